This design comes from an exercise in tuning for a short achievable clock period and few clock cycles on the open sky130 flow, not from production work.
At most, simulation tests tie the RTL to the original design; equivalence was not proved.
Order is by start time. A run may have started before the one above it ended, and the first run may already hold edits.
Not every run is shown, and edits may drop behaviour that the tests do not exercise.
The RTL of runs 2 to 4 was laid out without a check of its function.
Power is estimated from default activity; no workload was simulated.

$ cat design/flow/design.v
`timescale 1ns/1ns
package cpuIsaPkg;
    typedef logic [8-1:0] data_t;                  
    typedef logic [8-1:0] addr_t;                  
    typedef logic [$clog2(4)-1:0] regIdx_t;      
    typedef logic [2*8-1:0] instr_t;               
    typedef enum logic [3:0] {
        LDI = 4'd0,      
        LDM = 4'd1,      
        STM = 4'd2,      
        MOV = 4'd3,
        AND = 4'd4,
        OR  = 4'd5,
        NOT = 4'd6,
        ADD = 4'd7,
        SUB = 4'd8,
        LSL = 4'd9,
        LSR = 4'd10,
        INC = 4'd11,
        DEC = 4'd12,
        BRA = 4'd13,
        BNE = 4'd14,     
        NOP = 4'd15
    } opcode_e;
    typedef enum logic [1:0] {
        FETCH_HI = 2'd0,
        FETCH_LO = 2'd1,
        EXEC     = 2'd2
    } step_e;
    typedef struct packed {
        logic z;
        logic c;
        logic n;
    } flags_t;
    typedef enum logic [1:0] {
        WB_ALU = 2'd0,
        WB_IMM = 2'd1,
        WB_MEM = 2'd2
    } wbSrc_e;
    typedef struct packed {
        logic    regWe;
        regIdx_t regWsel;
        regIdx_t rdSelA;
        regIdx_t rdSelB;
        wbSrc_e  wbSrc;
        opcode_e aluOp;
        logic    flagsWe;
        logic    fetchHi;        
        logic    fetchLo;        
        logic    memWe;
        logic    branch;         
        logic    branchIfNz;     
        data_t   operand;        
    } ctrl_t;
    typedef struct packed {
        logic  we;
        addr_t addr;
        data_t data;
    } memLoad_t;
    typedef struct packed {
        logic  we;
        addr_t addr;
        data_t data;
    } memWrite_t;
    typedef struct packed {
        addr_t  pc;
        flags_t flags;
        logic   instrDone;
    } cpuStatus_t;
endpackage
`timescale 1ns/1ns
module instrDecoder
(
    input  logic   clk,
    input  logic   rst,
    input  cpuIsaPkg::data_t  rdData,
    input  cpuIsaPkg::flags_t flags,
    output cpuIsaPkg::ctrl_t  ctrl,
    output logic   instrDone
);
    cpuIsaPkg::step_e   step;
    cpuIsaPkg::instr_t  ir;
    cpuIsaPkg::opcode_e opcode;
    cpuIsaPkg::regIdx_t dst;
    cpuIsaPkg::regIdx_t src;
    always_ff @(posedge clk) begin
        if (rst) begin
            step <= cpuIsaPkg::FETCH_HI;
        end else begin
            case (step)
                cpuIsaPkg::FETCH_HI: step <= cpuIsaPkg::FETCH_LO;
                cpuIsaPkg::FETCH_LO: step <= cpuIsaPkg::EXEC;
                default:  step <= cpuIsaPkg::FETCH_HI;
            endcase
        end
    end
    always_ff @(posedge clk) begin
        if (!rst && step == cpuIsaPkg::FETCH_HI) begin
            ir[15:8] <= rdData;
        end
        if (!rst && step == cpuIsaPkg::FETCH_LO) begin
            ir[7:0] <= rdData;
        end
    end
    assign opcode = cpuIsaPkg::opcode_e'(ir[15:12]);
    assign dst    = ir[11:10];
    assign src    = ir[9:8];
    always_comb begin
        ctrl         = '0;
        ctrl.regWsel = dst;
        ctrl.rdSelA  = dst;          
        ctrl.rdSelB  = src;
        ctrl.wbSrc   = cpuIsaPkg::WB_ALU;
        ctrl.aluOp   = opcode;
        ctrl.operand = ir[7:0];
        ctrl.fetchHi = (step == cpuIsaPkg::FETCH_HI);
        ctrl.fetchLo = (step == cpuIsaPkg::FETCH_LO);
        if (step == cpuIsaPkg::EXEC) begin
            case (opcode)
                cpuIsaPkg::LDI: begin
                    ctrl.regWe = 1'b1;
                    ctrl.wbSrc = cpuIsaPkg::WB_IMM;
                end
                cpuIsaPkg::LDM: begin
                    ctrl.regWe = 1'b1;
                    ctrl.wbSrc = cpuIsaPkg::WB_MEM;
                end
                cpuIsaPkg::STM: begin
                    ctrl.memWe  = 1'b1;
                    ctrl.rdSelA = src;   
                end
                cpuIsaPkg::MOV, cpuIsaPkg::AND, cpuIsaPkg::OR, cpuIsaPkg::NOT, cpuIsaPkg::ADD, cpuIsaPkg::SUB, cpuIsaPkg::LSL, cpuIsaPkg::LSR, cpuIsaPkg::INC, cpuIsaPkg::DEC: begin
                    ctrl.regWe   = 1'b1;
                    ctrl.flagsWe = 1'b1;
                end
                cpuIsaPkg::BRA: ctrl.branch = 1'b1;
                cpuIsaPkg::BNE: ctrl.branchIfNz = ~flags.z;
                default: ;
            endcase
        end
    end
    assign instrDone = (step == cpuIsaPkg::EXEC);
endmodule
`timescale 1ns/1ns
module regFile
(
    input  logic  clk,
    input  logic  rst,
    input  cpuIsaPkg::ctrl_t ctrl,
    input  cpuIsaPkg::data_t aluResult,
    input  cpuIsaPkg::data_t rdData,
    output cpuIsaPkg::data_t rdA,
    output cpuIsaPkg::data_t rdB
);
    cpuIsaPkg::data_t regs [4];
    cpuIsaPkg::data_t wbData;
    always_comb begin
        case (ctrl.wbSrc)
            cpuIsaPkg::WB_IMM:  wbData = ctrl.operand;
            cpuIsaPkg::WB_MEM:  wbData = rdData;        
            default: wbData = aluResult;
        endcase
    end
    always_ff @(posedge clk) begin
        if (rst) begin
            for (int i = 0; i < 4; i++) begin
                regs[i] <= '0;
            end
        end else if (ctrl.regWe) begin
            regs[ctrl.regWsel] <= wbData;
        end
    end
    assign rdA = regs[ctrl.rdSelA];
    assign rdB = regs[ctrl.rdSelB];
endmodule
`timescale 1ns/1ns
module aluCore
(
    input  logic   clk,
    input  logic   rst,
    input  cpuIsaPkg::ctrl_t  ctrl,
    input  cpuIsaPkg::data_t  a,
    input  cpuIsaPkg::data_t  b,
    output cpuIsaPkg::data_t  result,
    output cpuIsaPkg::flags_t flags
);
    logic carry;
    logic carryWe;
    always_comb begin
        carry   = flags.c;
        carryWe = 1'b0;
        case (ctrl.aluOp)
            cpuIsaPkg::MOV: result = b;
            cpuIsaPkg::AND: result = a & b;
            cpuIsaPkg::OR:  result = a | b;
            cpuIsaPkg::NOT: result = ~b;
            cpuIsaPkg::ADD: begin
                {carry, result} = {1'b0, a} + {1'b0, b};
                carryWe = 1'b1;
            end
            cpuIsaPkg::SUB: begin
                {carry, result} = {1'b0, a} - {1'b0, b};
                carry   = ~carry;            
                carryWe = 1'b1;
            end
            cpuIsaPkg::LSL: begin
                carry   = b[7];
                result  = {b[6:0], 1'b0};
                carryWe = 1'b1;
            end
            cpuIsaPkg::LSR: begin
                carry   = b[0];
                result  = {1'b0, b[7:1]};
                carryWe = 1'b1;
            end
            cpuIsaPkg::INC: result = b + 8'd1;
            cpuIsaPkg::DEC: result = b - 8'd1;
            default: result = '0;            
        endcase
    end
    always_ff @(posedge clk) begin
        if (rst) begin
            flags <= '0;
        end else if (ctrl.flagsWe) begin
            flags.z <= (result == '0);
            flags.n <= result[7];
            if (carryWe) begin
                flags.c <= carry;            
            end
        end
    end
endmodule
`timescale 1ns/1ns
module addrUnit
(
    input  logic  clk,
    input  logic  rst,
    input  cpuIsaPkg::ctrl_t ctrl,
    output cpuIsaPkg::addr_t pc,
    output cpuIsaPkg::addr_t memAddr
);
    logic fetching;
    logic taken;
    assign fetching = ctrl.fetchHi | ctrl.fetchLo;
    assign taken = ctrl.branch | ctrl.branchIfNz;
    always_ff @(posedge clk) begin
        if (rst) begin
            pc <= '0;
        end else if (fetching) begin
            pc <= pc + 8'd1;
        end else if (taken) begin
            pc <= cpuIsaPkg::addr_t'(ctrl.operand);     
        end
    end
    assign memAddr = fetching ? pc : cpuIsaPkg::addr_t'(ctrl.operand);
endmodule
`timescale 1ns/1ns
module dataMemory
(
    input  logic      clk,
    input  cpuIsaPkg::memLoad_t  load,
    input  cpuIsaPkg::addr_t     addr,
    input  cpuIsaPkg::memWrite_t wr,
    output cpuIsaPkg::data_t     rdData
);
    cpuIsaPkg::data_t mem [256];
    always_ff @(posedge clk) begin
        if (load.we) begin
            mem[load.addr] <= load.data;
        end else if (wr.we) begin
            mem[wr.addr] <= wr.data;
        end
    end
    assign rdData = mem[addr];
endmodule
`timescale 1ns/1ns
module cpuTop
(
    input  logic       clk,
    input  logic       rst,
    input  logic       load_we,
    input  logic [7:0] load_addr,
    input  logic [7:0] load_data,
    output logic       store_we,
    output logic [7:0] store_addr,
    output logic [7:0] store_data,
    output logic [7:0] status_pc,
    output logic [2:0] status_flags,
    output logic       status_instrDone
);
    cpuIsaPkg::ctrl_t     ctrl;
    cpuIsaPkg::data_t     rdData;
    cpuIsaPkg::data_t     rdA;
    cpuIsaPkg::data_t     rdB;
    cpuIsaPkg::data_t     aluResult;
    cpuIsaPkg::flags_t    flags;
    cpuIsaPkg::addr_t     pc;
    cpuIsaPkg::addr_t     memAddr;
    logic                 instrDone;
    cpuIsaPkg::memLoad_t  load;
    cpuIsaPkg::memWrite_t store;
    assign load.we   = load_we;
    assign load.addr = load_addr;
    assign load.data = load_data;
    instrDecoder decoder_i (
        .clk(clk), .rst(rst), .rdData(rdData), .flags(flags),
        .ctrl(ctrl), .instrDone(instrDone)
    );
    regFile regs_i (
        .clk(clk), .rst(rst), .ctrl(ctrl), .aluResult(aluResult),
        .rdData(rdData), .rdA(rdA), .rdB(rdB)
    );
    aluCore alu_i (
        .clk(clk), .rst(rst), .ctrl(ctrl), .a(rdA), .b(rdB),
        .result(aluResult), .flags(flags)
    );
    addrUnit addr_i (.clk(clk), .rst(rst), .ctrl(ctrl), .pc(pc), .memAddr(memAddr));
    dataMemory mem_i (
        .clk(clk), .load(load), .addr(memAddr), .wr(store), .rdData(rdData)
    );
    assign store.we   = ctrl.memWe;
    assign store.addr = cpuIsaPkg::addr_t'(ctrl.operand);
    assign store.data = rdA;
    assign store_we         = store.we;
    assign store_addr       = store.addr;
    assign store_data       = store.data;
    assign status_pc        = pc;
    assign status_flags     = flags;
    assign status_instrDone = instrDone;
endmodule
$ cat design/flow/run.sh
#!/bin/bash
# synth_recipe.tcl (not shown) runs the flow's synth.tcl, then flattens the netlist and writes it again
# the make line also repeats each setting of config.mk as NAME=value (left out here)
make -C /OpenROAD-flow-scripts/flow DESIGN_CONFIG=/design/flow/config.mk WORK_HOME=/design/flow/orfs CLKGATE_MAP_FILE= SYNTH_SCRIPT=/design/flow/synth_recipe.tcl finish
$ cat design/flow/config.mk
export PLATFORM = sky130hd
export DESIGN_NAME = cpuTop
export DESIGN_NICKNAME = cpuTop
export VERILOG_FILES = /design/flow/design.v
export SDC_FILE = /design/flow/constraint.sdc
export NUM_CORES = 4
export LEC_CHECK = 0
export CAP_MARGIN = 20
export CORE_MARGIN = 2
export CORE_UTILIZATION = 40
export SLEW_MARGIN = 20
$ cat design/flow/constraint.sdc
create_clock -name core_clock -period 7.0 [get_ports {clk}]
set_input_delay 1.4000 -clock core_clock [delete_from_list [all_inputs] [get_ports {clk}]]
set_output_delay 1.4000 -clock core_clock [all_outputs]
set_load 0.01 [all_outputs]
==> results of run 1 <==
## routing by layer
layer / global-route usage / wire (um) / vias up / share of wire
met5: 0 / 112 / - / 0.00029
met4: 0.147 / 21800 / 14 / 0.057
met3: 0.0788 / 48500 / 1024 / 0.13
met2: 0.427 / 167000 / 5551 / 0.43
met1: 0.390 / 147000 / 40000 / 0.38
li1: - / - / 33300 / -
## power groups by stage
stage	Sequential (mW)	Combinational (mW)	Clock, mW
finish	14.0	5.41	11.6
detailed placement	14.3	5.20	0
floorplan	14.3	3.25	0
CTS	14.0	5.22	11.6
global route	14.0	5.64	12.2
global placement	14.3	5.13	0
## path summary, 6_finish.rpt
check	startpoint	to	slack, ps	cells past startpoint
setup / recovery	decoder_i.step[1]	regs_i.regs[0][2]	870	10
hold / removal	alu_i.flags[0]	alu_i.flags[0]	520	2
setup reg to reg	decoder_i.step[1]	regs_i.regs[0][2]	870	10
hold reg to reg	alu_i.flags[0]	alu_i.flags[0]	520	2
## cells by family after synthesis
| kind of cell | after synthesis |
|---|---|
| adder cells (fa/ha/maj) | 37 |
| AO/OA/AOI/OAI | 3629 |
| flip-flops | 2111 |
| AND/OR/NAND/NOR | 1653 |
| XOR/XNOR | 6 |
| buffers and inverters | 1005 |
| multiplexers | 48 |
## through the flow
| step | std cells | hold slack, ps | cell area, um^2 |
|---|---|---|---|
| floorplan | 8489 | 476 | 101000 |
| global placement | 11300 | 514 | 105000 |
| detailed placement | 11300 | 506 | 105000 |
| CTS | 11700 | 521 | 112000 |
| global route | 11700 | 535 | 112000 |
| finish | 11700 | 517 | 112000 |
## flip-flops by register name, indices dropped and copies added, names as in the netlist, named ones only
signal	cells
addr_i.pc	8
alu_i.flags	3
decoder_i.ir	16
decoder_i.step	2
mem_i.mem	2048
regs_i.regs	32
## worst max-delay path, delay by kind of cell, from the launching register on
kind / cells / cell delay, ps
AOI/OAI and AO/OA: 5 / 2500
buffers and inverters: 3 / 2220
DFF: 1 / 550
and+or+nand+nor: 2 / 480
## cell usage in the layout, fill, tap and decap left out, types with 18 or more instances in the layout
master and count:
a2111oi_0 23, a211o_1 64, a211oi_1 1006, a21o_1 69, a21oi_1 900, a221oi_1 46, a22oi_1 108, a2bb2oi_1 44
a31oi_1 43, and3_1 25, buf_12 61, buf_4 172, bufinv_16 20, clkbuf_1 49, clkbuf_16 224, clkdlybuf4s50_1 47
clkinv_1 55, clkinv_2 39, edfxtp_1 2096, ha_1 34, inv_1 202, mux2i_1 21, nand2_1 336, nand2b_1 173
nand3_1 111, nand3b_1 18, nand4_1 19, nor2_1 614, nor2b_1 37, nor3_1 104, nor4_1 124, o2111ai_1 75
o211ai_1 175, o21ai_0 401, o21bai_1 247, o221ai_1 110, o22ai_1 90, o31ai_1 29, or3_1 29
## area by class of cell
class,instances,area [um^2],share of cell area
flip-flops and latches,2111,63300,0.563
diodes,17,42.5,0.000379
clock buffers,273,5790,0.0515
inverters,207,823,0.00733
multi-input cells,5373,34000,0.303
repair buffers,284,3060,0.0272
well taps,3348,4190,0.0373
clock inverters,126,1180,0.0105
==> metrics.yaml, run 1 <==
synth-edff-count: 2096
async_reset_ff_frac: 0
gp_congestion: 0.923
synth_compound_area_frac: 0.243
yosysSeqAreaShare: 0.624
clk_pin_slew_ps: 70
fin_tns_setup_ps: 0
fmaxAchievable_mhz: 163
rsz0062_at_grt: "false"
criticalPathCategory: "reg2reg"
crit_fanout: 70
die_area_mm2: 0.257
synth_mux_area_frac: 0.00692
drive_above_1_share: 0.0773
irDropWorstVdd_mv: 0.255
synth_adder_area_share: 0.00479
arrival_ps: 6740
grt_pass1_vias: 74700
cellLeakagePower_nw: 35.2
grt_max_degree: 160
pre_cts_slack_ps: 1150
route.vias.total: 79900
dp_hpwl_um: 226000
drt_wl_total_um: 384000
htreeDepth: 4
track_usage: 0.289
grt_overflow_total: 0
required_ps: 7610
synth.most_common_cell: "edfxtp_1"
fin_skew_ps: 60.8
drt_iter0_drc: 12800
portBuffers: 47
syn_inst: 8489
power.total_mw: 31.1
synth_cell_types: 104
yosys_warnings: 5
cts.root.buffer_cell: "clkbuf_16"
critPathLaunchType: "flip-flop"
area_delta_synth_final_pct: 10.9
clkPwrFrac: 0.374
syn_avg_cell_area_um2: 11.9
nets: 8255
die_width_um: 507
synthSimpleGateAreaFrac: 0.0766
routedWlPerCell_um: 32.8
synth_area_leader_cell: "edfxtp_1"
p_sw_mw: 9.03
p_per_area_mw_per_mm2: 277
p_sw_frac: 0.291
drtAntennaViolNets: 0
setup_ws_ps: 868
cts_tree: "done"
final-max-slew-violation-count: 0
fp.dieH_um: 507
share_seq_of_total_power: 0.452
cts_resized: 0
clk_latency_ps: 900
antenna_found_initial: 22
critPathMaxStageDelay_ps: 980
post-route-util: 0.446
period_share: 0.876
cp_common_cell: "buf_4"
slew-limit-headroom: 0.0794
core_mm2: 0.252
maxCapViolations: 0
num_rows: 184
cts.sinks: 2111
clockBufferDepth: 3
dr.pass1.iters: 8
holdBufCountCts: 0
synthTopCellsByArea: "edfxtp_1 (62%), a211oi_1 (7.5%), a21oi_1 (4.4%)"
fillers: 22300
synth_xor_area_frac: 0.000519
period_needed_ps: 6130
start_util: 0.403
worstMarginPinSlew_ps: 1380
setup_viol: 0
slowest_stage: "a2bb2oi_1"
path_cells: "buf_4 -> buf_4 -> o21ai_4 -> nor2_4 -> buf_4 -> a22o_1 -> a2bb2oi_1 -> o41ai_2 -> a221oi_2 -> nor3b_1"
syn_area_mm2: 0.101
drc: 0
ys_ff_latch: 2111
ys.flop_type: "edfxtp_1"
post_cts_buffers: 0
comb_power_share: 0.174
intPower_mw: 22.1
via_per_inst: 6.80
numCtsBuffers: 222
yosysTopAreaCellShare: 0.621
synth_comb_area_leader: "compound AO/OA/AOI/OAI gates"
end_kind: "flip-flop"
hp-class: "reg2reg"
grt_pass1_wl_um: 546000
synth_commonest_cells: "edfxtp_1 (2,096), a211oi_1 (1,008), a21oi_1 (900), nor2_1 (616), o21ai_0 (409)"
syn_nets: 8545
outcome: "timing/DRC/antenna clean"
io_pins: 48
hold_viol_final: 0
Testbench counts, summed over its fixed seeds: cycles 16,969.
==> inputs of run 2 (changes only) <==
==> design/flow/design.v (replaced) <==
`timescale 1ns/1ns
package cpuIsaPkg;
    typedef logic [8-1:0] data_t;                  
    typedef logic [8-1:0] addr_t;                  
    typedef logic [$clog2(4)-1:0] regIdx_t;      
    typedef logic [2*8-1:0] instr_t;               
    typedef enum logic [3:0] {
        LDI = 4'd0,      
        LDM = 4'd1,      
        STM = 4'd2,      
        MOV = 4'd3,
        AND = 4'd4,
        OR  = 4'd5,
        NOT = 4'd6,
        ADD = 4'd7,
        SUB = 4'd8,
        LSL = 4'd9,
        LSR = 4'd10,
        INC = 4'd11,
        DEC = 4'd12,
        BRA = 4'd13,
        BNE = 4'd14,     
        NOP = 4'd15
    } opcode_e;
    typedef enum logic [1:0] {
        FETCH_HI = 2'd0,
        FETCH_LO = 2'd1,
        EXEC     = 2'd2
    } step_e;
    typedef struct packed {
        logic z;
        logic c;
        logic n;
    } flags_t;
    typedef enum logic [1:0] {
        WB_ALU = 2'd0,
        WB_IMM = 2'd1,
        WB_MEM = 2'd2
    } wbSrc_e;
    typedef struct packed {
        logic    regWe;
        regIdx_t regWsel;
        regIdx_t rdSelA;
        regIdx_t rdSelB;
        wbSrc_e  wbSrc;
        opcode_e aluOp;
        logic    flagsWe;
        logic    fetchHi;        
        logic    fetchLo;        
        logic    memWe;
        logic    branch;         
        logic    branchIfNz;     
        data_t   operand;        
    } ctrl_t;
    typedef struct packed {
        logic  we;
        addr_t addr;
        data_t data;
    } memLoad_t;
    typedef struct packed {
        logic  we;
        addr_t addr;
        data_t data;
    } memWrite_t;
    typedef struct packed {
        addr_t  pc;
        flags_t flags;
        logic   instrDone;
    } cpuStatus_t;
endpackage
`timescale 1ns/1ns
module cpuTop
(
    input  logic       clk,
    input  logic       rst,
    input  logic       load_we,
    input  logic [7:0] load_addr,
    input  logic [7:0] load_data,
    output logic       store_we,
    output logic [7:0] store_addr,
    output logic [7:0] store_data,
    output logic [7:0] status_pc,
    output logic [2:0] status_flags,
    output logic       status_instrDone
);
    localparam logic [3:0] LDI = 4'd0,  LDM = 4'd1,  STM = 4'd2,  MOV = 4'd3,
                           AND = 4'd4,  OR  = 4'd5,  NOT = 4'd6,  ADD = 4'd7,
                           SUB = 4'd8,  LSL = 4'd9,  LSR = 4'd10, INC = 4'd11,
                           DEC = 4'd12, BRA = 4'd13, BNE = 4'd14;
    function automatic logic [255:0] decode8(input logic [7:0] x);
        logic [15:0] lo, hi;
        lo = 16'd1 << x[3:0];
        hi = 16'd1 << x[7:4];
        for (int i = 0; i < 256; i++) begin
            decode8[i] = hi[i / 16] & lo[i % 16];
        end
    endfunction
    logic       ldWe;
    logic [7:0] ldAddr;
    logic [7:0] ldData;
    always_ff @(posedge clk) begin
        ldWe   <= load_we;
        ldAddr <= load_addr;
        ldData <= load_data;
    end
    wire  [255:0] col  [8];          
    wire  [255:0] colN [8];          
    logic [7:0] regs [4];
    logic       fz, fc, fn;
    logic [255:0] pcOH;              
    logic [7:0]   pcF;               
    logic [7:0]   fHi;
    logic [7:0]   fLo;
    logic [255:0] fLoOH;
    for (genvar j = 0; j < 8; j++) begin : g_fetch
        assign fHi[j] = |(pcOH & col[j]);
        assign fLo[j] = |(pcOH & colN[j]);
    end
    assign fLoOH = decode8(fLo);
    logic         exV;
    logic         exSt;              
    logic [3:0]   exOp;
    logic [1:0]   exD;
    logic [1:0]   exS;
    logic [7:0]   exImm;
    logic [255:0] exImmOH;
    logic [7:0]   exPc;              
    logic [7:0]   exSd;              
    logic [7:0] a, b, res, ldmData;
    logic       cNew;
    logic       isAlu;
    logic       zRes;
    logic       zNext;
    logic       kill;
    logic       taken;
    assign a = regs[exD];
    assign b = regs[exS];
    for (genvar j = 0; j < 8; j++) begin : g_ldm
        assign ldmData[j] = |(exImmOH & col[j]);
    end
    always_comb begin
        cNew = fc;
        case (exOp)
            MOV: res = b;
            AND: res = a & b;
            OR:  res = a | b;
            NOT: res = ~b;
            ADD: {cNew, res} = {1'b0, a} + {1'b0, b};
            SUB: begin
                res  = a - b;
                cNew = (a >= b);
            end
            LSL: begin
                res  = {b[6:0], 1'b0};
                cNew = b[7];
            end
            LSR: begin
                res  = {1'b0, b[7:1]};
                cNew = b[0];
            end
            INC: res = b + 8'd1;
            DEC: res = b - 8'd1;
            default: res = b;
        endcase
    end
    always_comb begin
        case (exOp)
            MOV:     zRes = (b == 8'h00);
            AND:     zRes = ((a & b) == 8'h00);
            OR:      zRes = ((a | b) == 8'h00);
            NOT:     zRes = (b == 8'hFF);
            ADD:     zRes = ((a ^ b) == {(a[6:0] | b[6:0]), 1'b0});
            SUB:     zRes = (a == b);
            LSL:     zRes = (b[6:0] == 7'h00);
            LSR:     zRes = (b[7:1] == 7'h00);
            INC:     zRes = (b == 8'hFF);
            DEC:     zRes = (b == 8'h01);
            default: zRes = fz;
        endcase
    end
    logic       wbEn;
    logic [7:0] wbData;
    assign isAlu  = exV && (exOp >= MOV) && (exOp <= DEC);
    assign wbEn   = exV && ((exOp == LDI) || (exOp == LDM) || isAlu);
    assign wbData = (exOp == LDI) ? exImm : (exOp == LDM) ? ldmData : res;
    assign zNext = isAlu ? zRes : fz;
    assign kill  = exSt && ((exImm == pcF) || (8'(exImm - 8'd1) == pcF));
    assign taken = (fHi[7:4] == BRA) || ((fHi[7:4] == BNE) && !zNext);
    always_ff @(posedge clk) begin
        if (rst) begin
            pcOH <= 256'd1;
            pcF  <= '0;
            exV  <= 1'b0;
            exSt <= 1'b0;
        end else begin
            exV  <= !kill;
            exSt <= !kill && (fHi[7:4] == STM);
            if (!kill) begin
                pcOH <= taken ? fLoOH : {pcOH[253:0], pcOH[255:254]};
                pcF  <= taken ? fLo : 8'(pcF + 8'd2);
            end
        end
        exPc <= pcF;
        if (wbEn && (exD == fHi[1:0])) begin
            exSd <= wbData;
        end else begin
            exSd <= regs[fHi[1:0]];
        end
        if (!kill) begin
            exOp    <= fHi[7:4];
            exD     <= fHi[3:2];
            exS     <= fHi[1:0];
            exImm   <= fLo;
            exImmOH <= fLoOH;
        end
    end
    always_ff @(posedge clk) begin
        if (rst) begin
            for (int i = 0; i < 4; i++) begin
                regs[i] <= '0;
            end
            fz <= 1'b0;
            fc <= 1'b0;
            fn <= 1'b0;
        end else begin
            if (wbEn) begin
                regs[exD] <= wbData;
            end
            if (isAlu) begin
                fz <= zRes;
                fn <= res[7];
                fc <= cNew;
            end
        end
    end
    logic [255:0] ldOH;
    assign ldOH = decode8(ldAddr);
    for (genvar i = 0; i < 256; i++) begin : g_mem
        logic [7:0] q;
        always_ff @(posedge clk) begin
            if (ldWe && ldOH[i]) begin
                q <= ldData;
            end else if (!ldWe && exSt && exImmOH[i]) begin
                q <= exSd;
            end
        end
        for (genvar j = 0; j < 8; j++) begin : g_bit
            assign col[j][i]                 = q[j];
            assign colN[j][(i + 255) % 256]  = q[j];
        end
    end
    assign store_we         = exSt;
    assign store_addr       = exImm;
    assign store_data       = exSd;
    assign status_pc        = exPc;
    assign status_flags     = {fz, fc, fn};
    assign status_instrDone = exV;
endmodule
--- a/design/flow/config.mk
+++ b/design/flow/config.mk
@@ -9,3 +9,4 @@
 export CORE_MARGIN = 2
 export CORE_UTILIZATION = 40
+export SETUP_SLACK_MARGIN = 4.5
 export SLEW_MARGIN = 20
==> run 2 against run 1 <==
Net effect:
- the flow now stops in global routing
- synthesized cell count grew 41%
- synthesized area grew 47%
==> metrics.yaml, run 2 <==
outcome: "aborted with a tool error"  # was timing/DRC/antenna clean
haltStage: "global routing"
tool.error: "[ERROR GRT-0116] Global routing finished with congestion. Check the congestion regions in the DRC Viewer."
cts.sinks: 2658  # was 2,111
synth_cell_types: 73  # was 104
ys.flop_type: "edfxtp_1"  # unchanged
dp_hpwl_um: 1640000  # was 226,000 um
grt_max_degree: 155
syn_avg_cell_area_um2: 12.5  # was 11.9 um^2
grt_pass1_vias: 201000
cts.root.buffer_cell: "clkbuf_16"  # unchanged
syn_inst: 12000  # was 8,489
gp_congestion: 2.02  # was 0.923
synth_area_leader_cell: "edfxtp_1"  # unchanged
grt_overflow_total: 76600
fp.dieH_um: 614  # was 507 um
portBuffers: 47  # unchanged
track_usage: 1.23
numCtsBuffers: 307  # was 222
synth_commonest_cells: "edfxtp_1 (2,352), mux2_2 (2,058), clkbuf_1 (1,343), a221oi_1 (1,269), a22o_1 (1,257)"  # was edfxtp_1 (2,096), a211oi_1 (1,008), a21oi_1 (900), nor2_1 (616), o21ai_0 (409)
htreeDepth: 5  # was 4
start_util: 0.401  # was 0.403
synth.most_common_cell: "edfxtp_1"  # unchanged
yosysTopAreaCellShare: 0.474  # was 0.621
syn_nets: 12000  # was 8,545
synthTopCellsByArea: "edfxtp_1 (47%), mux2_2 (16%), a221oi_1 (7.5%)"  # was edfxtp_1 (62%), a211oi_1 (7.5%), a21oi_1 (4.4%)
grt_pass1_wl_um: 2940000
syn_area_mm2: 0.149  # was 0.101 mm^2
holdBufCountCts: 0  # unchanged
placed_area_mm2: 0.164  # was 0.105 mm^2
yosys_warnings: 1  # was 5
async_reset_ff_frac: 0  # unchanged
yosysSeqAreaShare: 0.515  # was 0.624
clockBufferDepth: 4  # was 3
synth-edff-count: 2352  # was 2,096
io_pins: 48  # unchanged
die_width_um: 614  # was 507 um
num_rows: 224  # was 184
ys_ff_latch: 2658  # was 2,111
run 2: cell types whose count changed after synthesis, moves of 243 or more:
cell / delta
clkbuf_1: +1059
a211oi_1: -1005
o21bai_1: -243
edfxtp_1: +256
buf_2: -348
o21ai_0: -383
nand4_1: +417
a21oi_1: -856
a221oi_1: +1223
dfxtp_1: +291
a22oi_1: +456
a22o_1: +1242
mux2_2: +2052
run 2: worst max path at each step:
stage                   start          to  cells past startpoint
4_1_cts           exImmOH[57]  regs[1][6]                     12
3_3_place_gp   g_mem[71].q[5]   pcOH[210]                     11
3_5_place_dp        pcOH[222]   pcOH[238]                     13
2_1_floorplan        exImm[0]   pcOH[100]                     12
run 2: metrics by stage:
step | hold WS (ps) | setup slack (ps) | cells | power (mW)
3_3_place_gp | 382 | 876 | 17000 | 42.3
2_1_floorplan | 329 | 716 | 12000 | 31.9
4_1_cts | 414 | 2600 | 18900 | 67.0
3_5_place_dp | 389 | 1030 | 17000 | 42.7
run 2: repair_timing:
| action | in CTS |
|---|---|
| resized for setup | 2786 |
| gates cloned | 116 |
| setup endpoints to repair | 5010 |
| pin swaps | 408 |
| setup buffers | 1186 |
run 2: kinds of logic after synthesis:
kind of cell	Yosys count	share of synthesized area
compound gates	3638	0.206
xor+xnor	25	0.00147
fa+ha+maj	35	0.00304
buf+inv	1538	0.0397
flops	2658	0.515
mux	2310	0.174
simple gates	1753	0.0610
run 2: power by group through the flow:
stage | clock [mW] | combinational [mW] | sequential, mW
after global placement | 0 | 21.3 | 21.0
after CTS | 16.4 | 30.6 | 20.0
after detailed placement | 0 | 21.8 | 20.9
after floorplan | 0 | 12.1 | 19.8
run 2: layer usage:
metal / GRT usage / overflow
met3: 1.07 / 9311
met4: 1.12 / 7181
met2: 1.54 / 43600
met5: 0.938 / 839
met1: 1.13 / 15600
==> inputs of run 3 (changes only) <==
--- a/design/flow/design.v
+++ b/design/flow/design.v
@@ -87,13 +87,5 @@
                            AND = 4'd4,  OR  = 4'd5,  NOT = 4'd6,  ADD = 4'd7,
                            SUB = 4'd8,  LSL = 4'd9,  LSR = 4'd10, INC = 4'd11,
-                           DEC = 4'd12, BRA = 4'd13, BNE = 4'd14;
-    function automatic logic [255:0] decode8(input logic [7:0] x);
-        logic [15:0] lo, hi;
-        lo = 16'd1 << x[3:0];
-        hi = 16'd1 << x[7:4];
-        for (int i = 0; i < 256; i++) begin
-            decode8[i] = hi[i / 16] & lo[i % 16];
-        end
-    endfunction
+                           DEC = 4'd12, BRA = 4'd13, BNE = 4'd14, NOP = 4'd15;
     logic       ldWe;
     logic [7:0] ldAddr;
@@ -104,39 +96,53 @@
         ldData <= load_data;
     end
-    wire  [255:0] col  [8];          
-    wire  [255:0] colN [8];          
+    logic [7:0]  mem  [256];
+    logic [15:0] word [128];
+    for (genvar k = 0; k < 128; k++) begin : g_word
+        assign word[k] = {mem[2 * k], mem[2 * k + 1]};
+    end
     logic [7:0] regs [4];
     logic       fz, fc, fn;
-    logic [255:0] pcOH;              
-    logic [7:0]   pcF;               
-    logic [7:0]   fHi;
-    logic [7:0]   fLo;
-    logic [255:0] fLoOH;
-    for (genvar j = 0; j < 8; j++) begin : g_fetch
-        assign fHi[j] = |(pcOH & col[j]);
-        assign fLo[j] = |(pcOH & colN[j]);
-    end
-    assign fLoOH = decode8(fLo);
-    logic         exV;
-    logic         exSt;              
-    logic [3:0]   exOp;
-    logic [1:0]   exD;
-    logic [1:0]   exS;
-    logic [7:0]   exImm;
-    logic [255:0] exImmOH;
-    logic [7:0]   exPc;              
-    logic [7:0]   exSd;              
+    logic [7:0]  pcF;                
+    logic [6:0]  wIdx;               
+    logic        odd2;               
+    logic [7:0]  hiSave;             
+    logic [15:0] fWord;
+    logic [7:0]  fHi;
+    logic [7:0]  fLo;
+    logic        fOk;                
+    assign fWord = word[wIdx];
+    assign fHi   = odd2 ? hiSave : fWord[15:8];
+    assign fLo   = odd2 ? fWord[15:8] : fWord[7:0];
+    assign fOk   = odd2 || !pcF[0];
+    logic [7:0]  pcP2;
+    assign pcP2  = 8'(pcF + 8'd2);
+    logic       exV;                 
+    logic       exSt;                
+    logic [7:0] exSd;                
+    logic [7:0] stAddr;              
+    logic [7:0] exPc;                
+    logic [3:0] exOp;
+    logic [1:0] exD;
+    logic [1:0] exS;
+    logic [7:0] exImm;
     logic [7:0] a, b, res, ldmData;
     logic       cNew;
     logic       isAlu;
+    logic       isStm;
     logic       zRes;
     logic       zNext;
     logic       kill;
     logic       taken;
-    assign a = regs[exD];
-    assign b = regs[exS];
-    for (genvar j = 0; j < 8; j++) begin : g_ldm
-        assign ldmData[j] = |(exImmOH & col[j]);
-    end
+    logic       issue;
+    logic       ldP;
+    logic [1:0] ldDst;
+    logic [7:0] ldQ;
+    logic [7:0] rEff [4];
+    for (genvar k = 0; k < 4; k++) begin : g_reff
+        assign rEff[k] = (ldP && (ldDst == 2'(k))) ? ldQ : regs[k];
+    end
+    assign a       = rEff[exD];
+    assign b       = rEff[exS];
+    assign ldmData = mem[exImm];
     always_comb begin
         cNew = fc;
@@ -181,37 +187,56 @@
     logic       wbEn;
     logic [7:0] wbData;
-    assign isAlu  = exV && (exOp >= MOV) && (exOp <= DEC);
-    assign wbEn   = exV && ((exOp == LDI) || (exOp == LDM) || isAlu);
-    assign wbData = (exOp == LDI) ? exImm : (exOp == LDM) ? ldmData : res;
-    assign zNext = isAlu ? zRes : fz;
-    assign kill  = exSt && ((exImm == pcF) || (8'(exImm - 8'd1) == pcF));
+    assign isStm  = (exOp == STM);
+    assign isAlu  = (exOp >= MOV) && (exOp <= DEC);
+    assign wbEn   = (exOp == LDI) || isAlu;
+    assign wbData = (exOp == LDI) ? exImm : res;
+    assign zNext  = isAlu ? zRes : fz;
+    assign kill  = isStm && ((exImm == pcF) || (8'(exImm - 8'd1) == pcF));
+    logic sdWait;
+    assign sdWait = (exOp == LDM) && (fHi[7:4] == STM) && (fHi[1:0] == exD);
+    assign issue  = fOk && !kill && !sdWait;
     assign taken = (fHi[7:4] == BRA) || ((fHi[7:4] == BNE) && !zNext);
     always_ff @(posedge clk) begin
         if (rst) begin
-            pcOH <= 256'd1;
             pcF  <= '0;
+            wIdx <= '0;
+            odd2 <= 1'b0;
             exV  <= 1'b0;
             exSt <= 1'b0;
+            exOp <= NOP;
         end else begin
-            exV  <= !kill;
-            exSt <= !kill && (fHi[7:4] == STM);
-            if (!kill) begin
-                pcOH <= taken ? fLoOH : {pcOH[253:0], pcOH[255:254]};
-                pcF  <= taken ? fLo : 8'(pcF + 8'd2);
-            end
-        end
-        exPc <= pcF;
+            exV  <= issue;
+            exSt <= issue && (fHi[7:4] == STM);
+            exOp <= issue ? fHi[7:4] : NOP;
+            if (kill) begin
+                wIdx <= pcF[7:1];
+                odd2 <= 1'b0;
+            end else if (sdWait) begin
+            end else if (!fOk) begin
+                wIdx <= 7'(wIdx + 7'd1);
+                odd2 <= 1'b1;
+            end else if (taken) begin
+                pcF  <= fLo;
+                wIdx <= fLo[7:1];
+                odd2 <= 1'b0;
+            end else begin
+                pcF  <= pcP2;
+                wIdx <= pcP2[7:1];
+                odd2 <= 1'b0;
+            end
+        end
+        hiSave <= fWord[7:0];
+        exPc   <= pcF;
+        stAddr <= fLo;
+        exD    <= fHi[3:2];
+        exS    <= fHi[1:0];
+        exImm  <= fLo;
         if (wbEn && (exD == fHi[1:0])) begin
             exSd <= wbData;
         end else begin
-            exSd <= regs[fHi[1:0]];
-        end
-        if (!kill) begin
-            exOp    <= fHi[7:4];
-            exD     <= fHi[3:2];
-            exS     <= fHi[1:0];
-            exImm   <= fLo;
-            exImmOH <= fLoOH;
-        end
+            exSd <= rEff[fHi[1:0]];
+        end
+        ldDst <= exD;
+        ldQ   <= ldmData;
     end
     always_ff @(posedge clk) begin
@@ -223,7 +248,13 @@
             fc <= 1'b0;
             fn <= 1'b0;
+            ldP <= 1'b0;
         end else begin
-            if (wbEn) begin
-                regs[exD] <= wbData;
+            ldP <= (exOp == LDM);
+            for (int i = 0; i < 4; i++) begin
+                if (wbEn && (exD == 2'(i))) begin
+                    regs[i] <= wbData;
+                end else if (ldP && (ldDst == 2'(i))) begin
+                    regs[i] <= ldQ;
+                end
             end
             if (isAlu) begin
@@ -234,22 +265,17 @@
         end
     end
-    logic [255:0] ldOH;
-    assign ldOH = decode8(ldAddr);
-    for (genvar i = 0; i < 256; i++) begin : g_mem
-        logic [7:0] q;
-        always_ff @(posedge clk) begin
-            if (ldWe && ldOH[i]) begin
-                q <= ldData;
-            end else if (!ldWe && exSt && exImmOH[i]) begin
-                q <= exSd;
-            end
-        end
-        for (genvar j = 0; j < 8; j++) begin : g_bit
-            assign col[j][i]                 = q[j];
-            assign colN[j][(i + 255) % 256]  = q[j];
+    logic [7:0] wAddr;
+    logic [7:0] wData;
+    logic       wEn;
+    assign wEn   = ldWe || isStm;
+    assign wAddr = ldWe ? ldAddr : exImm;
+    assign wData = ldWe ? ldData : b;
+    always_ff @(posedge clk) begin
+        if (wEn) begin
+            mem[wAddr] <= wData;
         end
     end
     assign store_we         = exSt;
-    assign store_addr       = exImm;
+    assign store_addr       = stAddr;
     assign store_data       = exSd;
     assign status_pc        = exPc;
--- a/design/flow/config.mk
+++ b/design/flow/config.mk
@@ -11,2 +11,3 @@
 export SETUP_SLACK_MARGIN = 4.5
 export SLEW_MARGIN = 20
+export TNS_END_PERCENT = 5
==> run 3 against run 2 <==
Net effect:
- the flow again stops in global routing
- synthesized area is 32% lower
- synthesized cell count decreased by 47%
==> metrics.yaml, run 3 <==
syn_area_mm2: 0.101  # was 0.149 mm^2
htreeDepth: 4  # was 5
synth.most_common_cell: "edfxtp_1"  # unchanged
synth_cell_types: 102  # was 73
fp.dieH_um: 506  # was 614 um
yosysSeqAreaShare: 0.634  # was 0.515
grt_pass1_vias: 102000
outcome: "aborted with a tool error"  # unchanged
grt_max_degree: 142
ys.flop_type: "edfxtp_1"  # unchanged
die_width_um: 506  # was 614 um
yosys_warnings: 4  # was 1
yosysTopAreaCellShare: 0.610  # was 0.474
synth-edff-count: 2048  # was 2,352
io_pins: 48  # unchanged
synthTopCellsByArea: "edfxtp_1 (61%), mux4_2 (15%), a22oi_1 (5.9%)"  # was edfxtp_1 (47%), mux2_2 (16%), a221oi_1 (7.5%)
synth_commonest_cells: "edfxtp_1 (2,048), a22oi_1 (797), mux4_2 (694), nor2_1 (519), clkbuf_1 (332)"  # was edfxtp_1 (2,352), mux2_2 (2,058), clkbuf_1 (1,343), a221oi_1 (1,269), a22o_1 (1,257)
syn_nets: 6416  # was 12.0k
synth_area_leader_cell: "edfxtp_1"  # unchanged
tool.error: "[ERROR GRT-0116] Global routing finished with congestion. Check the congestion regions in the DRC Viewer."  # unchanged
syn_inst: 6360  # was 12.0k
numCtsBuffers: 228  # was 307
num_rows: 184  # was 224
cts.sinks: 2169  # was 2,658
gp_congestion: 1.60  # was 2.02
grt_overflow_total: 1292
grt_pass1_wl_um: 1320000
async_reset_ff_frac: 0  # unchanged
track_usage: 0.794
ys_ff_latch: 2169  # was 2,658
haltStage: "global routing"  # unchanged
syn_avg_cell_area_um2: 15.9  # was 12.5 um^2
dp_hpwl_um: 685000  # was 1,640,000 um
cts.root.buffer_cell: "clkbuf_16"  # unchanged
pre_cts_slack_ps: -382  # was 1030 ps
start_util: 0.402  # was 0.401
clockBufferDepth: 3  # was 4
portBuffers: 47  # unchanged
[run 3: metrics by stage]
stage	hold slack, ps	instances	power, mW	cell area [um^2]
detailed placement	430	9749	38.2	108000
floorplan	329	6360	28.3	101000
CTS	438	10400	52.5	120000
global placement	440	9739	38.2	108000
[run 3: cell families after synthesis]
kind of cell,count (synthesis),synth area share
flops,2169,0.634
compound gates,1236,0.0919
fa+ha+maj,37,0.00474
simple gates,1552,0.0779
buf+inv,526,0.0223
xor+xnor,37,0.00340
mux,803,0.166
[run 3: worst max path at each step]
stage	endpoint	slack [ps]	depth (start not counted)
after detailed placement	pcF[4]	-380	13
after floorplan	mem[0][7]	2860	7
after CTS	wIdx[6]	2110	17
after global placement	pcF[4]	-960	13
[run 3: power by group through the flow]
stage                     Clock, mW  Combinational (mW)  Sequential (mW)
after floorplan                   0                11.9             16.4
after global placement            0                21.3             17.0
after detailed placement          0                21.2             17.0
after CTS                      12.4                23.4             16.6
[run 3: routing by layer]
layer  overflow  global-route usage
met1         73               0.819
met4        440               0.704
met3         88               0.731
met5         12               0.560
met2        679               0.878
[run 3: timing repair]
item                       in CTS
setup buffers                 188
hold buffers                    0
resized for setup             384
cloned                         13
setup endpoints to repair    4218
pin swaps                      92
==> inputs of run 4 (changes only) <==
--- a/design/flow/design.v
+++ b/design/flow/design.v
@@ -135,13 +135,6 @@
     logic       taken;
     logic       issue;
-    logic       ldP;
-    logic [1:0] ldDst;
-    logic [7:0] ldQ;
-    logic [7:0] rEff [4];
-    for (genvar k = 0; k < 4; k++) begin : g_reff
-        assign rEff[k] = (ldP && (ldDst == 2'(k))) ? ldQ : regs[k];
-    end
-    assign a       = rEff[exD];
-    assign b       = rEff[exS];
+    assign a       = regs[exD];
+    assign b       = regs[exS];
     assign ldmData = mem[exImm];
     always_comb begin
@@ -189,11 +182,10 @@
     assign isStm  = (exOp == STM);
     assign isAlu  = (exOp >= MOV) && (exOp <= DEC);
-    assign wbEn   = (exOp == LDI) || isAlu;
-    assign wbData = (exOp == LDI) ? exImm : res;
+    assign wbEn   = (exOp == LDI) || (exOp == LDM) || isAlu;
+    assign wbData = ({8{exOp == LDI}} & exImm) | ({8{exOp == LDM}} & ldmData) |
+                    ({8{(exOp != LDI) && (exOp != LDM)}} & res);
     assign zNext  = isAlu ? zRes : fz;
     assign kill  = isStm && ((exImm == pcF) || (8'(exImm - 8'd1) == pcF));
-    logic sdWait;
-    assign sdWait = (exOp == LDM) && (fHi[7:4] == STM) && (fHi[1:0] == exD);
-    assign issue  = fOk && !kill && !sdWait;
+    assign issue = fOk && !kill;
     assign taken = (fHi[7:4] == BRA) || ((fHi[7:4] == BNE) && !zNext);
     always_ff @(posedge clk) begin
@@ -212,5 +204,4 @@
                 wIdx <= pcF[7:1];
                 odd2 <= 1'b0;
-            end else if (sdWait) begin
             end else if (!fOk) begin
                 wIdx <= 7'(wIdx + 7'd1);
@@ -235,8 +226,6 @@
             exSd <= wbData;
         end else begin
-            exSd <= rEff[fHi[1:0]];
-        end
-        ldDst <= exD;
-        ldQ   <= ldmData;
+            exSd <= regs[fHi[1:0]];
+        end
     end
     always_ff @(posedge clk) begin
@@ -248,13 +237,7 @@
             fc <= 1'b0;
             fn <= 1'b0;
-            ldP <= 1'b0;
         end else begin
-            ldP <= (exOp == LDM);
-            for (int i = 0; i < 4; i++) begin
-                if (wbEn && (exD == 2'(i))) begin
-                    regs[i] <= wbData;
-                end else if (ldP && (ldDst == 2'(i))) begin
-                    regs[i] <= ldQ;
-                end
+            if (wbEn) begin
+                regs[exD] <= wbData;
             end
             if (isAlu) begin
==> run 4 against run 3 <==
Net effect:
- the run again fails in global routing
- synthesized area is 0.27% higher
- synthesized cell count up 2.2%
==> metrics.yaml, run 4 <==
async_reset_ff_frac: 0  # unchanged
die_width_um: 507  # was 506 um
outcome: "aborted with a tool error"  # unchanged
yosysTopAreaCellShare: 0.617  # was 0.610
synth.most_common_cell: "edfxtp_1"  # unchanged
tool.error: "[ERROR GRT-0116] Global routing finished with congestion. Check the congestion regions in the DRC Viewer."  # unchanged
track_usage: 0.819
holdBufCountCts: 0  # unchanged
grt_pass1_wl_um: 1360000
cts.sinks: 2158  # was 2,169
syn_area_mm2: 0.101  # about the same
syn_inst: 6497  # was 6,360
htreeDepth: 4  # unchanged
ys_ff_latch: 2158  # was 2,169
synth_commonest_cells: "edfxtp_1 (2,080), mux4_2 (698), a22oi_1 (641), nand3_1 (570), nor2_1 (437)"  # was edfxtp_1 (2,048), a22oi_1 (797), mux4_2 (694), nor2_1 (519), clkbuf_1 (332)
io_pins: 48  # unchanged
synth_area_leader_cell: "edfxtp_1"  # unchanged
grt_pass1_vias: 103000
cts.root.buffer_cell: "clkbuf_16"  # unchanged
num_rows: 184  # unchanged
synthTopCellsByArea: "edfxtp_1 (62%), mux4_2 (16%), a22oi_1 (4.8%)"  # was edfxtp_1 (61%), mux4_2 (15%), a22oi_1 (5.9%)
synth-edff-count: 2080  # was 2,048
gp_congestion: 1.44  # was 1.60
dp_hpwl_um: 734000  # was 685,000 um
yosys_warnings: 2  # was 4
grt_overflow_total: 778
grt_max_degree: 150
syn_avg_cell_area_um2: 15.6  # was 15.9 um^2
clockBufferDepth: 3  # unchanged
syn_nets: 6554  # was 6,416
numCtsBuffers: 229  # was 228
yosysSeqAreaShare: 0.633  # was 0.634
synth_cell_types: 99  # was 102
portBuffers: 47  # unchanged
start_util: 0.402  # about the same
ys.flop_type: "edfxtp_1"  # unchanged
fp.dieH_um: 507  # was 506 um
haltStage: "global routing"  # unchanged
run 4: cell types whose count changed after synthesis, sizes merged, moves of 37 or more:
cell / change
a22oi: -156
dfxtp: -43
and2: +43
nand4: +93
mux2i: -46
nand3: +448
nand2: -97
nor2: -87
clkbuf: +43
nor3: -47
buf: +37
run 4: what timing repair did:
item                                    in CTS
pin swaps                                  182
gates resized for setup                    776
endpoints found under the setup margin    4112
setup buffers                              274
gates cloned                                33
run 4: through the flow:
step                      cell area, um^2  setup slack, ps  TNS, ps   util  instances
after floorplan                    101000             2960        0      -       6497
after global placement             109000            -2290   -34790  0.434       9923
after detailed placement           109000              950        0  0.435       9931
after CTS                          124000             2320        0  0.492      10700
run 4: routing by layer:
metal	overflow	track usage
met1	19	0.841
met2	465	0.900
met3	22	0.756
met4	270	0.749
met5	2	0.577
run 4: power by group through the flow:
stage,Clock [mW],Sequential [mW],Combinational [mW]
after CTS,12.4,15.9,21.9
after global placement,0,16.5,18.6
after detailed placement,0,16.4,18.7
after floorplan,0,16.1,10.3
run 4: how the worst max path moves through the flow:
stage | cells past startpoint | endpoint | slack, ps | startpoint
2_1_floorplan | 12 | regs[0][4] | 2960 | stAddr[1]
3_3_place_gp | 14 | wIdx[2] | -2290 | wIdx[2]
3_5_place_dp | 13 | wIdx[6] | 950 | wIdx[2]
4_1_cts | 16 | wIdx[2] | 2320 | wIdx[1]
run 4: cells by family after synthesis:
kind of cell | Yosys count | synth area share
simple gates | 1912 | 0.0988
xor+xnor | 34 | 0.00294
compound gates | 1000 | 0.0743
flops | 2158 | 0.633
buf+inv | 605 | 0.0254
mux | 750 | 0.161
fa+ha+maj | 38 | 0.00485
==> inputs of run 5 (changes only) <==
--- a/design/flow/design.v
+++ b/design/flow/design.v
@@ -101,41 +101,66 @@
         assign word[k] = {mem[2 * k], mem[2 * k + 1]};
     end
+    function automatic logic [15:0] readWord(input logic [15:0] row, input logic [7:0] col,
+                                             input logic [2047:0] flat);
+        readWord = '0;
+        for (int k = 0; k < 128; k++) begin
+            readWord |= {16{row[k / 8] & col[k % 8]}} & flat[16 * k +: 16];
+        end
+    endfunction
+    logic [2047:0] wordFlat;
+    for (genvar k = 0; k < 128; k++) begin : g_flat
+        assign wordFlat[16 * k +: 16] = word[k];
+    end
+    function automatic logic [15:0] rowOf(input logic [6:0] k);
+        rowOf = 16'd1 << k[6:3];
+    endfunction
+    function automatic logic [7:0] colOf(input logic [6:0] k);
+        colOf = 8'd1 << k[2:0];
+    endfunction
     logic [7:0] regs [4];
     logic       fz, fc, fn;
-    logic [7:0]  pcF;                
-    logic [6:0]  wIdx;               
+    logic [3:0]  exOp;
+    logic [1:0]  exD;
+    logic [1:0]  exS;
+    logic [7:0]  exImm;
+    logic [15:0] tRow;               
+    logic [7:0]  tCol;
+    logic        exV;                
+    logic [7:0]  sA;                 
+    logic [15:0] sRow;               
+    logic [7:0]  sCol;
     logic        odd2;               
+    logic [7:0]  pcOdd;              
     logic [7:0]  hiSave;             
-    logic [15:0] fWord;
-    logic [7:0]  fHi;
-    logic [7:0]  fLo;
-    logic        fOk;                
-    assign fWord = word[wIdx];
-    assign fHi   = odd2 ? hiSave : fWord[15:8];
-    assign fLo   = odd2 ? fWord[15:8] : fWord[7:0];
-    assign fOk   = odd2 || !pcF[0];
-    logic [7:0]  pcP2;
-    assign pcP2  = 8'(pcF + 8'd2);
-    logic       exV;                 
-    logic       exSt;                
-    logic [7:0] exSd;                
-    logic [7:0] stAddr;              
-    logic [7:0] exPc;                
-    logic [3:0] exOp;
-    logic [1:0] exD;
-    logic [1:0] exS;
-    logic [7:0] exImm;
-    logic [7:0] a, b, res, ldmData;
+    logic [7:0] a, b, res;
     logic       cNew;
     logic       isAlu;
     logic       isStm;
     logic       zRes;
-    logic       zNext;
-    logic       kill;
-    logic       taken;
-    logic       issue;
-    assign a       = regs[exD];
-    assign b       = regs[exS];
-    assign ldmData = mem[exImm];
+    assign a = regs[exD];
+    assign b = regs[exS];
+    function automatic logic [8:0] fastAdd(input logic [7:0] x, input logic [7:0] y,
+                                           input logic cin);
+        logic [8:0] g, p, gl, pl;
+        g = {x & y, cin};
+        p = {x ^ y, 1'b0};
+        for (int d = 1; d <= 8; d = d * 2) begin
+            gl = g;
+            pl = p;
+            for (int i = 0; i < 9; i++) begin
+                if (i >= d) begin
+                    g[i] = gl[i] | (pl[i] & gl[i - d]);
+                    p[i] = pl[i] & pl[i - d];
+                end
+            end
+        end
+        fastAdd[7:0] = (x ^ y) ^ g[7:0];
+        fastAdd[8]   = g[8];
+    endfunction
+    logic [8:0] sumAdd, sumSub, sumInc, sumDec;
+    assign sumAdd = fastAdd(a, b, 1'b0);
+    assign sumSub = fastAdd(a, ~b, 1'b1);
+    assign sumInc = fastAdd(b, 8'h00, 1'b1);
+    assign sumDec = fastAdd(b, 8'hFF, 1'b0);
     always_comb begin
         cNew = fc;
@@ -145,9 +170,6 @@
             OR:  res = a | b;
             NOT: res = ~b;
-            ADD: {cNew, res} = {1'b0, a} + {1'b0, b};
-            SUB: begin
-                res  = a - b;
-                cNew = (a >= b);
-            end
+            ADD: {cNew, res} = sumAdd;
+            SUB: {cNew, res} = sumSub;       
             LSL: begin
                 res  = {b[6:0], 1'b0};
@@ -158,6 +180,6 @@
                 cNew = b[0];
             end
-            INC: res = b + 8'd1;
-            DEC: res = b - 8'd1;
+            INC: res = sumInc[7:0];
+            DEC: res = sumDec[7:0];
             default: res = b;
         endcase
@@ -180,53 +202,71 @@
     logic       wbEn;
     logic [7:0] wbData;
+    logic [7:0] ldmByte;             
     assign isStm  = (exOp == STM);
     assign isAlu  = (exOp >= MOV) && (exOp <= DEC);
     assign wbEn   = (exOp == LDI) || (exOp == LDM) || isAlu;
-    assign wbData = ({8{exOp == LDI}} & exImm) | ({8{exOp == LDM}} & ldmData) |
-                    ({8{(exOp != LDI) && (exOp != LDM)}} & res);
-    assign zNext  = isAlu ? zRes : fz;
-    assign kill  = isStm && ((exImm == pcF) || (8'(exImm - 8'd1) == pcF));
-    assign issue = fOk && !kill;
-    assign taken = (fHi[7:4] == BRA) || ((fHi[7:4] == BNE) && !zNext);
+    assign wbData = (exOp == LDI) ? exImm : (exOp == LDM) ? ldmByte : res;
+    logic [15:0] wordS, wordT, fw;
+    logic        taken;
+    logic [7:0]  fA;                 
+    logic [15:0] aRow;
+    logic [7:0]  aCol;
+    logic [7:0]  fHi, fLo;
+    logic [7:0]  fPc;                
+    logic        fOk;                
+    logic        kill;
+    logic        issue;
+    assign wordS = readWord(sRow, sCol, wordFlat);
+    assign wordT = readWord(tRow, tCol, wordFlat);
+    assign taken = (exOp == BRA) || ((exOp == BNE) && !fz);
+    assign fw    = taken ? wordT : wordS;
+    assign fA    = taken ? exImm : sA;
+    assign aRow  = taken ? tRow : sRow;
+    assign aCol  = taken ? tCol : sCol;
+    assign fHi = odd2 ? hiSave : fw[15:8];
+    assign fLo = odd2 ? fw[15:8] : fw[7:0];
+    assign fPc = odd2 ? pcOdd : fA;
+    assign fOk = odd2 || !fA[0];
+    assign kill   = isStm && ((exImm == sA) || (exImm == 8'(sA + 8'd1)));
+    assign issue  = fOk && !kill;
+    logic [15:0] nRow;
+    logic [7:0]  nCol;
+    assign nCol = {aCol[6:0], aCol[7]};
+    assign nRow = aCol[7] ? {aRow[14:0], aRow[15]} : aRow;
     always_ff @(posedge clk) begin
         if (rst) begin
-            pcF  <= '0;
-            wIdx <= '0;
-            odd2 <= 1'b0;
-            exV  <= 1'b0;
-            exSt <= 1'b0;
-            exOp <= NOP;
+            sA    <= '0;
+            sRow  <= 16'd1;
+            sCol  <= 8'd1;
+            odd2  <= 1'b0;
+            exOp  <= NOP;
+            exV   <= 1'b0;
         end else begin
+            exOp <= issue ? fHi[7:4] : NOP;
             exV  <= issue;
-            exSt <= issue && (fHi[7:4] == STM);
-            exOp <= issue ? fHi[7:4] : NOP;
             if (kill) begin
-                wIdx <= pcF[7:1];
-                odd2 <= 1'b0;
             end else if (!fOk) begin
-                wIdx <= 7'(wIdx + 7'd1);
+                sA   <= 8'(fA + 8'd1);
+                sRow <= nRow;
+                sCol <= nCol;
                 odd2 <= 1'b1;
-            end else if (taken) begin
-                pcF  <= fLo;
-                wIdx <= fLo[7:1];
+            end else if (odd2) begin
+                sA   <= 8'(pcOdd + 8'd2);
                 odd2 <= 1'b0;
             end else begin
-                pcF  <= pcP2;
-                wIdx <= pcP2[7:1];
-                odd2 <= 1'b0;
-            end
-        end
-        hiSave <= fWord[7:0];
-        exPc   <= pcF;
-        stAddr <= fLo;
+                sA   <= 8'(fA + 8'd2);
+                sRow <= nRow;
+                sCol <= nCol;
+            end
+        end
+        hiSave <= fw[7:0];
+        pcOdd  <= fA;
         exD    <= fHi[3:2];
         exS    <= fHi[1:0];
         exImm  <= fLo;
-        if (wbEn && (exD == fHi[1:0])) begin
-            exSd <= wbData;
-        end else begin
-            exSd <= regs[fHi[1:0]];
-        end
-    end
+        tRow   <= rowOf(fLo[7:1]);
+        tCol   <= colOf(fLo[7:1]);
+    end
+    assign ldmByte = exImm[0] ? wordT[7:0] : wordT[15:8];
     always_ff @(posedge clk) begin
         if (rst) begin
@@ -234,7 +274,7 @@
                 regs[i] <= '0;
             end
-            fz <= 1'b0;
-            fc <= 1'b0;
-            fn <= 1'b0;
+            fz  <= 1'b0;
+            fc  <= 1'b0;
+            fn  <= 1'b0;
         end else begin
             if (wbEn) begin
@@ -259,9 +299,30 @@
         end
     end
-    assign store_we         = exSt;
-    assign store_addr       = stAddr;
-    assign store_data       = exSd;
-    assign status_pc        = exPc;
-    assign status_flags     = {fz, fc, fn};
-    assign status_instrDone = exV;
+    logic       oDone;
+    logic       oStWe;
+    logic [7:0] oStAddr;
+    logic [7:0] oStData;
+    logic [7:0] oPc;
+    logic [7:0] nextPc;
+    logic [2:0] oFlags;
+    always_ff @(posedge clk) begin
+        if (rst) begin
+            oDone <= 1'b0;
+            oStWe <= 1'b0;
+        end else begin
+            oDone <= exV;
+            oStWe <= isStm;
+        end
+        oStAddr <= exImm;
+        oStData <= b;
+        nextPc  <= fPc;
+        oPc     <= nextPc;
+        oFlags  <= {fz, fc, fn};
+    end
+    assign store_we         = oStWe;
+    assign store_addr       = oStAddr;
+    assign store_data       = oStData;
+    assign status_pc        = oPc;
+    assign status_flags     = oFlags;
+    assign status_instrDone = oDone;
 endmodule
--- a/design/flow/config.mk
+++ b/design/flow/config.mk
@@ -9,4 +9,5 @@
 export CORE_MARGIN = 2
 export CORE_UTILIZATION = 40
+export PLACE_DENSITY = 0.45
 export SETUP_SLACK_MARGIN = 4.5
 export SLEW_MARGIN = 20
==> run 5 against run 4 <==
Net effect:
- the run again fails in global routing
- synthesized cell count increased by 19%
- synthesized area decreased by 1.9%
==> metrics.yaml, run 5 <==
syn_inst: 7732  # was 6,497
gp_congestion: 1.28  # was 1.44
syn_nets: 7781  # was 6,554
syn_area_mm2: 0.0993  # was 0.101 mm^2
grt_max_degree: 145
clockBufferDepth: 3  # unchanged
numCtsBuffers: 241  # was 229
start_util: 0.403  # was 0.402
synth_compound_area_frac: 0.192  # was 0.0743
syn_avg_cell_area_um2: 12.8  # was 15.6 um^2
portBuffers: 47  # unchanged
dp_hpwl_um: 595000  # was 734,000 um
die_width_um: 502  # was 507 um
synth_comb_area_leader: "compound AO/OA/AOI/OAI gates"  # was multiplexers
synth_cell_types: 88  # was 99
track_usage: 0.721
synth-edff-count: 2080  # unchanged
cts.root.buffer_cell: "clkbuf_16"  # unchanged
synthTopCellsByArea: "edfxtp_1 (63%), a22oi_1 (10%), nand3_1 (3.6%)"  # was edfxtp_1 (62%), mux4_2 (16%), a22oi_1 (4.8%)
synth_xor_area_frac: 0.00309  # was 0.00294
synth_area_leader_cell: "edfxtp_1"  # unchanged
cts.sinks: 2227  # was 2,158
ys.flop_type: "edfxtp_1"  # unchanged
num_rows: 182  # was 184
outcome: "aborted with a tool error"  # unchanged
io_pins: 48  # unchanged
yosysTopAreaCellShare: 0.629  # was 0.617
tool.error: "[ERROR GRT-0232] Routing congestion too high. Check the congestion heatmap in the GUI."  # was [ERROR GRT-0116] Global routing finished with congestion. Check the congestion regions in the DRC Viewer.
yosysSeqAreaShare: 0.659  # was 0.633
yosys_warnings: 2  # unchanged
haltStage: "global routing"  # unchanged
grt_overflow_total: 4
dp_cells: 10900  # was 9,931
async_reset_ff_frac: 0  # unchanged
ys_ff_latch: 2227  # was 2,158
synth_adder_area_share: 0.00386  # was 0.00485
holdBufCountCts: 0  # unchanged
synth_mux_area_frac: 0.0104  # was 0.161
synth_commonest_cells: "edfxtp_1 (2,080), a22oi_1 (1,316), nand3_1 (720), clkbuf_1 (429), nor2_1 (424)"  # was edfxtp_1 (2,080), mux4_2 (698), a22oi_1 (641), nand3_1 (570), nor2_1 (437)
synthSimpleGateAreaFrac: 0.0983  # was 0.0988
synth.most_common_cell: "edfxtp_1"  # unchanged
fp.dieH_um: 502  # was 507 um
htreeDepth: 4  # unchanged
==> run 5: cell count changes after synthesis, sizes merged, moves of 65 or more <==
cell,delta
a22oi,+675
buf,+141
nor4,+65
nand3,+150
mux4,-682
a31oi,+67
a222oi,+142
a21oi,+225
o22ai,+315
dfxtp,+69
and3,-108
==> run 5: how the worst max path moves through the flow <==
stage / start / endpoint / slack [ps]
after floorplan: flip-flop / mem[0][2] / 3040
after global placement: exOp[1] / mem[18][0] / 1340
after detailed placement: tRow[6] / tRow[10] / 1540
after CTS: sRow[13] / tRow[10] / 3170
==> run 5: per-stage QoR <==
stage / worst slack, ps / hold slack (ps) / area, um^2
3_3_place_gp: 1340 / 312 / 106000
2_1_floorplan: 3040 / 310 / 99400
3_5_place_dp: 1540 / 312 / 107000
4_1_cts: 3170 / 327 / 125000
==> run 5: what timing repair did <==
action,in CTS
setup buffers,386
pin swaps,172
endpoints found under the setup margin,4176
gates resized for setup,870
cloned,42
==> run 5: layer usage <==
metal  GRT usage  overflow
met1       0.784         1
met2       0.776         1
met3       0.673         2
met4       0.542         0
met5       0.633         0
==> run 5: kinds of logic after synthesis <==
family	after synthesis
xor+xnor	35
flops	2227
simple gates	1896
fa+ha+maj	30
mux	80
compound gates	2619
buf+inv	845
==> run 5: power groups by stage <==
stage          clock, mW  sequential, mW  combinational, mW
4_1_cts             13.8            16.7               18.6
2_1_floorplan          0            16.6               6.83
3_5_place_dp           0            17.3               14.4
3_3_place_gp           0            17.3               14.5
Testbench counts for the RTL of run 5, summed over its fixed seeds: cycles 5,699.
==> inputs of run 6 (changes only) <==
--- a/design/flow/design.v
+++ b/design/flow/design.v
@@ -131,6 +131,8 @@
     logic [7:0]  sCol;
     logic        odd2;               
+    logic        odd3;               
     logic [7:0]  pcOdd;              
     logic [7:0]  hiSave;             
+    logic [7:0]  loSave;             
     logic [7:0] a, b, res;
     logic       cNew;
@@ -218,14 +220,14 @@
     logic        issue;
     assign wordS = readWord(sRow, sCol, wordFlat);
-    assign wordT = readWord(tRow, tCol, wordFlat);
+    assign wordT = readWord(tRow, tCol, wordFlat) | ({16{odd3}} & {hiSave, loSave});
     assign taken = (exOp == BRA) || ((exOp == BNE) && !fz);
-    assign fw    = taken ? wordT : wordS;
+    assign fw    = (taken || odd3) ? wordT : wordS;
     assign fA    = taken ? exImm : sA;
     assign aRow  = taken ? tRow : sRow;
     assign aCol  = taken ? tCol : sCol;
-    assign fHi = odd2 ? hiSave : fw[15:8];
-    assign fLo = odd2 ? fw[15:8] : fw[7:0];
-    assign fPc = odd2 ? pcOdd : fA;
-    assign fOk = odd2 || !fA[0];
+    assign fHi = fw[15:8];
+    assign fLo = fw[7:0];
+    assign fPc = (odd2 || odd3) ? pcOdd : fA;
+    assign fOk = odd3 || (!odd2 && !fA[0]);
     assign kill   = isStm && ((exImm == sA) || (exImm == 8'(sA + 8'd1)));
     assign issue  = fOk && !kill;
@@ -240,4 +242,5 @@
             sCol  <= 8'd1;
             odd2  <= 1'b0;
+            odd3  <= 1'b0;
             exOp  <= NOP;
             exV   <= 1'b0;
@@ -246,4 +249,7 @@
             exV  <= issue;
             if (kill) begin
+            end else if (odd2) begin
+                odd2 <= 1'b0;
+                odd3 <= 1'b1;
             end else if (!fOk) begin
                 sA   <= 8'(fA + 8'd1);
@@ -251,7 +257,7 @@
                 sCol <= nCol;
                 odd2 <= 1'b1;
-            end else if (odd2) begin
+            end else if (odd3) begin
                 sA   <= 8'(pcOdd + 8'd2);
-                odd2 <= 1'b0;
+                odd3 <= 1'b0;
             end else begin
                 sA   <= 8'(fA + 8'd2);
@@ -260,11 +266,14 @@
             end
         end
-        hiSave <= fw[7:0];
-        pcOdd  <= fA;
+        if (!odd2 && !odd3) begin
+            hiSave <= fw[7:0];
+            pcOdd  <= fA;
+        end
+        loSave <= fw[15:8];
         exD    <= fHi[3:2];
         exS    <= fHi[1:0];
         exImm  <= fLo;
         tRow   <= rowOf(fLo[7:1]);
-        tCol   <= colOf(fLo[7:1]);
+        tCol   <= odd2 ? 8'd0 : colOf(fLo[7:1]);
     end
     assign ldmByte = exImm[0] ? wordT[7:0] : wordT[15:8];
--- a/design/flow/config.mk
+++ b/design/flow/config.mk
@@ -8,6 +8,6 @@
 export CAP_MARGIN = 20
 export CORE_MARGIN = 2
-export CORE_UTILIZATION = 40
-export PLACE_DENSITY = 0.45
+export CORE_UTILIZATION = 35
+export PLACE_DENSITY = 0.4
 export SETUP_SLACK_MARGIN = 4.5
 export SLEW_MARGIN = 20
==> run 6 against run 5 <==
Net effect:
- the run again fails in global routing
- synthesized area grew 0.38%
- synthesized cell count grew 0.36%
==> metrics.yaml, run 6 <==
outcome: "aborted with a tool error"  # unchanged
syn_area_mm2: 0.0997  # was 0.0993 mm^2
fp.dieH_um: 538  # was 502 um
ys.flop_type: "edfxtp_1"  # unchanged
ys_ff_latch: 2232  # was 2,227
track_usage: 0.774
cts.root.buffer_cell: "clkbuf_16"  # unchanged
yosysSeqAreaShare: 0.659  # about the same
clockBufferDepth: 4  # was 3
io_pins: 48  # unchanged
pre_cts_slack_ps: 1910  # was 1540 ps
synth-edff-count: 2096  # was 2,080
start_util: 0.352  # was 0.403
numCtsBuffers: 270  # was 241
tool.error: "[ERROR GRT-0116] Global routing finished with congestion. Check the congestion regions in the DRC Viewer."  # was [ERROR GRT-0232] Routing congestion too high. Check the congestion heatmap in the GUI.
die_width_um: 538  # was 502 um
portBuffers: 47  # unchanged
synthTopCellsByArea: "edfxtp_1 (63%), a22oi_1 (9.5%), nand3_1 (3.9%)"  # was edfxtp_1 (63%), a22oi_1 (10%), nand3_1 (3.6%)
synth_area_leader_cell: "edfxtp_1"  # unchanged
syn_avg_cell_area_um2: 12.8  # about the same
yosys_warnings: 2  # unchanged
grt_max_degree: 150
yosysTopAreaCellShare: 0.632  # was 0.629
grt_pass1_wl_um: 1420000
synth.most_common_cell: "edfxtp_1"  # unchanged
synth_cell_types: 93  # was 88
haltStage: "global routing"  # unchanged
dp_hpwl_um: 760000  # was 595,000 um
num_rows: 195  # was 182
grt_overflow_total: 10
syn_nets: 7810  # was 7,781
gp_congestion: 1.30  # was 1.28
synth_commonest_cells: "edfxtp_1 (2,096), a22oi_1 (1,258), nand3_1 (781), clkbuf_1 (438), nor2_1 (380)"  # was edfxtp_1 (2,080), a22oi_1 (1,316), nand3_1 (720), clkbuf_1 (429), nor2_1 (424)
syn_inst: 7760  # was 7,732
async_reset_ff_frac: 0  # unchanged
htreeDepth: 5  # was 4
cts.sinks: 2232  # was 2,227
grt_pass1_vias: 114000
==> run 6: timing repair <==
action / 4_1_cts
pin swaps: 285
gates resized for setup: 1301
cloned: 30
endpoints found under the setup margin: 4307
hold buffers: 0
setup buffers: 488
==> run 6: metrics by stage <==
stage	hold slack, ps	util	instances	cell area (um^2)
2_1_floorplan	310	-	7760	99800
3_3_place_gp	311	0.382	11500	108000
3_5_place_dp	314	0.389	11600	110000
4_1_cts	329	0.460	12600	130000
==> run 6: power groups by stage <==
stage | logic, mW | clock network (mW) | registers [mW]
after global placement | 14.9 | 0 | 17.3
after floorplan | 6.24 | 0 | 16.6
after detailed placement | 14.6 | 0 | 17.3
after CTS | 19.0 | 14.3 | 16.8
==> run 6: metal layers <==
layer  GRT overflow  GRT usage
met1              3      0.801
met2              0      0.848
met3              7      0.725
met4              0      0.656
met5              0      0.624
==> run 6: cell families after synthesis <==
group | share of synthesized area
compound gates | 0.172
xor+xnor | 0.00316
fa+ha+maj | 0.00397
buf+inv | 0.0321
flops | 0.659
mux | 0.00613
simple gates | 0.123
==> run 6: how the worst min path moves through the flow <==
stage,from,end,slack (ps),depth (start not counted)
3_5_place_dp,nextPc[7],oPc[7],310,0
2_1_floorplan,nextPc[0],oPc[0],310,0
3_3_place_gp,nextPc[3],oPc[3],310,0
4_1_cts,nextPc[7],oPc[7],330,0
Testbench counts for the RTL of run 6, summed over its fixed seeds: cycles 5,699.
==> inputs of run 7 (changes only) <==
==> design/flow/design.v: back to that of run 1 <==
--- a/design/flow/config.mk
+++ b/design/flow/config.mk
@@ -8,6 +8,5 @@
 export CAP_MARGIN = 20
 export CORE_MARGIN = 2
-export CORE_UTILIZATION = 35
-export PLACE_DENSITY = 0.4
+export CORE_UTILIZATION = 40
 export SETUP_SLACK_MARGIN = 4.5
 export SLEW_MARGIN = 20
==> run 7 against run 6 <==
Net effect:
- now clean on timing, DRC and antenna
- synthesized area up 1.6%
- synthesized cell count rose by 9.4%
==> metrics.yaml, run 7 <==
min_from: "decoder_i.step[0]"
layout_commonest_cell: "edfxtp_1"
antenna_found_initial: 41
reg.largest.list: "mem_i.mem (2048), regs_i.regs (32), decoder_i.ir (16)"
cts.root.buffer_cell: "clkbuf_16"  # unchanged
fin_tns_setup_ps: 0
rsz0062_at_grt: "true"
cts.sinks: 2111  # was 2,232
crit_path_start: "decoder_i.ir[1]"
fin_skew_ps: 78.2
dp_hpwl_um: 234000  # was 760,000 um
io_pins: 48  # unchanged
ys.flop_type: "edfxtp_1"  # unchanged
synth_cell_types: 104  # was 93
synth_area_leader_cell: "edfxtp_1"  # unchanged
area_delta_synth_final_pct: 21.4
crit_fanout: 46
start_util: 0.403  # was 0.352
num_rows: 184  # was 195
drive_above_1_share: 0.179
synthTopCellsByArea: "edfxtp_1 (62%), a211oi_1 (7.5%), a21oi_1 (4.4%)"  # was edfxtp_1 (63%), a22oi_1 (9.5%), nand3_1 (3.9%)
ys_ff_latch: 2111  # was 2,232
mostFrequentLayoutCells: "edfxtp_1 (2,096), a211oi_1 (982), a21oi_1 (876)"
fp.dieH_um: 507  # was 538 um
die_area_mm2: 0.257
regMostFlops: "mem_i.mem"
drt_wl_total_um: 447000
drtAntennaViolNets: 0
cellLeakagePower_nw: 39.6
routedWlPerCell_um: 36.4
hold_viol_final: 0
fmaxAchievable_mhz: 222
portBuffers: 47  # unchanged
drc: 0
gp_congestion: 0.960  # was 1.30
numCtsBuffers: 218  # was 270
path_cells: "buf_12 -> inv_16 -> buf_4 -> a211oi_1 -> nor4_2 -> o2111ai_2 -> a21boi_4 -> o2111ai_2 -> nand4_1 -> o22ai_4 -> buf_6 -> a221oi_4 -> nor3_1"
hp-class: "reg2reg"
end_kind: "flip-flop"
grt_pass1_vias: 80400
core_mm2: 0.252
synth.most_common_cell: "edfxtp_1"  # unchanged
yosysTopAreaCellShare: 0.621  # was 0.632
syn_area_mm2: 0.101  # was 0.0997 mm^2
grt_pass1_wl_um: 615000
clockBufferDepth: 3  # was 4
synth-edff-count: 2096  # unchanged
p_per_area_mw_per_mm2: 267
worstMarginPinSlew_ps: 1170
arrival_ps: 5190
route.vias.total: 86100
die_width_um: 507  # was 538 um
required_ps: 7690
period_share: 0.643
nets: 8767
htreeDepth: 4  # was 5
via_per_inst: 7.02
pre_cts_slack_ps: 1170  # was 1910 ps
syn_inst: 8489  # was 7,760
yosys_warnings: 5  # was 2
period_needed_ps: 4500
grt_max_degree: 165
track_usage: 0.333
clk_latency_ps: 940
cts_tree: "done"
outcome: "timing/DRC/antenna clean"  # was aborted with a tool error
critPathLaunchType: "flip-flop"
cp_common_cell: "o2111ai_2"
r2r_start: "decoder_i.ir[1]"
synth_commonest_cells: "edfxtp_1 (2,096), a211oi_1 (1,008), a21oi_1 (900), nor2_1 (616), o21ai_0 (409)"  # was edfxtp_1 (2,096), a22oi_1 (1,258), nand3_1 (781), clkbuf_1 (438), nor2_1 (380)
setup_ws_ps: 2500
fillers: 21400
async_reset_ff_frac: 0  # unchanged
dr.pass1.iters: 13
drt_iter0_drc: 14500
largest_reg_flops: 2048
setup_viol: 0
clk_pin_slew_ps: 70
yosysSeqAreaShare: 0.624  # was 0.659
holdBufCountCts: 0  # unchanged
critPathMaxStageDelay_ps: 820
final-max-slew-violation-count: 0
slew-limit-headroom: 0.219
grt_overflow_total: 0
maxCapViolations: 0
criticalPathCategory: "reg2reg"
syn_nets: 8545  # was 7,810
irDropWorstVdd_mv: 0.263
slowest_stage: "nand4_1"
syn_avg_cell_area_um2: 11.9  # was 12.8 um^2
[run 7: cell types whose count changed after synthesis, moves of 148 or more]
cell / delta
clkbuf_1: -154
nand4_1: -279
buf_2: +248
o21bai_1: +241
a211oi_1: +989
a22oi_1: -1150
o21ai_0: +312
nand2b_1: +148
nand3_1: -670
nor2_1: +236
a21oi_1: +725
o211ai_1: +152
[run 7: where the power goes]
group / leakage, nW / total [mW] / switching [mW] / internal (mW)
sequential: 19.0 / 14.0 / 0.0540 / 14.0
combinational: 17.2 / 7.28 / 4.88 / 2.40
clock: 3.36 / 11.6 / 5.18 / 6.37
[run 7: stage by stage]
step	cells	power (mW)	util	hold WS [ps]	instance area, um^2
3_3_place_gp	11400	19.5	0.419	542	106000
3_5_place_dp	11400	19.6	0.419	537	106000
2_1_floorplan	8489	17.5	-	499	101000
4_1_cts	12100	32.2	0.479	514	121000
6_report	12300	32.9	0.489	506	123000
5_1_grt	12200	33.4	0.488	555	123000
[run 7: metal layers]
layer	global-route usage	share of wire
met1	0.419	0.34
met2	0.477	0.41
met3	0.125	0.16
met4	0.226	0.083
met5	0.00222	0.0012
[run 7: cells by family (layout without fill, tap and decap cells)]
family          count (synthesis)  count (layout)  share of synthesized area
other cells                     0              30                          0
mux                            48              56                    0.00692
simple gates                 1653            1659                     0.0766
fa+ha+maj                      37              37                    0.00479
flops                        2111            2111                      0.624
buf+inv                      1005            1393                     0.0437
xor+xnor                        6               6                   0.000519
compound gates               3629            3629                      0.243
[run 7: final timing paths]
kind,end,slack (ps),cells after the start
min reg2reg,decoder_i.step[1],510,1
min,decoder_i.step[1],510,1
max reg2reg,regs_i.regs[1][5],2500,13
max,regs_i.regs[1][5],2500,13
[run 7: layout make-up]
cell class                 instances  area [um^2]  area share
timing repair inverter             8         70.1    0.000570
clock buffer                     273         5670      0.0461
clock inverter                   127         1220     0.00990
multi-input combinational       5387        37500       0.305
inverter                         207          868     0.00706
timing repair buffer             778        10100      0.0824
tap                             3348         4190      0.0341
sequential                      2111        63300       0.514
antenna                           30         75.1    0.000611
[run 7: repair_timing]
item	4_1_cts	5_1_grt
gates resized for setup	804	251
gates cloned	61	6
setup endpoints to repair	4216	4216
setup buffers	301	101
pin swaps	153	123
[run 7: critical path, delay by kind of cell, from the launching register on]
kind,cells,cell delay (ps)
simple gates,3,1370
compound gates,6,1280
buf+inv,4,1120
flops,1,440
Testbench counts for the RTL of run 7, summed over its fixed seeds: cycles 16,969.

## re-timing with driven ports
No port has a modelled driver above. Below, the same layouts with a new extraction and two added sets of constraints.
Step 1 (the two cells are an assumption about what drives the block):
set clk [get_ports {clk}]
set_driving_cell -lib_cell sky130_fd_sc_hd__clkbuf_16 $clk
set_driving_cell -lib_cell sky130_fd_sc_hd__buf_2 [delete_from_list [all_inputs] $clk]
Step 2, shift: input delay + t, output delay - t, t = (earliest + latest rising clock arrival at the registers) / 2. This alone moves slack from input paths to output paths.
a / b / c = ideal ports / drivers / drivers and shift; a / b = the first two.
run	t, ns	setup WS [ns]	worst setup path at the end	worst register clock-pin slew, ns	worst slew at a driven data input, ns
run 1	0.952	0.868 / 0.868 / 0.868	register to register	0.07 / 0.07	0.17
run 7	1.006	2.496 / 2.496 / 2.038	input to register	0.07 / 0.07	0.12
After both steps every run listed still meets setup and hold. The setup slack of run 7, which loses most, moves by 0.000 ns with the drivers and by -0.458 ns with both steps.
